Context: an optimization exercise on an open-source flow, tuned for small area. The choices shown serve that exercise and are no tape-out recipe.
In this exercise RTL edits were held to simulation tests only and were not proved equivalent to the original.
Order is by start time. A run may have started before the one above it ended, and the first run may already hold edits.
Some runs may be left out. An edit can pass the tests and still lose a function that they never use.
No activity file was given, so power comes from the tool's default toggle rates.

--- flow/design.v ---
package wb_regfile_pkg;
  localparam int REG_W      = 32;
  localparam int REG_ADDR_W = 5;
  localparam int REG_NUM    = 32;
  localparam logic [REG_W-1:0]      ZERO_WORD    = 32'h0000_0000;
  localparam logic [REG_ADDR_W-1:0] NOP_REG_ADDR = 5'b00000;
endpackage
module mem_wb
#(
  parameter int ADDR_W = wb_regfile_pkg::REG_ADDR_W,
  parameter int DATA_W = wb_regfile_pkg::REG_W
) (
  input  logic              clk,
  input  logic              rst,
  input  logic              stall_i,
  input  logic              flush_i,
  input  logic [ADDR_W-1:0] wd_i,
  input  logic              wreg_i,
  input  logic [DATA_W-1:0] wdata_i,
  output logic [ADDR_W-1:0] wd_o,
  output logic              wreg_o,
  output logic [DATA_W-1:0] wdata_o
);
  always_ff @(posedge clk) begin
    if (rst == 1'b1 || flush_i) begin
      wd_o    <= '0;
      wreg_o  <= 1'b0;
      wdata_o <= '0;
    end else if (!stall_i) begin
      wd_o    <= wd_i;
      wreg_o  <= wreg_i;
      wdata_o <= wdata_i;
    end
  end
endmodule
module wb_regfile
#(
  parameter int unsigned CLEAR_ON_RESET = 1,
  parameter int          CNT_W          = 16
) (
  input  logic                  clk,
  input  logic                  rst,
  input  logic                  stall_i,
  input  logic                  flush_i,
  input  logic [wb_regfile_pkg::REG_ADDR_W-1:0] wd_i,
  input  logic                  wreg_i,
  input  logic [wb_regfile_pkg::REG_W-1:0]      wdata_i,
  input  logic                  re1_i,
  input  logic [wb_regfile_pkg::REG_ADDR_W-1:0] raddr1_i,
  input  logic                  re2_i,
  input  logic [wb_regfile_pkg::REG_ADDR_W-1:0] raddr2_i,
  output logic [wb_regfile_pkg::REG_W-1:0]      rdata1_o,
  output logic [wb_regfile_pkg::REG_W-1:0]      rdata2_o,
  output logic [wb_regfile_pkg::REG_ADDR_W-1:0] wb_wd_o,
  output logic                  wb_wreg_o,
  output logic [wb_regfile_pkg::REG_W-1:0]      wb_wdata_o,
  output logic [CNT_W-1:0]      wb_cnt_o
);
  localparam logic [CNT_W-1:0] CNT_ONE = {{(CNT_W-1){1'b0}}, 1'b1};
  logic [wb_regfile_pkg::REG_W-1:0] regs [0:wb_regfile_pkg::REG_NUM-1];
  logic             commit;
  mem_wb #(.ADDR_W(wb_regfile_pkg::REG_ADDR_W), .DATA_W(wb_regfile_pkg::REG_W)) u_mem_wb (
    .clk     (clk),
    .rst     (rst),
    .stall_i (stall_i),
    .flush_i (flush_i),
    .wd_i    (wd_i),
    .wreg_i  (wreg_i),
    .wdata_i (wdata_i),
    .wd_o    (wb_wd_o),
    .wreg_o  (wb_wreg_o),
    .wdata_o (wb_wdata_o)
  );
  assign commit = (wb_wreg_o == 1'b1) && (wb_wd_o != wb_regfile_pkg::NOP_REG_ADDR);
  always_ff @(posedge clk) begin
    if (rst == 1'b1) begin
      wb_cnt_o <= '0;
      if (CLEAR_ON_RESET != 0) begin
        for (int i = 0; i < wb_regfile_pkg::REG_NUM; i++) begin
          regs[i] <= wb_regfile_pkg::ZERO_WORD;
        end
      end
    end else if (commit) begin
      regs[wb_wd_o] <= wb_wdata_o;
      wb_cnt_o      <= wb_cnt_o + CNT_ONE;
    end
  end
  function automatic logic [wb_regfile_pkg::REG_W-1:0] read_port(
    input logic                  re,
    input logic [wb_regfile_pkg::REG_ADDR_W-1:0] addr,
    input logic [wb_regfile_pkg::REG_W-1:0]      array_val
  );
    if (rst == 1'b1 || re != 1'b1 || addr == wb_regfile_pkg::NOP_REG_ADDR) begin
      read_port = wb_regfile_pkg::ZERO_WORD;
    end else if (wb_wreg_o == 1'b1 && wb_wd_o == addr) begin
      read_port = wb_wdata_o;
    end else begin
      read_port = array_val;
    end
  endfunction
  always_comb begin
    rdata1_o = read_port(re1_i, raddr1_i, regs[raddr1_i]);
    rdata2_o = read_port(re2_i, raddr2_i, regs[raddr2_i]);
  end
endmodule
--- flow/run.sh ---
#!/bin/bash
# synth_recipe.tcl (not shown) runs the flow's synth.tcl, then flattens the netlist and writes it again
# the make line also repeats each setting of config.mk as NAME=value (left out here)
make -C /OpenROAD-flow-scripts/flow DESIGN_CONFIG=/design/flow/config.mk WORK_HOME=/design/flow/orfs CLKGATE_MAP_FILE= SYNTH_SCRIPT=/design/flow/synth_recipe.tcl finish
--- flow/config.mk ---
export PLATFORM = sky130hd
export DESIGN_NAME = wb_regfile
export DESIGN_NICKNAME = wb_regfile
export VERILOG_FILES = /design/flow/design.v
export SDC_FILE = /design/flow/constraint.sdc
export NUM_CORES = 4
export LEC_CHECK = 0
export CAP_MARGIN = 20
export CORE_MARGIN = 2
export CORE_UTILIZATION = 35
export PLACE_DENSITY = 0.55
export SETUP_SLACK_MARGIN = 0.3
export SLEW_MARGIN = 20
--- flow/constraint.sdc ---
create_clock -name core_clock -period 6.0 [get_ports {clk}]
set_input_delay 1.2000 -clock core_clock [delete_from_list [all_inputs] [get_ports {clk}]]
set_output_delay 1.2000 -clock core_clock [all_outputs]
set_load 0.01 [all_outputs]
==> summary.md, run 1 <==
| Metric | Value |
|---|---|
| Antenna-violating nets left | `0` |
| FILL cells | `15.0k` |
| Post-synthesis register bit count | `1078` |
| Most frequent cells after synthesis | `1024 x edfxtp_1, 994 x and2_1, 392 x mux4_2` |
| DIE AREA | `167000 um2` |
| Worst-path clk slew | `0.06 ns` |
| Fmax | `0.176 GHz` |
| Ys async rst share | `0%` |
| Setup Skew | `0.0283 ns` |
| Syn Area/Cell | `14.2 um2` |
| P_leak | `23.8 nW` |
| Worst setup path class | `primary input to output port` |
| Seq/Total Area, Yosys | `55.4%` |
| Vias per cell | `5.93` |
| CTS Buf Count | `117` |
| WL per Instance | `33.4 um` |
| Fin crit period | `5.69 ns` |
| Max Cap Viol | `0` |
| Post-synth top flop | `edfxtp_1` |
| RSZ-0062 raised after global routing | `false` |
| Clock sinks | `1078` |
| GRT Resource Usage Total | `25.4%` |
| Buf+Inv Stages, Crit Path | `5` |
| Bufs on Longest Clock Path | `3` |
| Max-slew violation count | `0` |
| Measured slew at the worst slew-check pin | `0.978 ns` |
| CTS tree | `done` |
| Fin crit share | `94.9%` |
| Post-route DRC | `0` |
| H-tree level count | `3` |
| Area share of the largest cell type after synthesis | `53.5%` |
| Layout cell share with drive strength beyond 1 | `22.3%` |
| Starting Density | `35.3%` |
| DR vias | `38.4k` |
| Vias in the first global route | `38.3k` |
| Crit. End Element | `output port` |
| P&R area growth vs syn | `15.9%` |
| Total power | `0.0180 W` |
| Status | `complete, no violations` |
| Distinct cells, synth | `59` |
| Count leader, synth | `edfxtp_1` |
| Synth Cell Area | `57500 um2` |
| Die width | `409 um` |
| Core Region | `163000 um2` |
| Post-Syn Instances | `4046` |
| EDFF count, synth | `1024` |
| Min-Delay Path Class | `register to register` |
| # port buffers | `171` |
| Cells along the critical path | `buf_4 -> buf_6 -> buf_4 -> mux4_2 -> mux2_2 -> a221oi_1 -> a2111oi_4 -> buf_4 -> clkdlybuf4s50_1` |
| Cell taking the most area after synthesis | `edfxtp_1` |
| Placed insts | `6254` |
| Root buffer cell | `clkbuf_16` |
| Initial antenna violation count | `16` |
| Die Ht | `409 um` |
| Post-CTS setup buffer count | `0` |
| Row Count | `148` |
| Total congestion overflow | `0` |
| Final HPWL from detailed placement | `131000 um` |
| WL met2 | `97200 um` |
| VDD IR-drop max | `0.260 mV` |
| GP Congestion | `0.878` |
| Final Hold Viols | `0` |
| WL final | `216000 um` |
| # IOs | `172` |
| Top sig layer | `met5` |
| Ys Warns | `2` |
| Wire length on met1 | `89200 um` |
| Area contributors post-synth | `edfxtp_1 54%, mux4_2 15%, and2_1 11%` |
| DR iter-0 viols | `5023` |
| Largest net degree at the start of global routing | `86` |
| CP Data Arrival Time | `4.49 ns` |
| Post-Layout Cell Count | `6479` |
| Family with the most delay on the worst path | `buffers and inverters` |
| Pre-antenna DRT Iters | `6` |
| Worst relative slew slack | `34.8%` |
| Post-Layout Inst Area | `66600 um2` |
| Slowest CP cell | `a221oi_1` |
| WP data required | `4.80 ns` |
| Power per cell area | `270 nW/um2` |
| Slowest stage delay, CP | `0.54 ns` |
| First-pass GRT wire length | `301000 um` |
| Placed cell areas | `62700 um2` |
| Worst skew pair latency | `0.76 ns` |
| Startpoint Class | `primary input` |
| Critical Path Most Common Cell | `buf_4` |
| Crit Path Max Fanout | `25` |
| Routed length on met3 | `23200 um` |
| Net count reported at finish | `4253` |
| Final setup fails | `0` |
[power breakdown]
group	internal (W)	switching [W]	total (W)
clock network	0.00422	0.00316	0.00738
registers	0.00846	0.000141	0.00860
logic	0.000787	0.00120	0.00199
[metal layers]
| layer | GRT usage [%] | up-vias |
|---|---|---|
| li1 | - | 15800 |
| met1 | 35.6 | 20000 |
| met2 | 39.0 | 2223 |
| met3 | 6.37 | 369 |
| met4 | 7.33 | 2 |
| met5 | 0 | - |
[flip-flops by register name (all words and copies together), names as in the netlist]
register / cells
regs: 1024
u_mem_wb.wreg_o: 1
wb_cnt_o: 16
u_mem_wb.wdata_o: 32
u_mem_wb.wd_o: 5
[worst reg2reg max path: stages (launching register included)]
cell and delay, ns:
dfxtp_1 0.61, or3_1 0.65, o21ai_1 0.22, or3_1 0.70, nor2_4 0.19, buf_4 0.58
or2_2 0.48, buf_4 0.62
[cell families after synthesis]
kind of cell / Yosys count / synth area share, %
AND/OR/NAND/NOR: 1328 / 13.7
flip-flops: 1078 / 55.4
multiplexers: 683 / 20.5
AO/OA/AOI/OAI: 506 / 6.56
buffers and inverters: 428 / 3.50
XOR/XNOR: 21 / 0.320
adder cells (fa/ha/maj): 1 / 0.0218
other: 1 / 0.00653
[layout make-up]
cell class                      count  area [um2]  share of cell area [%]
Sequential cell                  1078       31800                    47.8
Multi-Input combinational cell   2571       24000                    36.1
Timing Repair Buffer              425        4130                    6.20
Clock buffer                      154        3220                    4.84
Tap cell                         2175        2720                    4.09
Clock inverter                     64         601                   0.902
Inverter                            5        18.8                  0.0282
Antenna cell                        7        17.5                  0.0263
[final timing paths]
check | start | end | slack [ns] | depth (start not counted)
setup / recovery | raddr1_i[2] | rdata1_o[14] | 0.31 | 9
hold / removal | wb_cnt_o[9] | wb_cnt_o[9] | 0.53 | 2
setup reg to reg | u_mem_wb.wd_o[2] | regs[24][28] | 1.54 | 7
hold reg to reg | wb_cnt_o[9] | wb_cnt_o[9] | 0.53 | 2
[cell usage in the layout, fill, tap and decap left out, drive strengths merged, types with 48 or more instances in the layout]
cell type / count
dfxtp: 54
nor2: 126
clkbuf: 154
edfxtp: 1024
buf: 264
nand2: 74
and2: 994
clkinv: 48
o21ai: 55
a221oi: 101
a22oi: 86
mux4: 392
mux2i: 249
clkdlybuf4s50: 161
a21oi: 58
[repair_timing]
item                       in CTS  in global routing
hold buffers                    0                  0
setup endpoints to repair       5                  3
gates resized for setup         6                  3
[stage by stage]
| stage | hold slack, ns | TNS (ns) | worst slack, ns | util [%] |
|---|---|---|---|---|
| after global routing | 0.551 | 0 | 0.284 | 40.8 |
| final | 0.528 | 0 | 0.309 | 40.9 |
| after detailed placement | 0.513 | 0 | 0.0983 | 38.5 |
| after global placement | 0.492 | -0.294 | -0.294 | 38.5 |
| after floorplan | 0.511 | 0 | 1.93 | - |
| after CTS | 0.525 | 0 | 0.340 | 40.8 |
==> inputs of run 2 (changes only) <==
--- a/flow/design.v
+++ b/flow/design.v
@@ -21,16 +21,59 @@
   output logic              wreg_o,
   output logic [DATA_W-1:0] wdata_o
 );
+  localparam int W = ADDR_W + 1 + DATA_W;
+  logic         keep;
+  logic [W-1:0] q;
+  logic [W-1:0] d;
+  assign keep = !(rst == 1'b1) && !flush_i;
+  wbr_ao22 #(.W(W)) u_next (
+    .a (keep && !stall_i), .da({wd_i, wreg_i, wdata_i}),
+    .b (keep && stall_i),  .db(q),
+    .y (d)
+  );
   always_ff @(posedge clk) begin
-    if (rst == 1'b1 || flush_i) begin
-      wd_o    <= '0;
-      wreg_o  <= 1'b0;
-      wdata_o <= '0;
-    end else if (!stall_i) begin
-      wd_o    <= wd_i;
-      wreg_o  <= wreg_i;
-      wdata_o <= wdata_i;
-    end
+    q <= d;
+  end
+  assign {wd_o, wreg_o, wdata_o} = q;
+endmodule
+module wbr_ao22
+#(
+  parameter int W = 32
+) (
+  input  logic         a,
+  input  logic [W-1:0] da,
+  input  logic         b,
+  input  logic [W-1:0] db,
+  output logic [W-1:0] y
+);
+  assign y = ({W{a}} & da) | ({W{b}} & db);
+endmodule
+module wbr_aoi3
+#(
+  parameter int W = 32
+) (
+  input  logic [2:0]   s,
+  input  logic [W-1:0] d0,
+  input  logic [W-1:0] d1,
+  input  logic [W-1:0] d2,
+  output logic [W-1:0] yn
+);
+  assign yn = ~(({W{s[0]}} & d0) | ({W{s[1]}} & d1) | ({W{s[2]}} & d2));
+endmodule
+module wbr_nor_tree
+#(
+  parameter int W = 32,
+  parameter int N = 10
+) (
+  input  logic [N*W-1:0] xn,
+  input  logic           s,
+  input  logic [W-1:0]   d,
+  output logic [W-1:0]   y
+);
+  always_comb begin
+    y = ~({W{s}} & d);
+    for (int i = 0; i < N; i++) y = y & xn[i*W +: W];
+    y = ~y;
   end
 endmodule
 module wb_regfile
@@ -56,9 +99,13 @@
   output logic [wb_regfile_pkg::REG_W-1:0]      wb_wdata_o,
   output logic [CNT_W-1:0]      wb_cnt_o
 );
-  localparam logic [CNT_W-1:0] CNT_ONE = {{(CNT_W-1){1'b0}}, 1'b1};
-  logic [wb_regfile_pkg::REG_W-1:0] regs [0:wb_regfile_pkg::REG_NUM-1];
-  logic             commit;
+  localparam int DW = wb_regfile_pkg::REG_W;
+  localparam int NR = wb_regfile_pkg::REG_NUM;
+  localparam int NS = (NR - 1) / 3;    
+  logic [DW-1:0] regs [1:NR-1];
+  logic          commit;
+  logic          fill;
+  logic          live;
   mem_wb #(.ADDR_W(wb_regfile_pkg::REG_ADDR_W), .DATA_W(wb_regfile_pkg::REG_W)) u_mem_wb (
     .clk     (clk),
     .rst     (rst),
@@ -75,31 +122,51 @@
   always_ff @(posedge clk) begin
     if (rst == 1'b1) begin
       wb_cnt_o <= '0;
-      if (CLEAR_ON_RESET != 0) begin
-        for (int i = 0; i < wb_regfile_pkg::REG_NUM; i++) begin
-          regs[i] <= wb_regfile_pkg::ZERO_WORD;
-        end
-      end
     end else if (commit) begin
-      regs[wb_wd_o] <= wb_wdata_o;
-      wb_cnt_o      <= wb_cnt_o + CNT_ONE;
+      wb_cnt_o <= wb_cnt_o + 1'b1;
     end
   end
-  function automatic logic [wb_regfile_pkg::REG_W-1:0] read_port(
-    input logic                  re,
-    input logic [wb_regfile_pkg::REG_ADDR_W-1:0] addr,
-    input logic [wb_regfile_pkg::REG_W-1:0]      array_val
+  assign live = !(rst == 1'b1);
+  assign fill = live && !flush_i && !stall_i && (wreg_i == 1'b1);
+  for (genvar i = 1; i < NR; i++) begin : g_reg
+    logic          wr;
+    logic [DW-1:0] d;
+    assign wr = fill && (wd_i == i);
+    for (genvar b = 0; b < DW; b++) begin : g_bit
+      wbr_ao22 #(.W(1)) u_next (
+        .a(wr), .da(wdata_i[b]), .b(live && !wr), .db(regs[i][b]), .y(d[b])
+      );
+    end
+    always_ff @(posedge clk) begin
+      regs[i] <= d;
+    end
+  end
+  logic [NR-1:0]    sel1, sel2;
+  logic [NS*DW-1:0] part1, part2;
+  always_comb begin
+    for (int i = 0; i < NR; i++) begin
+      sel1[i] = live && (re1_i == 1'b1) && (raddr1_i == i) && (i != 0);
+      sel2[i] = live && (re2_i == 1'b1) && (raddr2_i == i) && (i != 0);
+    end
+  end
+  for (genvar k = 0; k < NS; k++) begin : g_slice
+    for (genvar b = 0; b < DW; b++) begin : g_bit
+      wbr_aoi3 #(.W(1)) u_p1 (
+        .s(sel1[3*k+1 +: 3]),
+        .d0(regs[3*k+1][b]), .d1(regs[3*k+2][b]), .d2(regs[3*k+3][b]),
+        .yn(part1[k*DW+b])
+      );
+      wbr_aoi3 #(.W(1)) u_p2 (
+        .s(sel2[3*k+1 +: 3]),
+        .d0(regs[3*k+1][b]), .d1(regs[3*k+2][b]), .d2(regs[3*k+3][b]),
+        .yn(part2[k*DW+b])
+      );
+    end
+  end
+  wbr_nor_tree #(.W(DW), .N(NS)) u_or1 (
+    .xn(part1), .s(sel1[NR-1]), .d(regs[NR-1]), .y(rdata1_o)
   );
-    if (rst == 1'b1 || re != 1'b1 || addr == wb_regfile_pkg::NOP_REG_ADDR) begin
-      read_port = wb_regfile_pkg::ZERO_WORD;
-    end else if (wb_wreg_o == 1'b1 && wb_wd_o == addr) begin
-      read_port = wb_wdata_o;
-    end else begin
-      read_port = array_val;
-    end
-  endfunction
-  always_comb begin
-    rdata1_o = read_port(re1_i, raddr1_i, regs[raddr1_i]);
-    rdata2_o = read_port(re2_i, raddr2_i, regs[raddr2_i]);
-  end
+  wbr_nor_tree #(.W(DW), .N(NS)) u_or2 (
+    .xn(part2), .s(sel2[NR-1]), .d(regs[NR-1]), .y(rdata2_o)
+  );
 endmodule
--- a/flow/config.mk
+++ b/flow/config.mk
@@ -11,3 +11,4 @@
 export PLACE_DENSITY = 0.55
 export SETUP_SLACK_MARGIN = 0.3
 export SLEW_MARGIN = 20
+export SYNTH_HIERARCHICAL = 1
==> run 2 against run 1 <==
Sequential share of layout area down 7.0 points. Synthesized area shrank 31%. Core utilization increased by 4.8 points. Worst setup slack worse by 0.18 ns. Routed wire length increased by 3.9%. Register-to-register slack improved by 2.8 ns. Global-route usage rose by 11 points. Combinational power down 65%. Via count rose by 7.9%. Clock power grew 2%. Critical endpoint is now rdata2_o[28].
==> summary.md, run 2 <==
| Metric | Value |
|---|---|
| DR iter-0 viols | `9308 (+85%)` |
| Final Hold Viols | `0 (unchanged)` |
| Worst relative slew slack | `19.7% (-15 points)` |
| Post-Layout Inst Area | `51400 um2 (-23%)` |
| Status | `complete, no violations` |
| WP data required | `4.80 ns (about the same)` |
| Total congestion overflow | `0 (unchanged)` |
| GP Congestion | `0.928 (+5.6%)` |
| RSZ-0062 raised after global routing | `true` |
| Cell taking the most area after synthesis | `dfxtp_1` |
| Distinct cells, synth | `45 (-24%)` |
| Seq/Total Area, Yosys | `52.7% (-2.7 points)` |
| CTS tree | `done` |
| Post-synthesis register bit count | `1046 (-3.0%)` |
| CP Data Arrival Time | `4.68 ns (+0.19 ns)` |
| Initial antenna violation count | `17 (+1)` |
| Max-slew violation count | `0 (unchanged)` |
| Final setup fails | `0 (unchanged)` |
| Crit Path Max Fanout | `16 (-36%)` |
| Root buffer cell | `clkbuf_16` |
| Most common cell after layout, fill and taps aside | `dfxtp_1` |
| Most frequent cells in the layout | `1046 x dfxtp_1, 1030 x a22o_1, 640 x a222oi_1` |
| Post-synth top flop | `dfxtp_1` |
| Fin crit share | `97.9% (+3.1 points)` |
| First-pass GRT wire length | `303000 um (+0.46%)` |
| Die Ht | `341 um (-17%)` |
| Fin crit period | `5.88 ns (+0.185 ns)` |
| FILL cells | `10.2k (-32%)` |
| Pre-antenna DRT Iters | `14 (+8)` |
| Syn Area/Cell | `12.2 um2 (-14%)` |
| CTS Buf Count | `112 (-4.3%)` |
| Hold Worst Slack | `0.473 ns (-0.0547 ns)` |
| Core Region | `112000 um2 (-31%)` |
| DR vias | `41.5k (+7.9%)` |
| EDFF count, synth | `0 (-100%)` |
| Worst-path clk slew | `0.05 ns (about the same)` |
| Clock sinks | `1046 (-3.0%)` |
| Layout cell share with drive strength beyond 1 | `17.5% (-4.8 points)` |
| Vias in the first global route | `37.9k (-1.1%)` |
| Final HPWL from detailed placement | `130000 um (-0.88%)` |
| VDD IR-drop max | `0.261 mV (+0.33%)` |
| Row Count | `123 (-17%)` |
| Min-Delay Path Class | `register to register` |
| Antenna-violating nets left | `0 (unchanged)` |
| WL final | `225000 um (+3.9%)` |
| Pre-CTS setup slack | `-0.118 ns (-0.216 ns)` |
| Max reg flops | `992 (-3.1%)` |
| Slowest CP cell | `nor2_4` |
| Setup Skew | `0.00916 ns (-0.0191 ns)` |
| Starting Density | `35.3% (+0.038 points)` |
| Fmax | `0.170 GHz (-3.1%)` |
| GRT Resource Usage Total | `36.3% (+11 points)` |
| Vias per cell | `7.62 (+28%)` |
| WL per Instance | `41.3 um (+24%)` |
| Power per cell area | `296 nW/um2 (+9.8%)` |
| Crit. End Element | `output port` |
| Most frequent cells after synthesis | `1046 x dfxtp_1, 1030 x a22o_1, 640 x a222oi_1` |
| Post-route DRC | `0 (unchanged)` |
| Cells along the critical path | `clkdlybuf4s50_1 -> nor3b_1 -> buf_4 -> nand2_8 -> buf_6 -> nor2_4 -> a222oi_1 -> nand4_1 -> a2111o_1 -> clkdlybuf4s50_1` |
| P_leak | `18.9 nW (-20%)` |
| Area share of the largest cell type after synthesis | `52.7% (-0.78 points)` |
| Reg2reg path depth | `4 (-3)` |
| Synth Cell Area | `39700 um2 (-31%)` |
| P&R area growth vs syn | `29.3%` |
| Area contributors post-synth | `dfxtp_1 53%, a22o_1 23%, a222oi_1 16%` |
| Ys async rst share | `0% (unchanged)` |
| # hold bufs at CTS | `0 (unchanged)` |
| Ys Warns | `11 (+9)` |
| Worst setup path class | `primary input to output port` |
| Setup TNS Final | `0 ns (unchanged)` |
| Placed cell areas | `46300 um2 (-26%)` |
| # port buffers | `171 (unchanged)` |
| Max Cap Viol | `0 (unchanged)` |
| Measured slew at the worst slew-check pin | `1.20 ns (+0.225 ns)` |
| # IOs | `172 (unchanged)` |
| DIE AREA | `116000 um2 (-31%)` |
| Die width | `341 um (-17%)` |
| Largest net degree at the start of global routing | `35 (-59%)` |
| Most flop-heavy register | `regs` |
| Count leader, synth | `dfxtp_1` |
| Bufs on Longest Clock Path | `3 (unchanged)` |
| Fin worst setup slack | `0.124 ns (-0.185 ns)` |
| Total power | `0.0152 W (-15%)` |
| Post-Syn Instances | `3265 (-19%)` |
| WHS Path Cells | `1 (-1)` |
| Net count reported at finish | `3901 (-8.3%)` |
| Critical Path Most Common Cell | `clkdlybuf4s50_1` |
| Biggest regs | `regs x992, u_mem_wb.q x38, wb_cnt_o x16` |
| Slowest stage delay, CP | `0.59 ns (+0.05 ns)` |
| H-tree level count | `3 (unchanged)` |
| Startpoint Class | `primary input` |
| Worst skew pair latency | `0.68 ns (-0.08 ns)` |
-- run 2: power breakdown --
part | switching [W] | internal, W
sequential | 0.0000189 | 0.00697
combinational | 0.000564 | 0.000142
clock | 0.00311 | 0.00443
total | 0.00369 | 0.0115
-- run 2: worst paths after layout --
check / startpoint / to / slack [ns]
hold reg to reg: u_mem_wb.q[8] / u_mem_wb.q[8] / 0.47
setup reg to reg: u_mem_wb.q[34] / wb_cnt_o[14] / 4.32
setup / recovery: re2_i / rdata2_o[28] / 0.12
hold / removal: u_mem_wb.q[8] / u_mem_wb.q[8] / 0.47
-- run 2: kinds of logic after synthesis --
family          after synthesis  synth area share [%]
buf+inv                      37                 0.655
compound gates             1789                  41.5
simple gates                384                  4.91
mux                           1                0.0252
flops                      1046                  52.7
fa+ha+maj                     1                0.0315
xor+xnor                      7                 0.154
-- run 2: layer usage --
layer | wire length [um] | part of all wire [%] | global-route usage (%) | vias up
met5 | 208 | 0.093 | 0.204 | -
met4 | 15600 | 7.0 | 19.9 | 26
met3 | 38000 | 17 | 16.7 | 924
met2 | 88600 | 39 | 50.6 | 3816
met1 | 82200 | 37 | 46.2 | 20400
li1 | - | - | - | 16400
-- run 2: per-stage QoR --
step           std cells  utilization, %
3_3_place_gp        5146            41.1
2_1_floorplan       3265               -
6_report            5444            45.7
3_5_place_dp        5148            41.2
5_1_grt             5441            45.6
4_1_cts             5407            45.2
-- run 2: worst max-delay path, delay by kind of cell --
| family | cells | cell delay, ns |
|---|---|---|
| compound gates | 2 | 0.47 |
| buf+inv | 4 | 1.55 |
| simple gates | 4 | 1.43 |
-- run 2: what timing repair did --
action | CTS | global route
gates resized for setup | 31 | 35
setup buffers | 29 | 24
cloned | 23 | 8
setup endpoints to repair | 52 | 63
pin swaps | 38 | 58
-- run 2: layout make-up --
type	count	area (um2)	area share, %
Sequential cell	1046	20900	40.8
Timing Repair Buffer	472	4540	8.85
Multi-Input combinational cell	2213	20000	38.9
Clock inverter	42	616	1.20
Inverter	1	3.75	0.00731
Clock buffer	165	3390	6.59
Tap cell	1500	1880	3.65
Antenna cell	5	12.5	0.0244
==> inputs of run 3 (changes only) <==
==> flow/flow/run.sh (new file) <==
#!/bin/bash
# The standard layout, with the ports buffered by the smallest buffer instead
# of the delay buffer that buffer_ports picks by default.
set -euo pipefail
export BUFFER_PORTS_ARGS="-buffer_cell sky130_fd_sc_hd__buf_1"
bash standard.sh > standard.log 2>&1
==> flow/standard.sh (new file) <==
#!/bin/bash
# synth_recipe.tcl (not shown) runs the flow's synth.tcl, then flattens the netlist and writes it again
# the make line also repeats each setting of config.mk as NAME=value (left out here)
make -C /OpenROAD-flow-scripts/flow DESIGN_CONFIG=/design/flow/config.mk WORK_HOME=/design/flow/orfs CLKGATE_MAP_FILE= SYNTH_SCRIPT=/design/flow/synth_recipe.tcl "${@:-finish}"
--- a/flow/config.mk
+++ b/flow/config.mk
@@ -6,9 +6,14 @@
 export NUM_CORES = 4
 export LEC_CHECK = 0
 export CAP_MARGIN = 20
+export CELL_PAD_IN_SITES_DETAIL_PLACEMENT = 1
+export CELL_PAD_IN_SITES_GLOBAL_PLACEMENT = 1
 export CORE_MARGIN = 2
-export CORE_UTILIZATION = 35
-export PLACE_DENSITY = 0.55
-export SETUP_SLACK_MARGIN = 0.3
+export CORE_UTILIZATION = 45
+export CTS_BUF_LIST = sky130_fd_sc_hd__clkbuf_2 sky130_fd_sc_hd__clkbuf_4
+export CTS_CLUSTER_DIAMETER = 40
+export CTS_CLUSTER_SIZE = 8
+export PLACE_DENSITY = 0.6
+export SETUP_SLACK_MARGIN = 0
 export SLEW_MARGIN = 20
 export SYNTH_HIERARCHICAL = 1
removed: flow/run.sh
==> run 3 against run 2 <==
Core utilization increased by 7.4 points. Cell count is 8.3% lower. Routed wire length down 5.7%. Non-clock buffer count fell by 128. Die area is 22% lower. Sequential power barely moved. Synthesized area unchanged. Critical path depth fell by 1. Clock power fell by 36%. Register-to-register slack barely moved. Total power is 18% lower. First-iteration DRC count decreased by 7.7%.
==> summary.md, run 3 <==
| Metric | Value |
|---|---|
| Status | `complete, no violations` |
| Most frequent cells in the layout | `1046 x dfxtp_1, 1030 x a22o_1, 640 x a222oi_1` |
| Startpoint Class | `primary input` |
| Max-slew violation count | `0 (unchanged)` |
| Crit Path Max Fanout | `22 (+6)` |
| Die Ht | `301 um (-12%)` |
| Most common cell after layout, fill and taps aside | `dfxtp_1` |
| Count leader, synth | `dfxtp_1` |
| CTS tree | `done` |
| Fin crit share | `96.9% (-1.1 points)` |
| Fin worst setup slack | `0.188 ns (+0.0634 ns)` |
| Post-route DRC | `0 (unchanged)` |
| Post-synth top flop | `dfxtp_1` |
| CTS Buf Count | `169 (+51%)` |
| Final HPWL from detailed placement | `129000 um (-1.1%)` |
| Syn Area/Cell | `12.2 um2 (unchanged)` |
| Area contributors post-synth | `dfxtp_1 53%, a22o_1 23%, a222oi_1 16%` |
| Final Hold Viols | `0 (unchanged)` |
| Min-Delay Path Class | `primary input to register` |
| # port buffers | `171 (unchanged)` |
| RSZ-0062 raised after global routing | `false` |
| CP Data Arrival Time | `4.61 ns (-0.07 ns)` |
| Biggest regs | `regs x992, u_mem_wb.q x38, wb_cnt_o x16` |
| Synth Cell Area | `39700 um2 (unchanged)` |
| Post-Layout Cell Count | `4993 (-8.3%)` |
| WP data required | `4.80 ns (about the same)` |
| Bufs on Longest Clock Path | `3 (unchanged)` |
| First-pass GRT wire length | `299000 um (-1.2%)` |
| P&R area growth vs syn | `16.4%` |
| Core Region | `87200 um2 (-23%)` |
| Ys async rst share | `0% (unchanged)` |
| Die width | `301 um (-12%)` |
| Seq/Total Area, Yosys | `52.7% (unchanged)` |
| Post-CTS setup buffer count | `0 (-100%)` |
| DR iter-0 viols | `8590 (-7.7%)` |
| Family with the most delay on the worst path | `simple AND/OR/NAND/NOR gates` |
| Most frequent cells after synthesis | `1046 x dfxtp_1, 1030 x a22o_1, 640 x a222oi_1` |
| Setup TNS Final | `0 ns (unchanged)` |
| Worst-path clk slew | `0.08 ns (+0.03 ns)` |
| GRT Resource Usage Total | `45.3% (+9.0 points)` |
| GP Congestion | `0.934 (+0.72%)` |
| Cells along the critical path | `clkbuf_4 -> nor3b_1 -> nand2_1 -> nor2_4 -> buf_4 -> a222oi_1 -> nand4_1 -> a2111o_1 -> buf_1` |
| Layout cell share with drive strength beyond 1 | `15.2% (-2.2 points)` |
| Antenna-violating nets left | `0 (unchanged)` |
| Post-Syn Instances | `3265 (unchanged)` |
| Worst relative slew slack | `16.0% (-3.6 points)` |
| Power per cell area | `269 nW/um2 (-9.3%)` |
| Clock sinks | `1046 (unchanged)` |
| Most flop-heavy register | `regs` |
| Slowest CP cell | `nor2_4` |
| Placed cell areas | `44000 um2 (-5.0%)` |
| EDFF count, synth | `0 (unchanged)` |
| Pre-antenna DRT Iters | `13 (-1)` |
| Cell taking the most area after synthesis | `dfxtp_1` |
| P_leak | `16.9 nW (-11%)` |
| # IOs | `172 (unchanged)` |
| DIE AREA | `90600 um2 (-22%)` |
| Crit. End Element | `output port` |
| Vias per cell | `8.25 (+8.3%)` |
| Final setup fails | `0 (unchanged)` |
| Distinct cells, synth | `45 (unchanged)` |
| Max Cap Viol | `0 (unchanged)` |
| Pre-CTS setup slack | `0.419 ns (+0.537 ns)` |
| Fmax | `0.172 GHz (+1.1%)` |
| Placed insts | `4721 (-8.3%)` |
| DR vias | `41.2k (-0.69%)` |
| Total congestion overflow | `0 (unchanged)` |
| Starting Density | `45.6% (+10 points)` |
| Post-synthesis register bit count | `1046 (unchanged)` |
| WL final | `212000 um (-5.7%)` |
| Setup Skew | `0.00985 ns (+0.000693 ns)` |
| Row Count | `108 (-12%)` |
| Post-Layout Inst Area | `46200 um2 (-10%)` |
| Initial antenna violation count | `17 (unchanged)` |
| Ys Warns | `11 (unchanged)` |
| Buf+Inv Stages, Crit Path | `3 (-1)` |
| Max reg flops | `992 (unchanged)` |
| Root buffer cell | `clkbuf_4` |
| Worst setup path class | `primary input to output port` |
| Largest net degree at the start of global routing | `36 (+2.9%)` |
| Resized Gates After CTS | `0 (-100%)` |
| Worst skew pair latency | `1.10 ns (+0.42 ns)` |
| # hold bufs at CTS | `0 (unchanged)` |
| Area share of the largest cell type after synthesis | `52.7% (unchanged)` |
| Net count reported at finish | `3799 (-2.6%)` |
| VDD IR-drop max | `0.171 mV (-35%)` |
| Measured slew at the worst slew-check pin | `1.26 ns (+0.0560 ns)` |
| Hold Worst Slack | `0.396 ns (-0.0766 ns)` |
| H-tree level count | `4 (+1)` |
| Slowest stage delay, CP | `0.93 ns (+0.34 ns)` |
| Vias in the first global route | `41.6k (+9.8%)` |
| Fin crit period | `5.81 ns (-0.0634 ns)` |
| WL per Instance | `42.4 um (+2.8%)` |
run 3: cell count changes in the layout (fill, tap and decap cells not counted), moves of 13 or more:
cell / change
clkbuf_1: -18
clkbuf_8: -32
buf_4: -94
clkbuf_4: +203
nand2_1: +13
buf_1: +138
clkdlybuf4s50_1: -148
buf_12: -33
clkbuf_2: +25
clkinv_1: +19
nor2_4: -30
clkbuf_16: -115
run 3: kinds of logic (layout without fill, tap and decap cells):
family / after synthesis / count (layout) / synth area share [%]
other cells: 0 / 8 / 0
mux: 1 / 1 / 0.0252
compound gates: 1789 / 1789 / 41.5
flops: 1046 / 1046 / 52.7
fa+ha+maj: 1 / 1 / 0.0315
simple gates: 384 / 384 / 4.91
buf+inv: 37 / 602 / 0.655
xor+xnor: 7 / 7 / 0.154
run 3: cell type report:
cell class	count	area, um2
Sequential cell	1046	20900
Fill cell	9083	40900
Clock buffer	202	1520
Clock inverter	55	558
Antenna cell	8	20.0
Inverter	1	3.75
Timing Repair Buffer	344	2200
Tap cell	1155	1450
Multi-Input combinational cell	2182	19500
run 3: worst paths after layout:
kind                       start             end  slack (ns)  cells after the start
setup reg to reg     wb_cnt_o[0]    wb_cnt_o[14]        4.31                      5
hold / removal            wreg_i  u_mem_wb.q[32]        0.40                      2
setup / recovery             rst     rdata2_o[7]        0.19                      9
hold reg to reg   u_mem_wb.q[22]  u_mem_wb.q[22]        0.47                      1
run 3: power breakdown:
| group | total, W | internal [W] | switching, W |
|---|---|---|---|
| sequential | 0.00698 | 0.00696 | 0.0000195 |
| clock | 0.00484 | 0.00210 | 0.00273 |
| combinational | 0.000614 | 0.0000873 | 0.000527 |
| total | 0.0124 | 0.00915 | 0.00328 |
run 3: per-layer routing:
metal  track usage (%)  up-vias  share of wire (%)
li1                  -    16100                  -
met1              55.4    20600                 36
met2              65.6     3539                 42
met3              17.5      899                 15
met4              30.7       16                7.2
met5                 0        -               0.10
run 3: stage by stage:
stage          utilization, %  total power (W)
6_report                 53.0           0.0124
5_1_grt                  53.0           0.0128
4_1_cts                  52.8           0.0124
3_5_place_dp             50.4          0.00772
3_3_place_gp             50.4          0.00771
2_1_floorplan               -          0.00730
==> inputs of run 4 (changes only) <==
==> flow/flow/run.sh (replaced) <==
#!/bin/bash
# The standard layout, with two changes to how it is made:
# - the ports are buffered by the smallest buffer instead of the delay buffer
#   that buffer_ports picks by default;
# - clock tree synthesis uses small clock buffers in small clusters and adds
#   no dummy loads.
set -euo pipefail
export BUFFER_PORTS_ARGS="-buffer_cell sky130_fd_sc_hd__buf_1"
export CTS_ARGS="-sink_clustering_enable -repair_clock_nets -buf_list {sky130_fd_sc_hd__clkbuf_2 sky130_fd_sc_hd__clkbuf_4} -sink_clustering_size 8 -sink_clustering_max_diameter 40 -dont_use_dummy_load"
bash standard.sh > standard.log 2>&1
==> run 4 against run 3 <==
First-iteration DRC count is 3.0% higher. Critical path depth stayed put. Cell count is 1.7% lower. Maximum frequency is 1.0% higher. Sequential power hardly changed. Total power is 8.4% lower. Register-to-register slack hardly changed. Largest cell class unchanged. Largest power group unchanged.
==> summary.md, run 4 <==
| Metric | Value |
|---|---|
| Status | `complete, no violations` |
| Max reg flops | `992 (unchanged)` |
| Ys async rst share | `0% (unchanged)` |
| # hold bufs at CTS | `0 (unchanged)` |
| DR vias | `40.9k (-0.68%)` |
| Buf+Inv Stages, Crit Path | `3 (unchanged)` |
| Final Hold Viols | `0 (unchanged)` |
| Vias in the first global route | `41.3k (-0.68%)` |
| P_leak | `16.5 nW (-2.4%)` |
| Worst setup path class | `primary input to output port` |
| Measured slew at the worst slew-check pin | `1.22 ns (-0.0374 ns)` |
| Vias per cell | `8.34 (+1.0%)` |
| First-pass GRT wire length | `299000 um (-0.18%)` |
| Starting Density | `45.6% (unchanged)` |
| Biggest regs | `regs x992, u_mem_wb.q x38, wb_cnt_o x16` |
| Worst reg2reg path endpoint | `wb_cnt_o[14]` |
| Pre-antenna DRT Iters | `11 (-2)` |
| Net count reported at finish | `3801 (+0.053%)` |
| Fmax | `0.174 GHz (+1.0%)` |
| CTS Buf Count | `169 (unchanged)` |
| Area contributors post-synth | `dfxtp_1 53%, a22o_1 23%, a222oi_1 16%` |
| Fin crit share | `95.9% (-0.98 points)` |
| Crit path depth | `9 (unchanged)` |
| Cells along the critical path | `buf_1 -> nor3b_1 -> nand2_1 -> nor2_4 -> buf_4 -> a222oi_1 -> nand4_1 -> a2111o_1 -> buf_1` |
| DR iter-0 viols | `8851 (+3.0%)` |
| Post-Layout Inst Area | `45500 um2 (-1.6%)` |
| Syn Area/Cell | `12.2 um2 (unchanged)` |
| Max-slew violation count | `0 (unchanged)` |
| Synth Cell Area | `39700 um2 (unchanged)` |
| Fin worst setup slack | `0.247 ns (+0.0591 ns)` |
| Pre-CTS setup slack | `0.419 ns (unchanged)` |
| Seq/Total Area, Yosys | `52.7% (unchanged)` |
| Core Region | `87200 um2 (unchanged)` |
| Root buffer cell | `clkbuf_4` |
| EDFF count, synth | `0 (unchanged)` |
| Row Count | `108 (unchanged)` |
| WP data required | `4.80 ns (about the same)` |
| WL final | `211000 um (-0.35%)` |
| Total power | `0.0114 W (-8.4%)` |
| CP Data Arrival Time | `4.55 ns (-0.06 ns)` |
| Placed cell areas | `44000 um2 (unchanged)` |
| GRT Resource Usage Total | `45.2% (-0.073 points)` |
| WL per Instance | `43.0 um (+1.4%)` |
| Reg2reg setup slack | `4.31 ns (about the same)` |
| Most frequent cells in the layout | `1046 x dfxtp_1, 1030 x a22o_1, 640 x a222oi_1` |
| Slowest stage delay, CP | `0.70 ns (-0.23 ns)` |
| Area share of the largest cell type after synthesis | `52.7% (unchanged)` |
| Post-Syn Instances | `3265 (unchanged)` |
| Most common cell after layout, fill and taps aside | `dfxtp_1` |
| Most flop-heavy register | `regs` |
| CTS tree | `done` |
| Crit path to | `rdata1_o[7]` |
| Distinct cells, synth | `45 (unchanged)` |
| Fin crit period | `5.75 ns (-0.0591 ns)` |
| R2R Path Start | `wb_cnt_o[0]` |
| Initial antenna violation count | `12 (-5)` |
| Final core utilization | `52.2% (-0.86 points)` |
| VDD IR-drop max | `0.173 mV (+1.0%)` |
| Slowest CP cell | `nor2_4` |
| Critical Path Most Common Cell | `buf_1` |
| Setup Skew | `0.0346 ns (+0.0248 ns)` |
| Min-Delay Path Class | `primary input to register` |
| Die width | `301 um (unchanged)` |
| Worst skew pair latency | `1.13 ns (+0.03 ns)` |
| Crit path from | `re1_i` |
| Max Cap Viol | `0 (unchanged)` |
| Post-synthesis register bit count | `1046 (unchanged)` |
| Die Ht | `301 um (unchanged)` |
| Resized Gates After CTS | `0 (unchanged)` |
| DIE AREA | `90600 um2 (unchanged)` |
| Antenna-violating nets left | `0 (unchanged)` |
| GP Congestion | `0.934 (unchanged)` |
| H-tree level count | `4 (unchanged)` |
| P&R area growth vs syn | `14.5%` |
| Bufs on Longest Clock Path | `3 (unchanged)` |
| Worst relative slew slack | `18.5% (+2.5 points)` |
| Total congestion overflow | `0 (unchanged)` |
| Clock sinks | `1046 (unchanged)` |
| Crit. End Element | `output port` |
| RSZ-0062 raised after global routing | `false` |
| Reg2reg path depth | `5 (unchanged)` |
| Post-synth top flop | `dfxtp_1` |
| Layout cell share with drive strength beyond 1 | `13.8% (-1.4 points)` |
| Cell taking the most area after synthesis | `dfxtp_1` |
| Count leader, synth | `dfxtp_1` |
| Setup TNS Final | `0 ns (unchanged)` |
| Post-CTS setup buffer count | `0 (unchanged)` |
| # port buffers | `171 (unchanged)` |
| # IOs | `172 (unchanged)` |
| Post-route DRC | `0 (unchanged)` |
| Crit Path Max Fanout | `18 (-18%)` |
| Final HPWL from detailed placement | `129000 um (unchanged)` |
| Family with the most delay on the worst path | `simple AND/OR/NAND/NOR gates` |
| Power per cell area | `251 nW/um2 (-6.8%)` |
| Startpoint Class | `primary input` |
| Worst-path clk slew | `0.08 ns (about the same)` |
| Largest net degree at the start of global routing | `36 (unchanged)` |
| Ys Warns | `11 (unchanged)` |
| Most frequent cells after synthesis | `1046 x dfxtp_1, 1030 x a22o_1, 640 x a222oi_1` |
| Final setup fails | `0 (unchanged)` |
==> run 4: cell families (layout without fill, tap and decap cells) <==
kind of cell               after synthesis  in the layout  share of synthesized area [%]
buffers and inverters                   37            516                          0.655
xor gates and xnor gates                 7              7                          0.154
DFF                                   1046           1046                           52.7
adders and majority gates                1              1                         0.0315
AOI/OAI and AO/OA                     1789           1789                           41.5
muxes                                    1              1                         0.0252
other                                    0             10                              0
and+or+nand+nor                        384            384                           4.91
==> run 4: routing by layer <==
layer  vias up  routed length [um]  GRT usage, %
li1      16100                   -             -
met4        10               15400          30.5
met2      3543               88300          65.8
met1     20400               76700          56.0
met5         -                  91             0
met3       903               30700          16.1
==> run 4: how the worst min path moves through the flow <==
| stage | start | end | slack (ns) | cells past startpoint |
|---|---|---|---|---|
| after floorplan | regs[10][0] | regs[10][0] | 0.46 | 1 |
| after global placement | u_mem_wb.q[5] | u_mem_wb.q[5] | 0.45 | 1 |
| after detailed placement | u_mem_wb.q[23] | u_mem_wb.q[23] | 0.45 | 1 |
| after CTS | wreg_i | u_mem_wb.q[32] | 0.30 | 2 |
| after global routing | wreg_i | u_mem_wb.q[32] | 0.32 | 2 |
| final | wreg_i | u_mem_wb.q[32] | 0.37 | 2 |
==> run 4: area by class of cell <==
cell class              instances  area (um2)
multi-input cells            2182       19500
flip-flops and latches       1046       20900
clock buffers                 169        1270
diodes                         10        25.0
repair buffers                346        2250
fillers                      9083       41700
well taps                    1155        1450
inverters                       1        3.75
==> run 4: report_power, final <==
group	switching [W]	internal, W	total [W]
Combinational	0.000526	0.0000899	0.000616
Sequential	0.0000193	0.00696	0.00698
Clock	0.00251	0.00129	0.00380
Total	0.00306	0.00834	0.0114
==> run 4: per-stage QoR <==
stage	hold WS (ns)	instances
floorplan	0.460	3265
global placement	0.452	4719
detailed placement	0.451	4721
CTS	0.300	4890
global route	0.319	4903
finish	0.369	4909
==> inputs of run 5 (changes only) <==
--- a/flow/config.mk
+++ b/flow/config.mk
@@ -9,11 +9,11 @@
 export CELL_PAD_IN_SITES_DETAIL_PLACEMENT = 1
 export CELL_PAD_IN_SITES_GLOBAL_PLACEMENT = 1
 export CORE_MARGIN = 2
-export CORE_UTILIZATION = 45
+export CORE_UTILIZATION = 55
 export CTS_BUF_LIST = sky130_fd_sc_hd__clkbuf_2 sky130_fd_sc_hd__clkbuf_4
 export CTS_CLUSTER_DIAMETER = 40
 export CTS_CLUSTER_SIZE = 8
-export PLACE_DENSITY = 0.6
+export PLACE_DENSITY = 0.68
 export SETUP_SLACK_MARGIN = 0
 export SLEW_MARGIN = 20
 export SYNTH_HIERARCHICAL = 1
==> run 5 against run 4 <==
Worst setup slack got worse by 0.0045 ns. Critical path depth shrank 1. Largest cell class unchanged. Maximum frequency barely moved. Via count rose by 2.9%. Register-to-register slack about the same. Clock power is 3% lower. Sequential power barely moved. Count of clock-buffer cells in the layout down 8. Sequential cell count did not move. Non-clock buffer count shrank 30. Die area decreased by 18%. Clock skew is 0.035 ns higher. Critical path type unchanged.
==> summary.md, run 5 <==
| Metric | Value |
|---|---|
| DR iter-0 viols | `10.8k (+22%)` |
| Total power | `0.0113 W (-1.2%)` |
| Hold Path Sink | `u_mem_wb.q[32]` |
| Largest net degree at the start of global routing | `38 (+5.6%)` |
| Fmax | `0.174 GHz (about the same)` |
| RSZ-0062 raised after global routing | `false` |
| DIE AREA | `74400 um2 (-18%)` |
| Most common cell after layout, fill and taps aside | `dfxtp_1` |
| Hold Worst Slack | `0.405 ns (+0.0359 ns)` |
| P_leak | `16.3 nW (-0.97%)` |
| Power per cell area | `250 nW/um2 (-0.16%)` |
| Final Hold Viols | `0 (unchanged)` |
| FILL cells | `7251 (-20%)` |
| Clock sinks | `1046 (unchanged)` |
| Row Count | `98 (-9.3%)` |
| # port buffers | `171 (unchanged)` |
| Post-CTS setup buffer count | `0 (unchanged)` |
| Resized Gates After CTS | `0 (unchanged)` |
| Post-Syn Instances | `3265 (unchanged)` |
| Bufs on Longest Clock Path | `3 (unchanged)` |
| CTS Buf Count | `161 (-4.7%)` |
| First-pass GRT wire length | `293000 um (-1.8%)` |
| Synth Cell Area | `39700 um2 (unchanged)` |
| Post-synthesis register bit count | `1046 (unchanged)` |
| Setup TNS Final | `0 ns (unchanged)` |
| CP Data Arrival Time | `4.56 ns (about the same)` |
| Root buffer cell | `clkbuf_4` |
| CTS tree | `done` |
| Crit Path Max Fanout | `32 (+14)` |
| Fin crit share | `96.0% (about the same)` |
| WHS Path Cells | `2 (unchanged)` |
| Final HPWL from detailed placement | `122000 um (-5.2%)` |
| Area share of the largest cell type after synthesis | `52.7% (unchanged)` |
| WL per Instance | `44.0 um (+2.4%)` |
| Layout cell share with drive strength beyond 1 | `12.9% (-0.91 points)` |
| # hold bufs at CTS | `0 (unchanged)` |
| Measured slew at the worst slew-check pin | `1.32 ns (+0.0973 ns)` |
| Cell taking the most area after synthesis | `dfxtp_1` |
| Most flop-heavy register | `regs` |
| Ys Warns | `11 (unchanged)` |
| Most frequent cells after synthesis | `1046 x dfxtp_1, 1030 x a22o_1, 640 x a222oi_1` |
| Max-slew violation count | `0 (unchanged)` |
| Reg2reg path depth | `5 (unchanged)` |
| Starting Density | `55.5% (+10 points)` |
| GRT Resource Usage Total | `53.2% (+8.1 points)` |
| Vias in the first global route | `42.7k (+3.3%)` |
| Count leader, synth | `dfxtp_1` |
| Initial antenna violation count | `9 (-3)` |
| DR vias | `42.1k (+2.9%)` |
| Core Region | `71500 um2 (-18%)` |
| Min-Delay Path Class | `primary input to register` |
| Seq/Total Area, Yosys | `52.7% (unchanged)` |
| Area contributors post-synth | `dfxtp_1 53%, a22o_1 23%, a222oi_1 16%` |
| Worst relative slew slack | `11.8% (-6.7 points)` |
| GP Congestion | `0.965 (+3.3%)` |
| Total congestion overflow | `0 (unchanged)` |
| Worst setup path class | `primary input to output port` |
| WL final | `205000 um (-2.8%)` |
| Final setup fails | `0 (unchanged)` |
| Post-synth top flop | `dfxtp_1` |
| Ys async rst share | `0% (unchanged)` |
| Startpoint Class | `primary input` |
| Syn Area/Cell | `12.2 um2 (unchanged)` |
| Fin worst setup slack | `0.242 ns (-0.00446 ns)` |
| Pre-antenna DRT Iters | `14 (+3)` |
| Worst-path clk slew | `0.05 ns (-0.03 ns)` |
| Distinct cells, synth | `45 (unchanged)` |
| Vias per cell | `9.03 (+8.4%)` |
| Crit. End Element | `output port` |
| Pre-CTS setup slack | `0.463 ns (+0.0435 ns)` |
| Biggest regs | `regs x992, u_mem_wb.q x38, wb_cnt_o x16` |
| Post-route DRC | `0 (unchanged)` |
| Net count reported at finish | `3763 (-1.0%)` |
| # IOs | `172 (unchanged)` |
| Worst reg2reg path endpoint | `wb_cnt_o[14]` |
| Setup Skew | `0.0691 ns (+0.0345 ns)` |
| Most frequent cells in the layout | `1046 x dfxtp_1, 1030 x a22o_1, 640 x a222oi_1` |
| Die width | `273 um (-9.4%)` |
| R2R Path Start | `wb_cnt_o[0]` |
| Fin crit period | `5.76 ns (+0.00446 ns)` |
| Status | `complete, no violations` |
| H-tree level count | `4 (unchanged)` |
| HP Start | `wreg_i` |
| Max Cap Viol | `0 (unchanged)` |
| VDD IR-drop max | `0.194 mV (+12%)` |
| Reg2reg setup slack | `4.32 ns (about the same)` |
| Worst skew pair latency | `1.08 ns (-0.05 ns)` |
| WP data required | `4.80 ns (about the same)` |
| Antenna-violating nets left | `0 (unchanged)` |
| Max reg flops | `992 (unchanged)` |
| EDFF count, synth | `0 (unchanged)` |
| P&R area growth vs syn | `13.3%` |
| Die Ht | `273 um (-9.4%)` |
-- run 5: critical path: stages --
cell,delay [ns]
clkbuf_4,0.19
nor3b_1,0.60
nand2_1,0.40
nor2_4,1.08
a222oi_1,0.24
nand4_1,0.48
a2111o_1,0.17
buf_1,0.18
-- run 5: kinds of logic (layout without fill, tap and decap cells) --
kind of cell	after synthesis	after routing	synth area share, %
adder cells (fa/ha/maj)	1	1	0.0315
AND/OR/NAND/NOR	384	384	4.91
flip-flops	1046	1046	52.7
multiplexers	1	1	0.0252
buffers and inverters	37	478	0.655
other	0	7	0
XOR/XNOR	7	7	0.154
AO/OA/AOI/OAI	1789	1789	41.5
-- run 5: worst max-delay path by stage --
stage / from / end / slack (ns) / cells after the start
detailed placement: rst / rdata2_o[19] / 0.46 / 8
CTS: rst / rdata2_o[19] / 0.45 / 8
floorplan: rst / rdata1_o[30] / 1.40 / 7
finish: rst / rdata2_o[19] / 0.24 / 8
global route: rst / rdata2_o[31] / 0.35 / 8
global placement: rst / rdata1_o[31] / 0.49 / 8
-- run 5: power breakdown --
group	switching [W]	internal, W	total [W]
logic	0.000523	0.0000856	0.000609
registers	0.0000199	0.00696	0.00698
clock network	0.00244	0.00123	0.00367
-- run 5: through the flow --
step           utilization [%]  cells  cell area, um2
6_report                  62.9   4663           45000
3_3_place_gp              60.6   4478           43300
3_5_place_dp              60.9   4487           43600
4_1_cts                   62.6   4648           44800
2_1_floorplan                -   3265           39700
5_1_grt                   62.9   4660           45000
-- run 5: cell type report --
type | count | area [um2] | area share [%]
multi-input cells | 2182 | 19400 | 43.2
flip-flops and latches | 1046 | 20900 | 46.5
diodes | 7 | 17.5 | 0.0389
clock buffers | 161 | 1210 | 2.69
well taps | 950 | 1190 | 2.64
inverters | 1 | 3.75 | 0.00834
repair buffers | 316 | 2190 | 4.86
-- run 5: routing by layer --
layer,up-vias,part of all wire [%],track usage [%]
met5,-,0.041,0.0642
met4,12,9.3,40.8
met3,1259,17,25.0
met2,4380,40,75.7
met1,20500,33,61.9
li1,16000,-,-
==> inputs of run 6 (changes only) <==
==> flow/config.mk (replaced) <==
export PLATFORM = sky130hd
export DESIGN_NAME = wb_regfile
export DESIGN_NICKNAME = wb_regfile
export VERILOG_FILES = /design/flow/design.v
export SDC_FILE = /design/flow/constraint.sdc
export NUM_CORES = 4
export LEC_CHECK = 0
export CAP_MARGIN = 10
export CELL_PAD_IN_SITES_DETAIL_PLACEMENT = 1
export CELL_PAD_IN_SITES_GLOBAL_PLACEMENT = 1
export CORE_MARGIN = 2
export CORE_UTILIZATION = 45
export CTS_BUF_LIST = sky130_fd_sc_hd__clkbuf_2 sky130_fd_sc_hd__clkbuf_4
export CTS_CLUSTER_DIAMETER = 40
export CTS_CLUSTER_SIZE = 8
export PLACE_DENSITY = 0.6
export SETUP_SLACK_MARGIN = 0
export SLEW_MARGIN = 10
export SYNTH_HIERARCHICAL = 1
==> run 6 against run 5 <==
Critical endpoint is now rdata1_o[7]. Worst hold slack better by 0.014 ns. First-iteration DRC count down 20%. Synthesized area unchanged. Highest routed layer unchanged. Sequential power about the same. Synthesized cell count unchanged. Core utilization down 11 points. Routed wire length up 2.7%. Cell count up 5.1%. Still clean on timing, DRC and antenna. Non-clock buffer count up 19. Total power up 1.2%.
==> summary.md, run 6 <==
| Metric | Value |
|---|---|
| Ys async rst share | `0% (unchanged)` |
| WL final | `211000 um (+2.7%)` |
| Multi-input logic area | `19500 um2 (+0.45%)` |
| CP Data Arrival Time | `4.67 ns (+0.11 ns)` |
| Pre-antenna DRT Iters | `14 (unchanged)` |
| CTS tree | `done` |
| Die Ht | `301 um (+10%)` |
| Worst relative slew slack | `5.42% (-6.4 points)` |
| Row Count | `108 (+10%)` |
| Clock sinks | `1046 (unchanged)` |
| Largest net degree at the start of global routing | `36 (-5.3%)` |
| P&R area growth vs syn | `13.9%` |
| VDD IR-drop max | `0.217 mV (+12%)` |
| Worst setup path class | `primary input to output port` |
| GP Congestion | `0.934 (-3.2%)` |
| FILL cells | `9084 (+25%)` |
| Slowest CP cell | `nor2_4` |
| Total congestion overflow | `0 (unchanged)` |
| Fin crit period | `5.87 ns (+0.113 ns)` |
| Starting Density | `45.6% (-10 points)` |
| Area contributors post-synth | `dfxtp_1 53%, a22o_1 23%, a222oi_1 16%` |
| Register area | `20900 um2 (unchanged)` |
| H-tree level count | `4 (unchanged)` |
| # IOs | `172 (unchanged)` |
| Family with the most delay on the worst path | `simple AND/OR/NAND/NOR gates` |
| EDFF count, synth | `0 (unchanged)` |
| Crit. End Element | `output port` |
| Setup Skew | `0.0354 ns (-0.0337 ns)` |
| Worst-path clk slew | `0.09 ns (+0.04 ns)` |
| Max reg flops | `992 (unchanged)` |
| CTS Buf Count | `169 (+5.0%)` |
| Fmax | `0.170 GHz (-1.9%)` |
| Most common cell after layout, fill and taps aside | `dfxtp_1` |
| Fin crit share | `97.8% (+1.9 points)` |
| Resized Gates After CTS | `0 (unchanged)` |
| Crit Path Max Fanout | `32 (unchanged)` |
| Post-route DRC | `0 (unchanged)` |
| Cells along the critical path | `buf_1 -> nor3b_1 -> nand2_1 -> nor2_4 -> a222oi_1 -> nand4_1 -> a2111o_1 -> buf_1` |
| # hold bufs at CTS | `0 (unchanged)` |
| Min-Delay Path Class | `primary input to register` |
| Die width | `301 um (+10%)` |
| Startpoint Class | `primary input` |
| GRT Resource Usage Total | `45.2% (-8.1 points)` |
| Final setup fails | `0 (unchanged)` |
| Buf+Inv Stages, Crit Path | `2 (unchanged)` |
| Core Region | `87200 um2 (+22%)` |
| Most flop-heavy register | `regs` |
| DR vias | `41.2k (-2.2%)` |
| # port buffers | `171 (unchanged)` |
| Max-slew violation count | `0 (unchanged)` |
| Most frequent cells after synthesis | `1046 x dfxtp_1, 1030 x a22o_1, 640 x a222oi_1` |
| Worst skew pair latency | `1.08 ns (about the same)` |
| Final Hold Viols | `0 (unchanged)` |
| Count leader, synth | `dfxtp_1` |
| Distinct cells, synth | `45 (unchanged)` |
| First-pass GRT wire length | `299000 um (+1.9%)` |
| Final HPWL from detailed placement | `129000 um (+5.2%)` |
| Power per cell area | `252 nW/um2 (+0.64%)` |
| Pre-CTS setup slack | `0.428 ns (-0.0352 ns)` |
| Routing usage on met3 | `16.3% (-8.6 points)` |
| Post-Syn Instances | `3265 (unchanged)` |
| Vias per cell | `8.41 (-6.9%)` |
| Syn Area/Cell | `12.2 um2 (unchanged)` |
| Vias in the first global route | `41.4k (-3.0%)` |
| Fin worst setup slack | `0.130 ns (-0.113 ns)` |
| Reg2reg setup slack | `4.28 ns (-0.04 ns)` |
| Most frequent cells in the layout | `1046 x dfxtp_1, 1030 x a22o_1, 640 x a222oi_1` |
| WP data required | `4.80 ns (about the same)` |
| Ys Warns | `11 (unchanged)` |
| GR Util met2 | `66.9% (-8.7 points)` |
| Post-synth top flop | `dfxtp_1` |
| Measured slew at the worst slew-check pin | `1.42 ns (+0.0958 ns)` |
| Setup TNS Final | `0 ns (unchanged)` |
| Total power | `0.0114 W (+1.2%)` |
| Status | `complete, no violations` |
| Area share of the largest cell type after synthesis | `52.7% (unchanged)` |
| Seq/Total Area, Yosys | `52.7% (unchanged)` |
| Initial antenna violation count | `20 (+11)` |
| Root buffer cell | `clkbuf_4` |
| Bufs on Longest Clock Path | `3 (unchanged)` |
| P_leak | `16.4 nW (+0.36%)` |
| Layout cell share with drive strength beyond 1 | `13.6% (+0.66 points)` |
| Post-CTS setup buffer count | `0 (unchanged)` |
| Synth Cell Area | `39700 um2 (unchanged)` |
| Max Cap Viol | `0 (unchanged)` |
| Cell taking the most area after synthesis | `dfxtp_1` |
| Slowest stage delay, CP | `1.05 ns (-0.03 ns)` |
| Post-synthesis register bit count | `1046 (unchanged)` |
| Biggest regs | `regs x992, u_mem_wb.q x38, wb_cnt_o x16` |
| Layer with the highest usage | `met2` |
| Met1 usage | `55.3% (-6.6 points)` |
| Antenna-violating nets left | `0 (unchanged)` |
| DR iter-0 viols | `8579 (-20%)` |
| DIE AREA | `90600 um2 (+22%)` |
| Net count reported at finish | `3790 (+0.72%)` |
| RSZ-0062 raised after global routing | `false` |
| WL per Instance | `43.0 um (-2.3%)` |
| Critical Path Most Common Cell | `buf_1` |
-- run 6: cell count changes in the layout (fill, tap and decap cells not counted), sizes merged --
cell,before,now
clkbuf,194,202
buf,283,302
diode,7,13
-- run 6: through the flow --
step                cells  hold WS, ns  instance area [um2]  utilization, %
detailed placement   4719        0.451                43900            50.4
finish               4901        0.418                45200            51.9
floorplan            3265        0.460                39700               -
global route         4895        0.341                45200            51.9
CTS                  4888        0.302                45200            51.9
global placement     4719        0.452                43900            50.4
-- run 6: path summary, 6_finish.rpt --
| kind | startpoint | to | cells after the start |
|---|---|---|---|
| setup reg to reg | wb_cnt_o[0] | wb_cnt_o[14] | 5 |
| setup / recovery | re1_i | rdata1_o[7] | 8 |
| hold reg to reg | u_mem_wb.q[22] | u_mem_wb.q[22] | 1 |
| hold / removal | wreg_i | u_mem_wb.q[32] | 2 |
-- run 6: worst reg2reg max path, delay by kind of cell (launching register included) --
| family | cells | cell delay (ns) |
|---|---|---|
| AO/OA/AOI/OAI | 2 | 0.33 |
| AND/OR/NAND/NOR | 2 | 0.74 |
| flip-flops | 1 | 0.40 |
| adder cells (fa/ha/maj) | 1 | 0.18 |
-- run 6: cell families after synthesis --
family                     Yosys count  share of synthesized area (%)
AOI/OAI and AO/OA                 1789                           41.5
DFF                               1046                           52.7
and+or+nand+nor                    384                           4.91
buffers and inverters               37                          0.655
xor gates and xnor gates             7                          0.154
muxes                                1                         0.0252
adders and majority gates            1                         0.0315
-- run 6: report_power, final --
| group | switching [W] | internal, W | total [W] |
|---|---|---|---|
| clock network | 0.00251 | 0.00129 | 0.00380 |
| logic | 0.000524 | 0.0000864 | 0.000611 |
| registers | 0.0000194 | 0.00696 | 0.00698 |
-- run 6: cell type report --
type                    instances  area share (%)
repair buffers                335            4.46
clock buffers                 169            2.80
well taps                    1155            3.19
flip-flops and latches       1046            46.3
inverters                       1         0.00830
multi-input cells            2182            43.2
diodes                         13          0.0719
-- run 6: layer usage --
layer / share of wire, % / vias up
met5: 0.13 / -
met4: 7.1 / 26
met3: 15 / 897
met2: 42 / 3605
met1: 36 / 20600
li1: - / 16100
==> inputs of run 7 (changes only) <==
--- a/flow/config.mk
+++ b/flow/config.mk
@@ -9,11 +9,11 @@
 export CELL_PAD_IN_SITES_DETAIL_PLACEMENT = 1
 export CELL_PAD_IN_SITES_GLOBAL_PLACEMENT = 1
 export CORE_MARGIN = 2
-export CORE_UTILIZATION = 45
+export CORE_UTILIZATION = 55
 export CTS_BUF_LIST = sky130_fd_sc_hd__clkbuf_2 sky130_fd_sc_hd__clkbuf_4
 export CTS_CLUSTER_DIAMETER = 40
 export CTS_CLUSTER_SIZE = 8
-export PLACE_DENSITY = 0.6
+export PLACE_DENSITY = 0.68
 export SETUP_SLACK_MARGIN = 0
 export SLEW_MARGIN = 10
 export SYNTH_HIERARCHICAL = 1
==> run 7 against run 6 <==
Now fails the layout checks on max-capacitance violations, max-slew violations, negative setup slack. Worst hold slack worse by 0.027 ns. Critical endpoint is now rdata1_o[19]. Routed wire length is 3.2% lower. Largest power group unchanged. Largest cell class unchanged. Maximum frequency decreased by 5.6%. Clock skew rose by 0.0078 ns. Critical path depth unchanged.
==> summary.md, run 7 <==
| Metric | Value |
|---|---|
| Power per cell area | `251 nW/um2 (-0.13%)` |
| First-pass GRT wire length | `291000 um (-2.4%)` |
| Startpoint Class | `primary input` |
| RSZ-0062 raised after global routing | `false` |
| Seq pwr share | `62.2% (+0.9 points)` |
| Row Count | `98 (-9.3%)` |
| Syn Area/Cell | `12.2 um2 (unchanged)` |
| Root buffer cell | `clkbuf_4` |
| Switching part of the total | `26.4% (-0.47 points)` |
| Count leader, synth | `dfxtp_1` |
| Synth Cell Area | `39700 um2 (unchanged)` |
| Die width | `273 um (-9.4%)` |
| Post-CTS setup buffer count | `0 (unchanged)` |
| HP Start | `wreg_i` |
| Slowest stage delay, CP | `1.23 ns (+0.18 ns)` |
| Clock sinks | `1046 (unchanged)` |
| Cell taking the most area after synthesis | `dfxtp_1` |
| Setup Skew | `0.0433 ns (+0.00785 ns)` |
| P_leak | `16.2 nW (-1.3%)` |
| Post-route DRC | `0 (unchanged)` |
| Distinct cells, synth | `45 (unchanged)` |
| Final Hold Viols | `0 (unchanged)` |
| Most frequent cells in the layout | `1046 x dfxtp_1, 1030 x a22o_1, 640 x a222oi_1` |
| GP Congestion | `0.965 (+3.3%)` |
| Most flop-heavy register | `regs` |
| Resized Gates After CTS | `0 (unchanged)` |
| Fmax | `0.161 GHz (-5.6%)` |
| Min-Delay Path Class | `primary input to register` |
| Cells along the critical path | `clkbuf_4 -> nor3b_1 -> nand2_1 -> nor2_4 -> a222oi_1 -> nand4_1 -> a2111o_1 -> buf_1` |
| Worst relative slew slack | `-3.28% (-8.7 points)` |
| CTS Buf Count | `160 (-5.3%)` |
| Antenna-violating nets left | `0 (unchanged)` |
| Final setup fails | `5 (+5)` |
| Fin crit share | `104% (+5.8 points)` |
| Bufs on Longest Clock Path | `3 (unchanged)` |
| CTS tree | `done` |
| Crit path from | `rst` |
| Internal power | `0.00826 W (-0.81%)` |
| Measured slew at the worst slew-check pin | `1.55 ns (+0.130 ns)` |
| R2R Path Start | `u_mem_wb.q[34]` |
| WL final | `204000 um (-3.2%)` |
| Setup TNS Final | `-0.429 ns (-0.429 ns)` |
| # hold bufs at CTS | `0 (unchanged)` |
| Area contributors post-synth | `dfxtp_1 53%, a22o_1 23%, a222oi_1 16%` |
| DR iter-0 viols | `10.6k (+23%)` |
| VDD IR-drop max | `0.183 mV (-15%)` |
| DR vias | `42.0k (+1.8%)` |
| Clk pwr share | `32.4% (-1.0 points)` |
| Pre-antenna DRT Iters | `11 (-3)` |
| Worst setup path class | `primary input to output port` |
| Seq/Total Area, Yosys | `52.7% (unchanged)` |
| # port buffers | `171 (unchanged)` |
| Post-synthesis register bit count | `1046 (unchanged)` |
| H-tree level count | `4 (unchanged)` |
| Crit Path Max Fanout | `32 (unchanged)` |
| Largest net degree at the start of global routing | `38 (+5.6%)` |
| Initial antenna violation count | `13 (-35%)` |
| Ys Warns | `11 (unchanged)` |
| Status | `complete, but fails checks` |
| Fin crit period | `6.22 ns (+0.349 ns)` |
| Ys async rst share | `0% (unchanged)` |
| Final HPWL from detailed placement | `120000 um (-6.3%)` |
| Area share of the largest cell type after synthesis | `52.7% (unchanged)` |
| P&R area growth vs syn | `12.4%` |
| Worst skew pair latency | `1.09 ns (about the same)` |
| GRT Resource Usage Total | `53.0% (+7.9 points)` |
| Net count reported at finish | `3748 (-1.1%)` |
| Total congestion overflow | `0 (unchanged)` |
| Buf+Inv Stages, Crit Path | `2 (unchanged)` |
| Max reg flops | `992 (unchanged)` |
| Most frequent cells after synthesis | `1046 x dfxtp_1, 1030 x a22o_1, 640 x a222oi_1` |
| Biggest regs | `regs x992, u_mem_wb.q x38, wb_cnt_o x16` |
| DIE AREA | `74400 um2 (-18%)` |
| Vias per cell | `9.02 (+7.3%)` |
| Post-synth top flop | `dfxtp_1` |
| CP Data Arrival Time | `5.02 ns (+0.35 ns)` |
| Vias in the first global route | `42.6k (+2.8%)` |
| # IOs | `172 (unchanged)` |
| Starting Density | `55.5% (+10 points)` |
| Fin worst setup slack | `-0.219 ns (-0.349 ns)` |
| Total power | `0.0112 W (-1.4%)` |
| Max-slew violation count | `66 (+66)` |
| Layout check faults | `max-capacitance violations, max-slew violations, negative setup slack` |
| Max Cap Viol | `2 (+2)` |
| Sw power | `0.00296 W (-3.2%)` |
| Most common cell after layout, fill and taps aside | `dfxtp_1` |
| Layout cell share with drive strength beyond 1 | `12.5% (-1.0 points)` |
| Post-Syn Instances | `3265 (unchanged)` |
| Worst-path clk slew | `0.05 ns (-0.04 ns)` |
| Family with the most delay on the worst path | `simple AND/OR/NAND/NOR gates` |
| EDFF count, synth | `0 (unchanged)` |
| Slowest CP cell | `nor2_4` |
| Gate power share | `5.4% (about the same)` |
| WP data required | `4.80 ns (about the same)` |
| WL per Instance | `43.8 um (+1.9%)` |
| Die Ht | `273 um (-9.4%)` |
| Core Region | `71500 um2 (-18%)` |
| Crit. End Element | `output port` |
==> run 7: cell count changes in the layout (fill, tap and decap cells not counted) <==
cell,previous run,this run
buf_12,8,12
nor2_4,85,68
buf_16,0,1
nor2b_2,2,1
nor2b_1,7,8
nor2_2,8,25
diode_2,13,12
buf_4,156,118
clkbuf_4,170,161
==> run 7: cells by family after synthesis <==
logic type,Yosys count,share of synthesized area (%)
DFF,1046,52.7
xor gates and xnor gates,7,0.154
adders and majority gates,1,0.0315
buffers and inverters,37,0.655
AOI/OAI and AO/OA,1789,41.5
muxes,1,0.0252
and+or+nand+nor,384,4.91
==> run 7: layout make-up <==
class / instances / area (um2)
Timing Repair Buffer: 302 / 1840
Tap cell: 950 / 1190
Clock buffer: 160 / 1200
Fill cell: 7300 / 26800
Antenna cell: 12 / 30.0
Multi-Input combinational cell: 2182 / 19400
Sequential cell: 1046 / 20900
Inverter: 1 / 3.75
==> run 7: path summary, 6_finish.rpt <==
kind | cells past startpoint | slack, ns | endpoint
min reg2reg | 1 | 0.48 | u_mem_wb.q[11]
max | 8 | -0.22 | rdata1_o[19]
max reg2reg | 4 | 4.36 | wb_cnt_o[8]
min | 2 | 0.39 | u_mem_wb.q[32]
==> run 7: power groups by stage <==
stage | Combinational [W] | Sequential (W) | Clock [W]
3_5_place_dp | 0.000558 | 0.00714 | 0
2_1_floorplan | 0.000160 | 0.00714 | 0
5_1_grt | 0.000589 | 0.00698 | 0.00389
6_report | 0.000605 | 0.00698 | 0.00364
4_1_cts | 0.000559 | 0.00698 | 0.00360
3_3_place_gp | 0.000543 | 0.00714 | 0
==> run 7: metal layers <==
layer  vias to the layer above  global-route usage (%)  part of all wire (%)
met4                        12                    42.5                   9.3
met3                      1201                    23.1                    17
met1                     20500                    62.6                    33
li1                      15900                       -                     -
met5                         -                    1.41                  0.10
met2                      4365                    74.7                    40
==> run 7: stage by stage <==
stage	utilization (%)	setup slack, ns	hold WS (ns)	std cells	instance area, um2
global route	62.4	0.0561	0.379	4646	44600
detailed placement	60.6	0.381	0.453	4478	43300
finish	62.5	-0.219	0.391	4653	44600
floorplan	-	1.40	0.460	3265	39700
CTS	62.3	0.364	0.334	4638	44600
global placement	60.6	0.493	0.450	4478	43300

==> separate check: timing with driven ports <==
Ports are ideal in the flow. The routed layouts listed here were re-timed in OpenROAD.
Step 1 assumes that a clkbuf_16 drives the clock port and a buf_2 every other input.
Step 2 also shifts input and output timing later by t, the mid clock arrival at the registers, as if the neighbouring blocks saw the same clock.
Three values: ideal, step 1, step 2; two values: the first two.
run	t, ns	setup slack, ns	cell pins on the clock port's net
run 1	0.820	0.309 / 0.257 / 0.257	1
run 2	0.791	0.124 / 0.100 / 0.100	1
run 3	1.183	0.188 / 0.160 / 0.160	1
run 4	1.183	0.247 / 0.222 / 0.222	1
run 5	1.104	0.242 / 0.214 / 0.214	1
run 6	1.175	0.130 / 0.105 / 0.105	1
run 7	1.111	-0.219 / -0.247 / -0.247	1
The setup slack of run 1, which loses most, moves by -0.052 ns with the drivers and by -0.052 ns with both steps.
